This design comes from an exercise in tuning for small area and a short achievable clock period on the open sky130 flow, not from production work. RTL that was checked went through simulation tests only; none was proved equivalent to the original. The runs stand in the order in which they began. Some may have run side by side, so a run need not build on the results above it, and the first need not be the original design. Some runs may be left out. An edit can pass the tests and still lose a function that they never use. No functional check of the RTL was part of run 2. Power and IR drop assume default switching activity.

`flow/run.sh`:
```
#!/bin/bash
# synth_recipe.tcl (not shown) runs the flow's synth.tcl, then flattens the netlist and writes it again
# the make line also repeats each setting of config.mk as NAME=value (left out here)
make -C /OpenROAD-flow-scripts/flow DESIGN_CONFIG=/design/flow/config.mk WORK_HOME=/design/flow/orfs CLKGATE_MAP_FILE= SYNTH_SCRIPT=/design/flow/synth_recipe.tcl finish
```
`flow/config.mk`:
```
export PLATFORM = sky130hd
export DESIGN_NAME = double_matrix_to_s31_32_converter_unit
export DESIGN_NICKNAME = double_matrix_to_s31_32_converter_unit
export VERILOG_FILES = /design/flow/design.v
export SDC_FILE = /design/flow/constraint.sdc
export NUM_CORES = 4
export LEC_CHECK = 0
export CAP_MARGIN = 20
export CORE_MARGIN = 2
export CORE_UTILIZATION = 25
export PLACE_DENSITY = 0.35
export SLEW_MARGIN = 20
```
`flow/constraint.sdc`:
```
create_clock -name core_clock -period 10.0 [get_ports {clk}]
set_input_delay 2.0000 -clock core_clock [delete_from_list [all_inputs] [get_ports {clk}]]
set_output_delay 2.0000 -clock core_clock [all_outputs]
set_load 0.01 [all_outputs]
```
`flow/design.v`:
```
package dmconv_pkg;
    localparam int unsigned LANES = 9;
    localparam int unsigned MANT_W   = 52;
    localparam int unsigned EXP_W    = 11;
    localparam int unsigned SIG_W    = MANT_W + 1;
    localparam int unsigned WORD_W   = 64;
    localparam int unsigned INT_W    = 31;
    localparam int unsigned FRAC_W   = 32;
    localparam int unsigned PROD_W   = SIG_W + FRAC_W;
    localparam int unsigned SHIFT_W  = 7;
    localparam logic [EXP_W-1:0] EXP_ALL_ONES = 11'h7FF;
    localparam logic [EXP_W-1:0] EXP_ONE      = 11'd1023;
    localparam logic [EXP_W-1:0] EXP_FRAC_MIN = 11'd990;
    localparam logic [EXP_W-1:0] EXP_SAT      = 11'd1054;
    localparam logic [EXP_W-1:0] EXP_SHIFT0   = 11'd1075;
    localparam logic [WORD_W-2:0] MAG_SAT = {(WORD_W-1){1'b1}};
    typedef enum logic [1:0] {
        KIND_NORMAL,
        KIND_ZERO_FRAC,
        KIND_SAT,
        KIND_NAN
    } kind_t;
    typedef struct packed {
        logic [WORD_W-1:0] word;
        logic              ovf;
    } lane_res_t;
endpackage
module dmconv_lane
(
    input  logic                          clk,
    input  logic [dmconv_pkg::WORD_W-1:0] elem,
    output logic [dmconv_pkg::WORD_W:0]   res
);
    localparam int unsigned WORD_W  = dmconv_pkg::WORD_W;
    localparam int unsigned EXP_W   = dmconv_pkg::EXP_W;
    localparam int unsigned MANT_W  = dmconv_pkg::MANT_W;
    localparam int unsigned SIG_W   = dmconv_pkg::SIG_W;
    localparam int unsigned INT_W   = dmconv_pkg::INT_W;
    localparam int unsigned FRAC_W  = dmconv_pkg::FRAC_W;
    localparam int unsigned PROD_W  = dmconv_pkg::PROD_W;
    localparam int unsigned SHIFT_W = dmconv_pkg::SHIFT_W;
    localparam logic [EXP_W-1:0]  EXP_ALL_ONES = dmconv_pkg::EXP_ALL_ONES;
    localparam logic [EXP_W-1:0]  EXP_ONE      = dmconv_pkg::EXP_ONE;
    localparam logic [EXP_W-1:0]  EXP_FRAC_MIN = dmconv_pkg::EXP_FRAC_MIN;
    localparam logic [EXP_W-1:0]  EXP_SAT      = dmconv_pkg::EXP_SAT;
    localparam logic [EXP_W-1:0]  EXP_SHIFT0   = dmconv_pkg::EXP_SHIFT0;
    localparam logic [WORD_W-2:0] MAG_SAT      = dmconv_pkg::MAG_SAT;
    localparam logic [1:0] KIND_NORMAL    = 2'd0;
    localparam logic [1:0] KIND_ZERO_FRAC = 2'd1;
    localparam logic [1:0] KIND_SAT       = 2'd2;
    localparam logic [1:0] KIND_NAN       = 2'd3;
    logic [EXP_W-1:0]   expo;
    logic [SIG_W-1:0]   sig;
    logic [SIG_W-1:0]   fbits;
    logic [SHIFT_W-1:0] sh;
    logic               sign;
    logic [1:0]         kind;
    logic               sign1_reg;
    logic [1:0]         kind1_reg;
    logic [INT_W-1:0]   int1_reg;
    logic [PROD_W-1:0]  q1_reg;
    logic [SHIFT_W-1:0] sh1_reg;
    assign expo  = elem[WORD_W-2 -: EXP_W];
    assign sig   = {1'b1, elem[MANT_W-1:0]};
    assign sign  = elem[WORD_W-1] & (elem[WORD_W-2:0] != '0);
    assign sh    = SHIFT_W'(EXP_SHIFT0 - expo);
    assign fbits = sig & ~({SIG_W{1'b1}} << sh);
    always_comb
    begin
        if (expo == EXP_ALL_ONES)
        begin
            kind = (elem[MANT_W-1:0] != '0) ? KIND_NAN : KIND_SAT;
        end
        else if (expo >= EXP_SAT)
        begin
            kind = KIND_SAT;
        end
        else if (expo < EXP_FRAC_MIN)
        begin
            kind = KIND_ZERO_FRAC;
        end
        else
        begin
            kind = KIND_NORMAL;
        end
    end
    always_ff @(posedge clk)
    begin
        sign1_reg <= sign;
        kind1_reg <= kind;
        sh1_reg   <= sh;
        int1_reg  <= (expo >= EXP_ONE) ? INT_W'(sig >> sh) : '0;
        q1_reg    <= (PROD_W'(fbits) << FRAC_W) - PROD_W'(fbits);
    end
    logic [PROD_W-1:0]  nq;
    logic [SHIFT_W-1:0] lsh;
    logic               sign2_reg;
    logic [1:0]         kind2_reg;
    logic [INT_W-1:0]   int2_reg;
    logic [FRAC_W-1:0]  pfl2_reg;
    logic [PROD_W-1:0]  dist2_reg;
    assign nq  = ~q1_reg + PROD_W'(1);
    assign lsh = SHIFT_W'(PROD_W) - sh1_reg;
    always_ff @(posedge clk)
    begin
        sign2_reg <= sign1_reg;
        kind2_reg <= kind1_reg;
        int2_reg  <= int1_reg;
        pfl2_reg  <= FRAC_W'(q1_reg >> sh1_reg);
        dist2_reg <= nq << lsh;
    end
    logic [FRAC_W-1:0] pref;
    logic [FRAC_W-1:0] top_bit;
    logic [PROD_W-1:0] thr;
    logic              up;
    logic [FRAC_W-1:0] frac;
    always_comb
    begin
        pref = pfl2_reg;
        pref = pref | (pref >> 1);
        pref = pref | (pref >> 2);
        pref = pref | (pref >> 4);
        pref = pref | (pref >> 8);
        pref = pref | (pref >> 16);
    end
    assign top_bit = pref & ~(pref >> 1);
    assign thr     = (pfl2_reg == '0) ? (PROD_W'(1) << (FRAC_W - 1))
                                      : (PROD_W'(top_bit) << FRAC_W);
    assign up      = (dist2_reg != '0) && (dist2_reg <= thr);
    assign frac    = pfl2_reg + FRAC_W'(up);
    always_ff @(posedge clk)
    begin
        case (kind2_reg)
            KIND_NAN:
            begin
                res[WORD_W:1] <= '0;
                res[0]   <= 1'b1;
            end
            KIND_SAT:
            begin
                res[WORD_W:1] <= {sign2_reg, MAG_SAT};
                res[0]   <= 1'b1;
            end
            KIND_ZERO_FRAC:
            begin
                res[WORD_W:1] <= {sign2_reg, {(WORD_W-1){1'b0}}};
                res[0]   <= 1'b0;
            end
            default:
            begin
                res[WORD_W:1] <= {sign2_reg, int2_reg, frac};
                res[0]   <= 1'b0;
            end
        endcase
    end
endmodule
module dmconv_merge
(
    input  logic                                                clk,
    input  logic                                                rst_n,
    input  logic                                                valid,
    input  logic [dmconv_pkg::LANES*(dmconv_pkg::WORD_W+1)-1:0] lane_res,
    output logic [dmconv_pkg::LANES*dmconv_pkg::WORD_W-1:0]     words,
    output logic [dmconv_pkg::LANES-1:0]                        mask,
    output logic                                                done
);
    localparam int unsigned LANES  = dmconv_pkg::LANES;
    localparam int unsigned WORD_W = dmconv_pkg::WORD_W;
    logic [LANES*WORD_W-1:0] words_reg;
    logic [LANES-1:0]  mask_reg;
    logic              done_reg;
    always_ff @(posedge clk)
    begin
        for (int k = 0; k < LANES; k++)
        begin
            words_reg[k*WORD_W +: WORD_W] <= lane_res[k*(WORD_W+1)+1 +: WORD_W];
            mask_reg[k]                   <= lane_res[k*(WORD_W+1)];
        end
    end
    always_ff @(posedge clk or negedge rst_n)
    begin
        if (!rst_n)
        begin
            done_reg <= 1'b0;
        end
        else
        begin
            done_reg <= valid;
        end
    end
    assign words = words_reg;
    assign mask  = mask_reg;
    assign done  = done_reg;
endmodule
module double_matrix_to_s31_32_converter_unit
(
    input  logic              clk,
    input  logic              rst_n,
    input  logic              start,
    output logic              busy,
    input  logic [dmconv_pkg::WORD_W-1:0] elem_r0c0,
    input  logic [dmconv_pkg::WORD_W-1:0] elem_r0c1,
    input  logic [dmconv_pkg::WORD_W-1:0] elem_r0c2,
    input  logic [dmconv_pkg::WORD_W-1:0] elem_r1c0,
    input  logic [dmconv_pkg::WORD_W-1:0] elem_r1c1,
    input  logic [dmconv_pkg::WORD_W-1:0] elem_r1c2,
    input  logic [dmconv_pkg::WORD_W-1:0] elem_r2c0,
    input  logic [dmconv_pkg::WORD_W-1:0] elem_r2c1,
    input  logic [dmconv_pkg::WORD_W-1:0] elem_r2c2,
    output logic              done,
    output logic [dmconv_pkg::WORD_W-1:0] fix_r0c0,
    output logic [dmconv_pkg::WORD_W-1:0] fix_r0c1,
    output logic [dmconv_pkg::WORD_W-1:0] fix_r0c2,
    output logic [dmconv_pkg::WORD_W-1:0] fix_r1c0,
    output logic [dmconv_pkg::WORD_W-1:0] fix_r1c1,
    output logic [dmconv_pkg::WORD_W-1:0] fix_r1c2,
    output logic [dmconv_pkg::WORD_W-1:0] fix_r2c0,
    output logic [dmconv_pkg::WORD_W-1:0] fix_r2c1,
    output logic [dmconv_pkg::WORD_W-1:0] fix_r2c2,
    output logic [dmconv_pkg::LANES-1:0] overflow_mask
);
    localparam int unsigned LANES  = dmconv_pkg::LANES;
    localparam int unsigned WORD_W = dmconv_pkg::WORD_W;
    logic [WORD_W-1:0]         elems [LANES];
    logic [LANES*WORD_W-1:0]   words;
    logic [LANES*(WORD_W+1)-1:0] lane_res;
    logic [2:0]             valid_reg;
    logic [2:0]             valid_next;
    assign busy = 1'b0;
    assign elems[0] = elem_r0c0;
    assign elems[1] = elem_r0c1;
    assign elems[2] = elem_r0c2;
    assign elems[3] = elem_r1c0;
    assign elems[4] = elem_r1c1;
    assign elems[5] = elem_r1c2;
    assign elems[6] = elem_r2c0;
    assign elems[7] = elem_r2c1;
    assign elems[8] = elem_r2c2;
    for (genvar k = 0; k < LANES; k++)
    begin : g_lane
        dmconv_lane u_lane (
            .clk  (clk),
            .elem (elems[k]),
            .res  (lane_res[k*(WORD_W+1) +: WORD_W+1])
        );
    end
    assign valid_next = {valid_reg[1:0], start & ~busy};
    always_ff @(posedge clk or negedge rst_n)
    begin
        if (!rst_n)
        begin
            valid_reg <= '0;
        end
        else
        begin
            valid_reg <= valid_next;
        end
    end
    dmconv_merge u_merge (
        .clk      (clk),
        .rst_n    (rst_n),
        .valid    (valid_reg[2]),
        .lane_res (lane_res),
        .words    (words),
        .mask     (overflow_mask),
        .done     (done)
    );
    assign fix_r0c0 = words[0*WORD_W +: WORD_W];
    assign fix_r0c1 = words[1*WORD_W +: WORD_W];
    assign fix_r0c2 = words[2*WORD_W +: WORD_W];
    assign fix_r1c0 = words[3*WORD_W +: WORD_W];
    assign fix_r1c1 = words[4*WORD_W +: WORD_W];
    assign fix_r1c2 = words[5*WORD_W +: WORD_W];
    assign fix_r2c0 = words[6*WORD_W +: WORD_W];
    assign fix_r2c1 = words[7*WORD_W +: WORD_W];
    assign fix_r2c2 = words[8*WORD_W +: WORD_W];
endmodule
```
==> impl_results.md, run 1 <==
* Status: finished clean
* Top cell type's share of synthesized area at 27.0%
* Core Footprint at 1080000 um^2
* Share of cells above drive strength 1 at 9.94%
* Antenna violations before repair at 114
* Post-route ant nets at 0
* Layout area overhead at 14.7%
* Largest area contributor in the netlist: dfxtp_1
* Initial Utilization at 25.1%
* H-tree Lvls at 5
* Worst vdd ir at 0.000169 V
* EDFF count, synth at 0
* Initial drt markers at 28500
* Slowest cell on crit path: or4_1
* WHS at 0.247 ns
* Most frequent CP cell: o21a_1
* Worst hold path type: flop to flop
* Clock latency on the worst-skew pair at 1.18 ns
* Detailed placement HPWL at 1120000 um
* First-pass GRT wire length at 1990000 um
* Global Route Usage Sum at 24.4%
* Yosys cell types at 107
* Lkg Pwr at 116 nW
* Post-synth top cells: nor2_1 (4627), nand2_1 (4254), dfxtp_1 (3663)
* Min Tclk post-route at 9.01 ns
* Async set-reset flop share out of synthesis at 0.109%
* Routed WL at 1410000 um
* Fin. Hold Viols at 0
* Routability cong. at 0.930
* Crit path DAT at 9.90 ns
* CTS tree: done
* Post-Syn Nets at 36200
* Post-CTS Setup Inserts at 0
* Most frequently used flop master after synthesis: dfxtp_1
* Residual DRC count at 0
* Number of vias per cell at 5.54
* Pwr Density at 201 nW/um^2
* Critical Path RT at 10.89 ns
* #FFs+latches synth at 3667
* Overflow after GRT at 0
* Mean post-synth cell area at 7.75 um^2
* DP Worst Slack at 0.786 ns
* IO Port Bufs at 1164
* Largest net degree at the start of global routing at 176
* Clock buffer depth at 5
* Root buffer cell: clkbuf_16
* Slew HR at 14.4%
* Max_cap viols at 0
* Slew Viols, Final at 0
* Cell with the most instances after synthesis: nor2_1
* Fmax at 111 MHz
* Die ar. at 1090000 um^2
* Final setup margin at 0.986 ns
* Setup TNS at 0 ns
* WL per Instance at 28.6 um
* Unrepaired setup endpoints after global routing: no
* Net count reported at finish at 35600
* Die width at 1050 um
* Sequential fraction of the synthesis area at 27.0%
* Worst-path fanout max at 6
* # setup viols final at 0
* Synth top area cells: dfxtp_1 (27%), mux4_2 (7.2%), mux2i_1 (7.1%), nor2_1 (6.4%), nand2_1 (5.9%)
* Clock transition at path regs at 0.06 ns
* Total number of vias at 273000
* Clk sinks at 3667
* DIE HEIGHT at 1050 um
* Worst setup SP type: flop
* I/O pin count at 1166
* Number of synthesis warnings at 5
* Cells after Synth at 35000
* Max incr delay on CP at 0.60 ns
* Setup crit end kind: flop
* Clock Skew at 0.144 ns
* Drt pass-1 iters at 7
* Mapped Area at 272000 um^2
* Final worst path period share at 90.1%
* Vias in the first global route at 262000
* Slew of the pin with the lowest slew margin at 1.28 ns
* Std cell rows at 382
* Worst Setup Path Type: flop to flop
* CTS Buf Count at 442
## worst paths after layout
check | depth (start not counted) | slack [ns] | startpoint | to
hold reg to reg | 0 | 0.25 | g_lane[7].u_lane.res[10] | u_merge.words_reg[457]
setup / recovery | 38 | 0.99 | g_lane[0].u_lane.pfl2_reg[28] | g_lane[0].u_lane.res[32]
setup reg to reg | 38 | 0.99 | g_lane[0].u_lane.pfl2_reg[28] | g_lane[0].u_lane.res[32]
max in group asynchronous | 1 | 8.70 | rst_n | valid_reg[0]
hold / removal | 0 | 0.25 | g_lane[7].u_lane.res[10] | u_merge.words_reg[457]
min in group asynchronous | 1 | 1.14 | rst_n | valid_reg[1]
## cell families (layout without fill, tap and decap cells)
| logic type | count (synthesis) | after routing | share of synthesized area (%) |
|---|---|---|---|
| adder cells (fa/ha/maj) | 577 | 577 | 2.66 |
| multiplexers | 3539 | 3539 | 17.4 |
| AND/OR/NAND/NOR | 13900 | 13900 | 23.5 |
| XOR/XNOR | 1609 | 1609 | 5.19 |
| flip-flops | 3667 | 3667 | 27.0 |
| other | 1 | 89 | 0.00138 |
| buffers and inverters | 3329 | 3088 | 4.62 |
| AO/OA/AOI/OAI | 8448 | 8448 | 19.6 |
## layout by cell type, fill, tap and decap left out, types with 864 or more instances in the layout
cell	Yosys	final
clkdlybuf4s50_1	0	1137
nand2_1	4254	4254
mux4_2	864	864
nor3_1	922	920
o21ai_0	2206	2195
xnor2_1	1028	985
a21oi_1	2260	2258
dfxtp_1	3663	3595
nor2_1	4627	4623
mux2i_1	1915	1915
## what timing repair did
action	in CTS	in global routing
hold endpoints to repair	0	0
gates resized for setup	0	2
setup endpoints to repair	0	4
hold buffers	0	0
## cell type report
type	instances	area [um^2]
Fill cell	117000	771000
Multi-Input combinational cell	28000	187000
Sequential cell	3667	73600
Tap cell	14400	18000
Timing Repair Buffer	1701	15600
Clock buffer	581	12300
Clock inverter	225	2980
Inverter	581	2200
Antenna cell	88	220
## through the flow
stage	power (W)	area [um^2]	utilization, %	std cells
floorplan	0.0346	272000	-	35000
global placement	0.0456	296000	27.3	48400
detailed placement	0.0454	296000	27.3	48400
CTS	0.0628	311000	28.8	49200
global route	0.0657	311000	28.8	49200
finish	0.0626	312000	28.8	49300
## power breakdown
part           total (W)  internal [W]  switching (W)
Combinational     0.0253       0.00900         0.0163
Clock             0.0170       0.00984        0.00714
Sequential        0.0204        0.0170        0.00339
Total             0.0626        0.0359         0.0268
## worst max-delay path: cells and delay by family (launching register included)
| family | cells | cell delay, ns |
|---|---|---|
| flip-flops | 1 | 0.36 |
| AO/OA/AOI/OAI | 11 | 1.79 |
| buffers and inverters | 1 | 0.17 |
| AND/OR/NAND/NOR | 23 | 5.83 |
| adder cells (fa/ha/maj) | 2 | 0.53 |
| XOR/XNOR | 1 | 0.15 |
## metal layers
| metal | track usage [%] | vias to the layer above | routed length (um) |
|---|---|---|---|
| li1 | - | 126000 | - |
| met1 | 34.7 | 135000 | 653000 |
| met2 | 38.5 | 10300 | 625000 |
| met3 | 2.86 | 1709 | 80400 |
| met4 | 7.47 | 32 | 48700 |
| met5 | 0 | - | 209 |
==> run 2, diff against run 1 <==
==> flow/design.v (replaced) <==
package dmconv_pkg;
    localparam int unsigned LANES = 9;
    localparam int unsigned MANT_W   = 52;
    localparam int unsigned EXP_W    = 11;
    localparam int unsigned SIG_W    = MANT_W + 1;
    localparam int unsigned WORD_W   = 64;
    localparam int unsigned INT_W    = 31;
    localparam int unsigned FRAC_W   = 32;
endpackage
module dmconv_lane
(
    input  logic        clk,
    input  logic [63:0] elem,
    output logic [64:0] res
);
    function automatic logic ge_const(input logic [10:0] x, input int unsigned c, input int n);
        logic g;
        g = 1'b1;
        for (int i = 0; i < n; i++)
        begin
            g = ((c >> i) & 1) != 0 ? (x[i] & g) : (x[i] | g);
        end
        ge_const = g;
    endfunction
    logic [10:0] expo;
    logic        nan0;
    logic        sat0;
    logic        zero0;
    logic [5:0]  u0;
    logic [53:0] v0a;
    logic [55:0] v0;
    assign expo  = elem[62:52];
    assign nan0  = (expo == 11'h7FF) && (elem[51:0] != '0);
    assign sat0  = ge_const(expo, 1054, 11);
    assign zero0 = !ge_const(expo, 990, 11);
    assign u0[0] = expo[0];
    assign u0[1] = ~expo[1];
    assign u0[2] = expo[2] ^ expo[1];
    assign u0[3] = expo[3] ^ (expo[2] & expo[1]);
    assign u0[4] = expo[4] ^ (expo[3] & expo[2] & expo[1]);
    assign u0[5] = ~(expo[5] ^ (expo[4] & expo[3] & expo[2] & expo[1]));
    assign v0a = u0[0] ? {1'b1, elem[51:0], 1'b0} : {1'b0, 1'b1, elem[51:0]};
    assign v0  = u0[1] ? {v0a, 2'b0} : {2'b0, v0a};
    logic        sgn1;
    logic        ovf1;
    logic        kill1;
    logic        ones1;
    logic [3:0]  us1;
    logic [55:0] v1;
    always_ff @(posedge clk)
    begin
        sgn1  <= elem[63] && (elem[62:0] != '0) && !nan0;
        ovf1  <= sat0;
        kill1 <= zero0 | nan0;
        ones1 <= sat0 & ~nan0;
        us1   <= u0[5:2];
        v1    <= v0;
    end
    logic [115:0] t1;
    logic [30:0]  ipart1;
    logic [31:0]  a1;
    assign t1     = {60'd0, v1} << {us1, 2'b00};
    assign ipart1 = kill1 ? '0 : ones1 ? '1 : t1[115:85];
    assign a1     = kill1 ? '0 : ones1 ? '1 : t1[84:53];
    logic [55:0] m1;
    logic [55:0] m2;
    for (genvar p = 0; p < 56; p++)
    begin : g_mask
        assign m1[p] = (p <= 24) ? 1'b1 : !ge_const(11'(us1), (84 - p) / 4 + 1, 4);
        assign m2[p] = (p > 52) ? 1'b0 : !ge_const(11'(us1), (52 - p) / 4 + 1, 4);
    end
    logic [55:0] fb1;
    logic [55:0] gs1;
    logic        hi_g1;
    logic [24:0] du_hi1;
    logic [55:0] du1;
    logic [55:0] pf1;
    logic [55:0] tb1;
    logic        over21;
    logic        over22;
    assign fb1    = v1 & m1;
    assign gs1    = v1 & m2;
    assign hi_g1  = gs1[55:24] != '0;
    assign du_hi1 = {1'b0, fb1[55:32]} - {1'b0, gs1[23:0]};
    assign du1    = {du_hi1[23:0], fb1[31:0]};
    always_comb
    begin
        pf1 = fb1;
        pf1 = pf1 | (pf1 >> 1);
        pf1 = pf1 | (pf1 >> 2);
        pf1 = pf1 | (pf1 >> 4);
        pf1 = pf1 | (pf1 >> 8);
        pf1 = pf1 | (pf1 >> 16);
        pf1 = pf1 | (pf1 >> 32);
    end
    assign tb1    = pf1 & ~(pf1 >> 1);
    assign over21 = ((du1 & ~(pf1 >> 21)) != '0)
                    || (((du1 & (tb1 >> 21)) != '0) && ((du1 & (pf1 >> 22)) != '0));
    assign over22 = ((du1 & ~(pf1 >> 22)) != '0)
                    || (((du1 & (tb1 >> 22)) != '0) && ((du1 & (pf1 >> 23)) != '0));
    logic        sgn2;
    logic        ovf2;
    logic        bad2;
    logic        over21_2;
    logic        over22_2;
    logic [30:0] ipart2;
    logic [31:0] a2;
    always_ff @(posedge clk)
    begin
        sgn2     <= sgn1;
        ovf2     <= ovf1;
        bad2     <= hi_g1 | du_hi1[24] | kill1 | ones1;
        over21_2 <= over21;
        over22_2 <= over22;
        ipart2   <= ipart1;
        a2       <= a1;
    end
    logic [31:0] low2;
    logic        a_nz2;
    logic        a_pow2;
    logic        dec2;
    always_comb
    begin
        low2[0] = 1'b1;
        for (int i = 1; i < 32; i++)
        begin
            low2[i] = low2[i-1] & ~a2[i-1];
        end
    end
    assign a_nz2  = a2 != '0;
    assign a_pow2 = (a2 & ~low2) == '0;
    assign dec2   = a_nz2 && !bad2 && (a_pow2 ? over22_2 : over21_2);
    always_ff @(posedge clk)
    begin
        res <= {sgn2, ipart2, a2 ^ ({32{dec2}} & low2), ovf2};
    end
endmodule
module dmconv_merge
#(
    parameter int unsigned STAGES = 2
)
(
    input  logic clk,
    input  logic rst_n,
    input  logic valid,
    output logic done
);
    logic [STAGES-1:0] valid_reg;
    always_ff @(posedge clk or negedge rst_n)
    begin
        if (!rst_n)
        begin
            valid_reg <= '0;
        end
        else
        begin
            valid_reg <= {valid_reg[STAGES-2:0], valid};
        end
    end
    assign done = valid_reg[STAGES-1];
endmodule
module double_matrix_to_s31_32_converter_unit
(
    input  logic              clk,
    input  logic              rst_n,
    input  logic              start,
    output logic              busy,
    input  logic [dmconv_pkg::WORD_W-1:0] elem_r0c0,
    input  logic [dmconv_pkg::WORD_W-1:0] elem_r0c1,
    input  logic [dmconv_pkg::WORD_W-1:0] elem_r0c2,
    input  logic [dmconv_pkg::WORD_W-1:0] elem_r1c0,
    input  logic [dmconv_pkg::WORD_W-1:0] elem_r1c1,
    input  logic [dmconv_pkg::WORD_W-1:0] elem_r1c2,
    input  logic [dmconv_pkg::WORD_W-1:0] elem_r2c0,
    input  logic [dmconv_pkg::WORD_W-1:0] elem_r2c1,
    input  logic [dmconv_pkg::WORD_W-1:0] elem_r2c2,
    output logic              done,
    output logic [dmconv_pkg::WORD_W-1:0] fix_r0c0,
    output logic [dmconv_pkg::WORD_W-1:0] fix_r0c1,
    output logic [dmconv_pkg::WORD_W-1:0] fix_r0c2,
    output logic [dmconv_pkg::WORD_W-1:0] fix_r1c0,
    output logic [dmconv_pkg::WORD_W-1:0] fix_r1c1,
    output logic [dmconv_pkg::WORD_W-1:0] fix_r1c2,
    output logic [dmconv_pkg::WORD_W-1:0] fix_r2c0,
    output logic [dmconv_pkg::WORD_W-1:0] fix_r2c1,
    output logic [dmconv_pkg::WORD_W-1:0] fix_r2c2,
    output logic [dmconv_pkg::LANES-1:0] overflow_mask
);
    localparam int unsigned LANES  = dmconv_pkg::LANES;
    localparam int unsigned WORD_W = dmconv_pkg::WORD_W;
    localparam int unsigned STAGES = 3;
    logic [WORD_W-1:0]           elems [LANES];
    logic [LANES*(WORD_W+1)-1:0] lane_res;
    assign busy = 1'b0;
    assign elems[0] = elem_r0c0;
    assign elems[1] = elem_r0c1;
    assign elems[2] = elem_r0c2;
    assign elems[3] = elem_r1c0;
    assign elems[4] = elem_r1c1;
    assign elems[5] = elem_r1c2;
    assign elems[6] = elem_r2c0;
    assign elems[7] = elem_r2c1;
    assign elems[8] = elem_r2c2;
    for (genvar k = 0; k < LANES; k++)
    begin : g_lane
        dmconv_lane u_lane (
            .clk  (clk),
            .elem (elems[k]),
            .res  (lane_res[k*(WORD_W+1) +: WORD_W+1])
        );
    end
    dmconv_merge #(.STAGES(STAGES)) u_merge (
        .clk   (clk),
        .rst_n (rst_n),
        .valid (start),
        .done  (done)
    );
    for (genvar k = 0; k < LANES; k++)
    begin : g_out
        assign overflow_mask[k] = lane_res[k*(WORD_W+1)];
    end
    assign fix_r0c0 = lane_res[0*(WORD_W+1)+1 +: WORD_W];
    assign fix_r0c1 = lane_res[1*(WORD_W+1)+1 +: WORD_W];
    assign fix_r0c2 = lane_res[2*(WORD_W+1)+1 +: WORD_W];
    assign fix_r1c0 = lane_res[3*(WORD_W+1)+1 +: WORD_W];
    assign fix_r1c1 = lane_res[4*(WORD_W+1)+1 +: WORD_W];
    assign fix_r1c2 = lane_res[5*(WORD_W+1)+1 +: WORD_W];
    assign fix_r2c0 = lane_res[6*(WORD_W+1)+1 +: WORD_W];
    assign fix_r2c1 = lane_res[7*(WORD_W+1)+1 +: WORD_W];
    assign fix_r2c2 = lane_res[8*(WORD_W+1)+1 +: WORD_W];
endmodule
==> flow/flow/run.sh (new file) <==
#!/bin/bash
set -u
SETUP_MARGIN=${SETUP_MARGIN:-6.6}
bash standard.sh synth > synth.log 2>&1 || exit 1
bash standard.sh "SETUP_SLACK_MARGIN=$SETUP_MARGIN" \
    "BUFFER_PORTS_ARGS=-buffer_cell sky130_fd_sc_hd__buf_1" finish > layout.log 2>&1 || exit 1
test -f out/final.def
==> flow/standard.sh (new file) <==
#!/bin/bash
# synth_recipe.tcl (not shown) runs the flow's synth.tcl, then flattens the netlist and writes it again
# the make line also repeats each setting of config.mk as NAME=value (left out here)
make -C /OpenROAD-flow-scripts/flow DESIGN_CONFIG=/design/flow/config.mk WORK_HOME=/design/flow/orfs CLKGATE_MAP_FILE= SYNTH_SCRIPT=/design/flow/synth_recipe.tcl "${@:-finish}"
--- a/flow/config.mk
+++ b/flow/config.mk
@@ -7,6 +7,7 @@
 export LEC_CHECK = 0
 export CAP_MARGIN = 20
 export CORE_MARGIN = 2
-export CORE_UTILIZATION = 25
-export PLACE_DENSITY = 0.35
+export CORE_UTILIZATION = 55
+export PLACE_DENSITY = 0.65
+export SETUP_SLACK_MARGIN = 5
 export SLEW_MARGIN = 20
removed: flow/run.sh
==> run 2 against run 1 <==
The run now fails in global routing (5_1_grt). Synthesized cell count decreased by 62%. Synthesized area decreased by 59%.
==> impl_results.md, run 2 <==
* EDFF count, synth at 0
* Cell with the most instances after synthesis: dfxtp_1
* Hold buffers post-CTS at 0
* Sequential fraction of the synthesis area at 31.7%
* Error Message: [ERROR GRT-0232] Routing congestion too high. Check the congestion heatmap in the GUI.
* DIE HEIGHT at 456 um
* Initial Utilization at 55.4%
* #FFs+latches synth at 1776
* CTS Buf Count at 173
* Worst EP Category: register data pin
* Post-GRT worst EP: g_lane[4].u_lane.over21_2$_DFF_P_/D
* Cells after Synth at 13300
* Yosys cell types at 97
* Mean post-synth cell area at 8.42 um^2
* Global Route Usage Sum at 59.2%
* IO Port Bufs at 1164
* H-tree Lvls at 4
* Antenna violations before repair at 172
* Routability cong. at 1.17
* Die width at 456 um
* Post-synth top cells: dfxtp_1 (1773), nand2_1 (1351), nor2_1 (1251)
* I/O pin count at 1166
* Largest area contributor in the netlist: dfxtp_1
* Largest net degree at the start of global routing at 65
* Post-Syn Nets at 14100
* Detailed placement HPWL at 380000 um
* Mapped Area at 112000 um^2
* Top cell type's share of synthesized area at 31.6%
* Fail Step: global routing (5_1_grt)
* Number of synthesis warnings at 5
* Clk sinks at 1776
* Clock buffer depth at 3
* Root buffer cell: clkbuf_16
* Status: stopped before the end
* Synth top area cells: dfxtp_1 (32%), mux4_2 (9.5%), mux2i_1 (5.4%), a21oi_1 (4.6%), nand2_1 (4.5%)
* Overflow after GRT at 17
* Async set-reset flop share out of synthesis at 0.169%
* Std cell rows at 165
* DP Worst Slack at 4.40 ns
* Most frequently used flop master after synthesis: dfxtp_1
==> run 2: cell types whose count changed after synthesis, sizes merged, moves of 420 or more <==
cell    change
dfxtp    -1890
clkbuf   -1302
buf       -424
nand2    -2903
mux2i    -1309
nand3     -430
a21oi    -1229
a211oi    -420
o21ai    -1480
xor2      -426
nor2     -3376
xnor2     -926
mux2      -518
nor3      -648
==> run 2: power by group through the flow <==
stage / combinational (W) / clock (W) / sequential, W
floorplan: 0.00507 / 0 / 0.00842
global placement: 0.00679 / 0 / 0.00908
detailed placement: 0.00689 / 0 / 0.00910
CTS: 0.00803 / 0.00718 / 0.00896
==> run 2: per-layer routing <==
layer / overflow / track usage (%)
met1: 0 / 64.5
met3: 1 / 32.3
met2: 7 / 80.5
met4: 5 / 53.7
met5: 4 / 14.6
==> run 2: how the worst min path moves through the flow <==
| stage | startpoint | end | slack (ns) | cells after the start |
|---|---|---|---|---|
| 4_1_cts | g_lane[2].u_lane.ipart2[24] | g_lane[2].u_lane.res[57] | 0.31 | 0 |
| 3_5_place_dp | g_lane[0].u_lane.ipart2[26] | g_lane[0].u_lane.res[59] | 0.31 | 0 |
| 3_3_place_gp | g_lane[4].u_lane.ipart2[27] | g_lane[4].u_lane.res[60] | 0.31 | 0 |
| 2_1_floorplan | g_lane[0].u_lane.ovf1 | g_lane[0].u_lane.ovf2 | 0.31 | 0 |
==> run 2: what timing repair did <==
item,CTS
hold endpoints to repair,0
setup endpoints to repair,605
pin swaps,274
setup buffers,463
cloned,83
gates resized for setup,1603
==> run 2: through the flow <==
step                      cell area [um^2]  total power, W  cells  utilization, %
after CTS                           137000          0.0242  17200            67.4
after detailed placement            118000          0.0160  16300            58.5
after global placement              118000          0.0159  16300            58.5
after floorplan                     114000          0.0135  13300               -
==> run 2: logic make-up after synthesis <==
family                   synth area share, %
AND/OR/NAND/NOR                         20.4
adder cells (fa/ha/maj)                 3.14
flip-flops                              31.7
other                                0.00334
XOR/XNOR                                2.01
multiplexers                            17.3
AO/OA/AOI/OAI                           21.0
buffers and inverters                   4.50
==> run 3, diff against run 2 <==
--- a/flow/design.v
+++ b/flow/design.v
@@ -46,6 +46,7 @@
     logic        kill1;
     logic        ones1;
     logic [3:0]  us1;
+    logic [14:0] th1;
     logic [55:0] v1;
     always_ff @(posedge clk)
     begin
@@ -54,6 +55,10 @@
         kill1 <= zero0 | nan0;
         ones1 <= sat0 & ~nan0;
         us1   <= u0[5:2];
+        for (int k = 0; k < 15; k++)
+        begin
+            th1[k] <= !ge_const(11'(u0[5:2]), k + 1, 4);
+        end
         v1    <= v0;
     end
     logic [115:0] t1;
@@ -66,8 +71,8 @@
     logic [55:0] m2;
     for (genvar p = 0; p < 56; p++)
     begin : g_mask
-        assign m1[p] = (p <= 24) ? 1'b1 : !ge_const(11'(us1), (84 - p) / 4 + 1, 4);
-        assign m2[p] = (p > 52) ? 1'b0 : !ge_const(11'(us1), (52 - p) / 4 + 1, 4);
+        assign m1[p] = (p <= 24) ? 1'b1 : th1[(84 - p) / 4];
+        assign m2[p] = (p > 52) ? 1'b0 : th1[(52 - p) / 4];
     end
     logic [55:0] fb1;
     logic [55:0] gs1;
@@ -76,12 +81,41 @@
     logic [55:0] du1;
     logic [55:0] pf1;
     logic [55:0] tb1;
-    logic        over21;
-    logic        over22;
     assign fb1    = v1 & m1;
     assign gs1    = v1 & m2;
     assign hi_g1  = gs1[55:24] != '0;
-    assign du_hi1 = {1'b0, fb1[55:32]} - {1'b0, gs1[23:0]};
+    logic [23:0] sp1;
+    logic [23:0] sg1;
+    logic [23:0] cg1;
+    assign sp1 = fb1[55:32] ^ ~gs1[23:0];
+    assign sg1 = fb1[55:32] & ~gs1[23:0];
+    always_comb
+    begin
+        logic [23:0] g;
+        logic [23:0] pp;
+        logic [23:0] ng;
+        logic [23:0] np;
+        g     = sg1;
+        pp    = sp1;
+        g[0]  = sg1[0] | sp1[0];
+        for (int l = 0; l < 5; l++)
+        begin
+            ng = g;
+            np = pp;
+            for (int k = 0; k < 24; k++)
+            begin
+                if (((k >> l) & 1) != 0)
+                begin
+                    ng[k] = g[k] | (pp[k] & g[((k >> l) << l) - 1]);
+                    np[k] = pp[k] & pp[((k >> l) << l) - 1];
+                end
+            end
+            g  = ng;
+            pp = np;
+        end
+        cg1 = g;
+    end
+    assign du_hi1 = {~cg1[23], sp1 ^ {cg1[22:0], 1'b1}};
     assign du1    = {du_hi1[23:0], fb1[31:0]};
     always_comb
     begin
@@ -93,43 +127,102 @@
         pf1 = pf1 | (pf1 >> 16);
         pf1 = pf1 | (pf1 >> 32);
     end
-    assign tb1    = pf1 & ~(pf1 >> 1);
-    assign over21 = ((du1 & ~(pf1 >> 21)) != '0)
-                    || (((du1 & (tb1 >> 21)) != '0) && ((du1 & (pf1 >> 22)) != '0));
-    assign over22 = ((du1 & ~(pf1 >> 22)) != '0)
-                    || (((du1 & (tb1 >> 22)) != '0) && ((du1 & (pf1 >> 23)) != '0));
+    assign tb1 = pf1 & ~(pf1 >> 1);
+    logic [55:0] q21;
+    logic [55:0] q22;
+    logic [55:0] t21;
+    logic [55:0] t22;
+    logic [55:0] b21;
+    logic [55:0] b22;
+    logic [15:0] ot1;
+    assign q21 = du1 & ~(pf1 >> 21);
+    assign q22 = du1 & ~(pf1 >> 22);
+    assign t21 = du1 & (tb1 >> 21);
+    assign t22 = du1 & (tb1 >> 22);
+    assign b21 = du1 & (pf1 >> 22);
+    assign b22 = du1 & (pf1 >> 23);
+    for (genvar n = 0; n < 4; n++)
+    begin : g_ot
+        assign ot1[n]     = q21[14*n +: 14] != '0;
+        assign ot1[8 + n] = q22[14*n +: 14] != '0;
+    end
+    assign ot1[4]  = t21[27:0] != '0;
+    assign ot1[5]  = t21[55:28] != '0;
+    assign ot1[6]  = b21[27:0] != '0;
+    assign ot1[7]  = b21[55:28] != '0;
+    assign ot1[12] = t22[27:0] != '0;
+    assign ot1[13] = t22[55:28] != '0;
+    assign ot1[14] = b22[27:0] != '0;
+    assign ot1[15] = b22[55:28] != '0;
+    logic [7:0] nz1;
+    logic [7:0] le1_1;
+    logic [3:0] nzp1;
+    logic [3:0] lep1;
+    logic [1:0] nzq1;
+    logic [1:0] leq1;
+    logic       a_nz1;
+    logic       a_le1_1;
+    for (genvar n = 0; n < 8; n++)
+    begin : g_nib
+        assign nz1[n]   = a1[4*n +: 4] != '0;
+        assign le1_1[n] = !((a1[4*n] | a1[4*n+1]) & (a1[4*n+2] | a1[4*n+3]))
+                          && !(a1[4*n] & a1[4*n+1]) && !(a1[4*n+2] & a1[4*n+3]);
+    end
+    for (genvar n = 0; n < 4; n++)
+    begin : g_pair
+        assign nzp1[n] = nz1[2*n] | nz1[2*n+1];
+        assign lep1[n] = le1_1[2*n] & le1_1[2*n+1] & !(nz1[2*n] & nz1[2*n+1]);
+    end
+    for (genvar n = 0; n < 2; n++)
+    begin : g_quad
+        assign nzq1[n] = nzp1[2*n] | nzp1[2*n+1];
+        assign leq1[n] = lep1[2*n] & lep1[2*n+1] & !(nzp1[2*n] & nzp1[2*n+1]);
+    end
+    assign a_nz1   = nzq1[0] | nzq1[1];
+    assign a_le1_1 = leq1[0] & leq1[1] & !(nzq1[0] & nzq1[1]);
     logic        sgn2;
     logic        ovf2;
-    logic        bad2;
-    logic        over21_2;
-    logic        over22_2;
+    logic        ok2;
+    logic [15:0] ot2;
+    logic        a_le1;
     logic [30:0] ipart2;
     logic [31:0] a2;
     always_ff @(posedge clk)
     begin
         sgn2     <= sgn1;
         ovf2     <= ovf1;
-        bad2     <= hi_g1 | du_hi1[24] | kill1 | ones1;
-        over21_2 <= over21;
-        over22_2 <= over22;
+        ok2      <= a_nz1 & !hi_g1 & !du_hi1[24] & !kill1 & !ones1;
+        a_le1    <= a_le1_1;
+        ot2      <= ot1;
         ipart2   <= ipart1;
         a2       <= a1;
     end
     logic [31:0] low2;
-    logic        a_nz2;
-    logic        a_pow2;
+    logic        over21_2;
+    logic        over22_2;
     logic        dec2;
     always_comb
     begin
-        low2[0] = 1'b1;
-        for (int i = 1; i < 32; i++)
-        begin
-            low2[i] = low2[i-1] & ~a2[i-1];
-        end
-    end
-    assign a_nz2  = a2 != '0;
-    assign a_pow2 = (a2 & ~low2) == '0;
-    assign dec2   = a_nz2 && !bad2 && (a_pow2 ? over22_2 : over21_2);
+        logic [31:0] z;
+        z = ~a2;
+        for (int l = 0; l < 5; l++)
+        begin
+            logic [31:0] nzv;
+            nzv = z;
+            for (int k = 0; k < 32; k++)
+            begin
+                if (((k >> l) & 1) != 0)
+                begin
+                    nzv[k] = z[k] & z[((k >> l) << l) - 1];
+                end
+            end
+            z = nzv;
+        end
+        low2 = {z[30:0], 1'b1};
+    end
+    assign over21_2 = (ot2[3:0] != '0) || ((ot2[5:4] != '0) && (ot2[7:6] != '0));
+    assign over22_2 = (ot2[11:8] != '0) || ((ot2[13:12] != '0) && (ot2[15:14] != '0));
+    assign dec2     = ok2 && (over21_2 || (a_le1 && over22_2));
     always_ff @(posedge clk)
     begin
         res <= {sgn2, ipart2, a2 ^ ({32{dec2}} & low2), ovf2};
==> flow/flow/run.sh (replaced) <==
#!/bin/bash
set -u
SETUP_MARGIN=${SETUP_MARGIN:-6.5}
PLATFORM_DONT_USE="sky130_fd_sc_hd__probe_p_8 sky130_fd_sc_hd__probec_p_8 sky130_fd_sc_hd__lpflow_bleeder_1 sky130_fd_sc_hd__lpflow_clkbufkapwr_1 sky130_fd_sc_hd__lpflow_clkbufkapwr_16 sky130_fd_sc_hd__lpflow_clkbufkapwr_2 sky130_fd_sc_hd__lpflow_clkbufkapwr_4 sky130_fd_sc_hd__lpflow_clkbufkapwr_8 sky130_fd_sc_hd__lpflow_clkinvkapwr_1 sky130_fd_sc_hd__lpflow_clkinvkapwr_16 sky130_fd_sc_hd__lpflow_clkinvkapwr_2 sky130_fd_sc_hd__lpflow_clkinvkapwr_4 sky130_fd_sc_hd__lpflow_clkinvkapwr_8 sky130_fd_sc_hd__lpflow_decapkapwr_12 sky130_fd_sc_hd__lpflow_decapkapwr_3 sky130_fd_sc_hd__lpflow_decapkapwr_4 sky130_fd_sc_hd__lpflow_decapkapwr_6 sky130_fd_sc_hd__lpflow_decapkapwr_8 sky130_fd_sc_hd__lpflow_inputiso0n_1 sky130_fd_sc_hd__lpflow_inputiso0p_1 sky130_fd_sc_hd__lpflow_inputiso1n_1 sky130_fd_sc_hd__lpflow_inputiso1p_1 sky130_fd_sc_hd__lpflow_inputisolatch_1 sky130_fd_sc_hd__lpflow_isobufsrc_1 sky130_fd_sc_hd__lpflow_isobufsrc_16 sky130_fd_sc_hd__lpflow_isobufsrc_2 sky130_fd_sc_hd__lpflow_isobufsrc_4 sky130_fd_sc_hd__lpflow_isobufsrc_8 sky130_fd_sc_hd__lpflow_isobufsrckapwr_16 sky130_fd_sc_hd__lpflow_lsbuf_lh_hl_isowell_tap_1 sky130_fd_sc_hd__lpflow_lsbuf_lh_hl_isowell_tap_2 sky130_fd_sc_hd__lpflow_lsbuf_lh_hl_isowell_tap_4 sky130_fd_sc_hd__lpflow_lsbuf_lh_isowell_4 sky130_fd_sc_hd__lpflow_lsbuf_lh_isowell_tap_1 sky130_fd_sc_hd__lpflow_lsbuf_lh_isowell_tap_2 sky130_fd_sc_hd__lpflow_lsbuf_lh_isowell_tap_4"
ADDERS="sky130_fd_sc_hd__fa_1 sky130_fd_sc_hd__fa_2 sky130_fd_sc_hd__fa_4 sky130_fd_sc_hd__fah_1 sky130_fd_sc_hd__fahcin_1 sky130_fd_sc_hd__fahcon_1 sky130_fd_sc_hd__ha_1 sky130_fd_sc_hd__ha_2 sky130_fd_sc_hd__ha_4"
SLOW="sky130_fd_sc_hd__or4_* sky130_fd_sc_hd__or4b_* sky130_fd_sc_hd__or4bb_* sky130_fd_sc_hd__nor4_* sky130_fd_sc_hd__nor4b_* sky130_fd_sc_hd__nor4bb_* sky130_fd_sc_hd__a2111o_* sky130_fd_sc_hd__a2111oi_* sky130_fd_sc_hd__o2111a_* sky130_fd_sc_hd__o2111ai_* sky130_fd_sc_hd__or3_* sky130_fd_sc_hd__or3b_* sky130_fd_sc_hd__and4_* sky130_fd_sc_hd__and4b_* sky130_fd_sc_hd__and4bb_*"
bash standard.sh "DONT_USE_CELLS=$PLATFORM_DONT_USE $ADDERS $SLOW" synth > synth.log 2>&1 || exit 1
bash standard.sh "DONT_USE_CELLS=$PLATFORM_DONT_USE $ADDERS $SLOW" "SETUP_SLACK_MARGIN=$SETUP_MARGIN" \
    "BUFFER_PORTS_ARGS=-buffer_cell sky130_fd_sc_hd__buf_1" finish > layout.log 2>&1 || exit 1
test -f out/final.def
--- a/flow/config.mk
+++ b/flow/config.mk
@@ -7,7 +7,7 @@
 export LEC_CHECK = 0
 export CAP_MARGIN = 20
 export CORE_MARGIN = 2
-export CORE_UTILIZATION = 55
-export PLACE_DENSITY = 0.65
+export CORE_UTILIZATION = 45
+export PLACE_DENSITY = 0.55
 export SETUP_SLACK_MARGIN = 5
 export SLEW_MARGIN = 20
==> run 3 against run 2 <==
Now clean on timing, DRC and antenna. Synthesized area rose by 7.1%. Synthesized cell count rose by 8.3%.
==> impl_results.md, run 3 <==
* Net count reported at finish at 15500
* Cell with the most instances after synthesis: dfxtp_1
* Most common cell after layout, fill and taps aside: dfxtp_1
* Synth top area cells: dfxtp_1 (34%), mux4_2 (9.4%), mux2i_1 (5.2%), nor2_1 (5.0%), nand2_1 (5.0%)
* Share of cells above drive strength 1 at 15.1%
* Pwr Density at 191 nW/um^2
* FF-to-FF Start: g_lane[8].u_lane.v1[5]
* WL per Instance at 28.3 um
* Number of vias per cell at 6.46
* Worst setup SP type: flop
* First-pass GRT wire length at 760000 um
* Overflow after GRT at 0
* Worst hold path type: flop to flop
* Global Route Usage Sum at 36.9%
* Slew HR at 23.3%
* Slew of the pin with the lowest slew margin at 1.15 ns
* Setup crit end kind: flop
* Unrepaired setup endpoints after global routing: yes
* Worst-path fanout max at 12
* Core Footprint at 265000 um^2
* Max reg flops at 585
* Biggest register: g_lane.u_lane.res
* Mean post-synth cell area at 8.33 um^2
* Crit path DAT at 4.24 ns
* Clk sinks at 2037
* Fmax at 286 MHz
* Min Tclk post-route at 3.49 ns
* CTS Buf Count at 217
* Std cell rows at 189
* H-tree Lvls at 4
* Residual DRC count at 0
* Routability cong. at 1.04
* Post-synth top cells: dfxtp_1 (2034), nor2_1 (1604), nand2_1 (1589)
* Worst Hold Launch: g_lane[4].u_lane.ipart2[20]
* Yosys cell types at 111
* Clock transition at path regs at 0.07 ns
* Total number of vias at 120000
* Number of synthesis warnings at 5
* Die ar. at 271000 um^2
* Lkg Pwr at 53.7 nW
* WHS Endpoint: g_lane[4].u_lane.res[53]
* #FFs+latches synth at 2037
* Critical Path RT at 10.75 ns
* Final worst path period share at 34.9%
* CTS tree: done
* Worst r2r path cells at 11
* Post-route ant nets at 0
* Drt pass-1 iters at 10
* I/O pin count at 1166
* Cells after Synth at 14400
* Worst Setup Path Type: flop to flop
* Clock Skew at 0.0619 ns
* Fin. Hold Viols at 0
* Final core utilization at 51.7%
* Setup TNS at 0 ns
* Vias in the first global route at 113000
* Status: finished clean
* Top cell type's share of synthesized area at 33.9%
* Async set-reset flop share out of synthesis at 0.147%
* Largest area contributor in the netlist: dfxtp_1
* Initial drt markers at 15500
* IO Port Bufs at 1164
* Min-Delay Path Depth at 0
* Hold buffers post-CTS at 0
* Die width at 521 um
* Root buffer cell: clkbuf_16
* Detailed placement HPWL at 398000 um
* Worst reg2reg path endpoint: g_lane[8].u_lane.ot2[11]
* Most frequently used flop master after synthesis: dfxtp_1
* # setup viols final at 0
* DIE HEIGHT at 521 um
* Sequential fraction of the synthesis area at 33.9%
* Most frequent cells in the layout: dfxtp_1 (1733), nor2_1 (1581), nand2_1 (1579), a21oi_1 (997), buf_1 (958)
* Slew Viols, Final at 0
* Post-Syn Nets at 15000
* Initial Utilization at 45.3%
* Layout area overhead at 14.1%
* Largest net degree at the start of global routing at 80
* EDFF count, synth at 0
* Worst vdd ir at 0.000171 V
* Antenna violations before repair at 76
* Clock buffer depth at 4
* Routed WL at 528000 um
* Clock latency on the worst-skew pair at 0.94 ns
* Mapped Area at 120000 um^2
* R2R setup slack at 6.51 ns
* Max_cap viols at 0
## run 3: changes by cell type after synthesis, moves of 108 or more
cell / before / now
or3_1: 110 / 0
nor2_1: 1251 / 1604
nor4_1: 305 / 0
xor2_1: 155 / 292
nand2b_1: 120 / 228
buf_2: 4 / 135
ha_1: 243 / 0
nand3_1: 320 / 456
dfxtp_1: 1773 / 2034
nand2_1: 1351 / 1589
## run 3: worst max-delay path by stage
stage | startpoint | to | cells past startpoint
3_3_place_gp | elem_r0c2[53] | g_lane[2].u_lane.th1[4] | 7
2_1_floorplan | elem_r0c0[52] | g_lane[0].u_lane.v1[10] | 3
4_1_cts | g_lane[0].u_lane.us1[0] | g_lane[0].u_lane.a_le1 | 10
3_5_place_dp | elem_r0c2[53] | g_lane[2].u_lane.th1[4] | 7
5_1_grt | g_lane[0].u_lane.us1[0] | g_lane[0].u_lane.a_le1 | 10
6_report | g_lane[8].u_lane.v1[5] | g_lane[8].u_lane.ot2[11] | 11
## run 3: timing repair
| item | CTS | global route |
|---|---|---|
| gates resized for setup | 600 | 357 |
| setup buffers | 32 | 79 |
| endpoints found under the hold margin | 0 | 0 |
| pin swaps | 14 | 32 |
| setup endpoints to repair | 283 | 136 |
| cloned | 3 | 3 |
## run 3: per-stage QoR
step           worst slack [ns]  power (W)  area (um^2)  std cells  hold slack (ns)
3_3_place_gp               5.79     0.0171       126000      18100            0.311
6_report                   6.51     0.0262       137000      18700            0.317
4_1_cts                    6.42     0.0259       135000      18500            0.319
3_5_place_dp               5.64     0.0171       126000      18100            0.312
5_1_grt                    6.35     0.0272       137000      18600            0.320
2_1_floorplan              6.53     0.0145       120000      14400            0.310
## run 3: final cells by class
| type | instances | area (um^2) |
|---|---|---|
| Clock inverter | 133 | 1780 |
| Timing Repair Buffer | 1461 | 7550 |
| Tap cell | 3533 | 4420 |
| Clock buffer | 269 | 5950 |
| Fill cell | 25400 | 128000 |
| Sequential cell | 2037 | 41400 |
| Inverter | 373 | 1440 |
| Multi-Input combinational cell | 10800 | 74400 |
| Timing Repair inverter | 3 | 20.0 |
| Antenna cell | 47 | 118 |
## run 3: kinds of logic after synthesis
logic type,after synthesis,synth area share [%]
AND/OR/NAND/NOR,5207,20.0
AO/OA/AOI/OAI,3733,20.5
flip-flops,2037,33.9
buffers and inverters,1594,5.16
multiplexers,1340,16.6
XOR/XNOR,496,3.61
adder cells (fa/ha/maj),18,0.151
other,1,0.00312
## run 3: critical path: stages, from the launching register on
cell and delay (ns):
dfxtp_1 0.95, o21ai_0 0.29, a21oi_1 0.24, o31ai_1 0.11, a31o_2 0.29, o2bb2ai_2 0.19, a21oi_4 0.24, nor2_1 0.09
or2_2 0.33, mux2i_1 0.14, o31ai_1 0.23, nand3_1 0.21
## run 3: report_power, final
part | internal (W) | leakage [nW] | switching, W | total, W
Combinational | 0.00275 | 32.9 | 0.00436 | 0.00711
Sequential | 0.00898 | 17.1 | 0.00143 | 0.0104
Clock | 0.00510 | 3.76 | 0.00360 | 0.00870
## run 3: per-layer routing
layer  global-route usage [%]  routed length [um]  vias to the layer above
met5                        0                 204                        -
met4                     22.4               35900                       34
met3                     7.94               53000                     1497
met2                     56.7              233000                     7471
met1                     47.5              206000                    58000
li1                         -                   -                    53400
==> run 4, diff against run 3 <==
--- a/flow/design.v
+++ b/flow/design.v
@@ -154,6 +154,8 @@
     assign ot1[13] = t22[55:28] != '0;
     assign ot1[14] = b22[27:0] != '0;
     assign ot1[15] = b22[55:28] != '0;
+    logic [31:0] ar1;
+    assign ar1 = t1[84:53];
     logic [7:0] nz1;
     logic [7:0] le1_1;
     logic [3:0] nzp1;
@@ -164,9 +166,9 @@
     logic       a_le1_1;
     for (genvar n = 0; n < 8; n++)
     begin : g_nib
-        assign nz1[n]   = a1[4*n +: 4] != '0;
-        assign le1_1[n] = !((a1[4*n] | a1[4*n+1]) & (a1[4*n+2] | a1[4*n+3]))
-                          && !(a1[4*n] & a1[4*n+1]) && !(a1[4*n+2] & a1[4*n+3]);
+        assign nz1[n]   = ar1[4*n +: 4] != '0;
+        assign le1_1[n] = !((ar1[4*n] | ar1[4*n+1]) & (ar1[4*n+2] | ar1[4*n+3]))
+                          && !(ar1[4*n] & ar1[4*n+1]) && !(ar1[4*n+2] & ar1[4*n+3]);
     end
     for (genvar n = 0; n < 4; n++)
     begin : g_pair
==> run 4 against run 3 <==
Still clean on timing, DRC and antenna. Power hardly changed. Sequential power hardly changed. Combinational power is 3.4% higher. Critical path type is now flop to output port.
==> impl_results.md, run 4 <==
* Placed cells at 18100
* First-pass GRT wire length at 766000 um
* Crit path DAT at 1.49 ns
* CP top delay family: flip-flops
* Worst Setup Path Type: flop to output port
* Lkg Pwr at 53.4 nW
* Final worst path period share at 34.9%
* Clock transition at path regs at 0.06 ns
* Routed WL at 534000 um
* Most common cell after layout, fill and taps aside: dfxtp_1
* Residual DRC count at 0
* Mapped Area at 120000 um^2
* Total number of vias at 121000
* Vias in the first global route at 114000
* Synth top area cells: dfxtp_1 (34%), mux4_2 (9.4%), nand2_1 (5.3%), mux2i_1 (5.3%), a21oi_1 (5.2%)
* Register area at 41400 um^2
* DP Worst Slack at 5.76 ns
* Slowest cell on crit path: dfxtp_4
* Antenna violations before repair at 96
* Worst setup SP type: flop
* Largest area contributor in the netlist: dfxtp_1
* Clock Skew at 0.0410 ns
* Fmax at 286 MHz
* Net count reported at finish at 15500
* Routability cong. at 1.05
* Setup TNS at 0 ns
* DIE HEIGHT at 521 um
* CTS tree: done
* Hold buffers post-CTS at 0
* Root buffer cell: clkbuf_16
* Biggest register: g_lane.u_lane.res
* Setup crit end kind: output port
* Cell chain of the critical path: buf_6
* Max reg flops at 585
* Layout area overhead at 13.0%
* Most frequent cells in the layout: dfxtp_1 (1754), nand2_1 (1696), nor2_1 (1506), a21oi_1 (1252), buf_1 (975)
* Worst-path fanout max at 2
* Clock latency on the worst-skew pair at 0.90 ns
* Clk sinks at 2037
* Most frequently used flop master after synthesis: dfxtp_1
* Max incr delay on CP at 0.46 ns
* Critical path startpoint: g_lane[3].u_lane.res[19]
* Worst hold path type: flop to flop
* Yosys cell types at 114
* Worst Hold Launch: g_lane[1].u_lane.ipart2[22]
* IO Port Bufs at 1164
* Share of cells above drive strength 1 at 13.9%
* Async set-reset flop share out of synthesis at 0.147%
* Core Footprint at 266000 um^2
* Layout filler cell count at 25500
* Post-route ant nets at 0
* Overflow after GRT at 0
* Status: finished clean
* Clock buffer depth at 4
* Fin cells at 18700
* WP buf/inv at 1
* Drt pass-1 iters at 10
* Slew HR at 19.7%
* WHS at 0.296 ns
* Max_cap viols at 0
* Pwr Density at 193 nW/um^2
* Number of vias per cell at 6.50
* Slew of the pin with the lowest slew margin at 1.19 ns
* Detailed placement HPWL at 401000 um
* Die ar. at 272000 um^2
* Initial drt markers at 15600
* Post-synth top cells: dfxtp_1 (2034), nand2_1 (1699), nor2_1 (1524)
* Unrepaired setup endpoints after global routing: yes
* Slew Viols, Final at 0
* Post-Syn Nets at 15000
* # setup viols final at 0
* I/O pin count at 1166
* Final setup margin at 6.51 ns
* Die width at 521 um
* Mean post-synth cell area at 8.32 um^2
* Cells after Synth at 14500
* Sequential fraction of the synthesis area at 33.9%
* Top cell type's share of synthesized area at 33.8%
* Number of synthesis warnings at 5
* H-tree Lvls at 4
* WL per Instance at 28.6 um
* Critical Path RT at 8.00 ns
* CTS Buf Count at 218
* Initial Utilization at 45.3%
* #FFs+latches synth at 2037
* Footprint of the multi-input gates at 74200 um^2
* EDFF count, synth at 0
* Cell with the most instances after synthesis: dfxtp_1
* Fin. Hold Viols at 0
* Worst vdd ir at 0.000139 V
* Largest net degree at the start of global routing at 75
* FF-to-FF Start: g_lane[8].u_lane.v1[52]
* Min Tclk post-route at 3.49 ns
* Std cell rows at 189
* Global Route Usage Sum at 37.2%
run 4: cell count changes in the layout (fill, tap and decap cells not counted), sizes merged, moves of 62 or more:
cell / delta
a21oi: +239
a221oi: -126
a22oi: +110
inv: -62
nand2: +107
nor2: -78
run 4: worst paths after layout:
path                                             to  slack, ns  cells past startpoint
min reg2reg                g_lane[1].u_lane.res[55]       0.30                      0
min in group asynchronous      u_merge.valid_reg[0]       0.88                      1
max reg2reg                g_lane[8].u_lane.ot2[12]       6.53                     12
min                        g_lane[1].u_lane.res[55]       0.30                      0
max in group asynchronous      u_merge.valid_reg[1]       8.97                      1
max                                    fix_r1c0[18]       6.51                      1
run 4: kinds of logic (layout without fill, tap and decap cells):
logic type	after synthesis	in the layout	synth area share (%)
AOI/OAI and AO/OA	3876	3876	20.8
and+or+nand+nor	5163	5163	19.9
adders and majority gates	17	17	0.142
xor gates and xnor gates	490	490	3.57
buffers and inverters	1529	2128	5.03
other	1	61	0.00312
DFF	2037	2037	33.9
muxes	1350	1350	16.6
run 4: area by class of cell:
cell class / count / area share, %
sequential: 2037 / 30.4
timing repair inverter: 5 / 0.0239
inverter: 314 / 0.889
clock inverter: 105 / 1.07
clock buffer: 299 / 4.51
tap: 3533 / 3.25
timing repair buffer: 1405 / 5.19
multi-input combinational: 10900 / 54.5
antenna: 60 / 0.110
run 4: metal layers:
metal  GRT usage [%]  vias up  share of wire, %
met5               0        -             0.025
li1                -    53400                 -
met1            48.3    58500                39
met3            9.60     1488                11
met2            56.1     7840                43
met4            21.3       20               6.5
run 4: power breakdown:
group,internal [W],switching (W),total (W)
Clock,0.00497,0.00355,0.00853
Sequential,0.00897,0.00139,0.0104
Combinational,0.00278,0.00458,0.00735
run 4: metrics by stage:
step | cell area [um^2] | total power, W | utilization [%]
after floorplan | 120000 | 0.0147 | -
after global placement | 126000 | 0.0173 | 47.4
after detailed placement | 126000 | 0.0174 | 47.4
after CTS | 135000 | 0.0260 | 50.7
after global routing | 136000 | 0.0272 | 51.2
final | 136000 | 0.0262 | 51.2
run 4: timing repair:
action / in CTS / in global routing
endpoints found under the setup margin: 240 / 106
gates resized for setup: 530 / 253
pin swaps: 2 / 16
cloned: 3 / 3
setup buffers: 8 / 39
==> run 5, diff against run 4 <==
==> flow/run.sh (new file) <==
#!/bin/bash
# synth_recipe.tcl (not shown) runs the flow's synth.tcl, then flattens the netlist and writes it again
# the make line also repeats each setting of config.mk as NAME=value (left out here)
make -C /OpenROAD-flow-scripts/flow DESIGN_CONFIG=/design/flow/config.mk WORK_HOME=/design/flow/orfs CLKGATE_MAP_FILE= SYNTH_SCRIPT=/design/flow/synth_recipe.tcl finish
removed: flow/flow/run.sh
removed: flow/standard.sh
==> run 5 against run 4 <==
Flip-flop and latch count is the same. Non-clock buffer count shrank 100. Sequential share of layout area shrank 0.50 points. Utilization grew 2.4 points. Die area shrank 4.1%. Cell area grew 0.36%. Via count shrank 8.5%. Clock power shrank 0.8%. Count of clock-buffer cells in the layout shrank 32. Routed wire length shrank 6.3%. Critical path depth grew 18. Power shrank 0.56%. Critical path type is now flop to flop.
==> impl_results.md, run 5 <==
* Overflow after GRT at 0
* First-pass GRT wire length at 719000 um
* Post-Syn Nets at 13400
* Share of cells above drive strength 1 at 12.4%
* Worst setup SP type: flop
* Largest area contributor in the netlist: dfxtp_1
* Post-synth top cells: dfxtp_1 (2034), nand2_1 (1376), nor2_1 (1041)
* R2R setup slack at 5.28 ns
* Cell with the most instances after synthesis: dfxtp_1
* Most frequent cells in the layout: dfxtp_1 (2004), nand2_1 (1376), clkdlybuf4s50_1 (1146), nor2_1 (1041), a21oi_1 (922)
* Layout area overhead at 18.3%
* Async set-reset flop share out of synthesis at 0.147%
* Antenna violations before repair at 70
* DIE HEIGHT at 510 um
* Switch Pwr at 0.00905 W
* Pwr Density at 191 nW/um^2
* Placed inst area at 129000 um^2
* CTS tree: done
* Clk pwr share at 32.4%
* I/O pin count at 1166
* Sequential fraction of the synthesis area at 35.4%
* Clock transition at path regs at 0.06 ns
* DP Worst Slack at 5.31 ns
* Final setup margin at 5.28 ns
* Crit path DAT at 5.42 ns
* Cell chain of the critical path: nand2_1, ha_1, fa_1, nand2b_1, a21oi_1, o21ai_0, o21ai_0, o31ai_2, o21ai_0, a21o_1, fa_1, xnor2_1, o21ai_0, nor2_1, o221ai_1, nor3_1, o21ai_0, a211oi_1, o311ai_0
* Worst r2r path cells at 19
* Slew Viols, Final at 0
* WL per Instance at 30.0 um
* #FFs+latches synth at 2037
* Detailed placement HPWL at 383000 um
* Power share of the combinational group at 28.2%
* Fin. Hold Viols at 0
* Clk sinks at 2037
* Worst reg2reg path endpoint: g_lane[6].u_lane.ot2[11]
* Worst-path fanout max at 15
* Routed WL at 500000 um
* Slowest cell on crit path: dfxtp_1
* Fmax at 212 MHz
* Die width at 510 um
* Root buffer cell: clkbuf_16
* Largest net degree at the start of global routing at 74
* Critical Path RT at 10.70 ns
* Biggest register: g_lane.u_lane.res
* Seq pwr share at 39.4%
* Int Pwr at 0.0170 W
* Number of synthesis warnings at 5
* Switching part of the total power at 34.7%
* Mapped Area at 115000 um^2
* Most frequently used flop master after synthesis: dfxtp_1
* Yosys cell types at 100
* Drt pass-1 iters at 9
* CTS Buf Count at 210
* Max_cap viols at 0
* Setup TNS at 0 ns
* Final core utilization at 53.6%
* Vias in the first global route at 106000
* Post-route ant nets at 0
* Clock Skew at 0.0655 ns
* Most common cell after layout, fill and taps aside: dfxtp_1
* Core Footprint at 255000 um^2
* Final worst path period share at 47.2%
* Top cell type's share of synthesized area at 35.3%
* Max reg flops at 585
* Crit path to: g_lane[6].u_lane.ot2[11]
* Slew HR at 16.7%
* Initial drt markers at 15900
* Residual DRC count at 0
* Min Tclk post-route at 4.72 ns
* Status: finished clean
* Fin area at 137000 um^2
* Die ar. at 260000 um^2
* H-tree Lvls at 4
* Worst hold path type: flop to flop
* Net count reported at finish at 14000
* EDFF count, synth at 0
* Unrepaired setup endpoints after global routing: yes
* Synth top area cells: dfxtp_1 (35%), mux4_2 (15%), nand2_1 (4.5%), a21oi_1 (4.0%), nor2_1 (3.4%)
* WHS at 0.313 ns
* Most frequent CP cell: o21ai_0
* Worst vdd ir at 0.000183 V
* Slew of the pin with the lowest slew margin at 1.25 ns
* FF-to-FF Start: g_lane[6].u_lane.th1[13]
* Global Route Usage Sum at 36.8%
* # setup viols final at 0
* Std cell rows at 185
* Cells after Synth at 12500
* WP buf/inv at 0
* Total number of vias at 111000
* Mean post-synth cell area at 9.22 um^2
* Lkg Pwr at 52.7 nW
* CP top delay family: compound AO/OA/AOI/OAI gates
* Worst Setup Path Type: flop to flop
* Max incr delay on CP at 0.64 ns
* Clock latency on the worst-skew pair at 0.91 ns
* Number of vias per cell at 6.65
* Routability cong. at 1.07
* Setup crit end kind: flop
* Worst path depth at 19
* IO Port Bufs at 1164
* Initial Utilization at 45.3%
* Clock buffer depth at 3
* Critical path startpoint: g_lane[6].u_lane.th1[13]
[run 5: how the worst min path moves through the flow]
stage,startpoint,endpoint,cells after the start
2_1_floorplan,g_lane[0].u_lane.ovf1,g_lane[0].u_lane.ovf2,0
3_3_place_gp,g_lane[8].u_lane.sgn2,g_lane[8].u_lane.res[64],0
3_5_place_dp,g_lane[6].u_lane.ovf1,g_lane[6].u_lane.ovf2,0
4_1_cts,g_lane[4].u_lane.ipart2[15],g_lane[4].u_lane.res[48],0
5_1_grt,g_lane[8].u_lane.ipart2[23],g_lane[8].u_lane.res[56],0
6_report,g_lane[4].u_lane.ipart2[15],g_lane[4].u_lane.res[48],0
[run 5: per-stage QoR]
step	power, W	cells
floorplan	0.0144	12500
global placement	0.0174	16300
detailed placement	0.0175	16300
CTS	0.0259	16600
global route	0.0270	16700
finish	0.0261	16700
[run 5: logic make-up after synthesis]
group                    after synthesis  share of synthesized area, %
flip-flops                          2037                          35.4
XOR/XNOR                             293                          2.22
multiplexers                        1274                          19.6
other                                  1                       0.00325
AND/OR/NAND/NOR                     4440                          18.5
adder cells (fa/ha/maj)              294                          3.45
buffers and inverters               1226                          4.03
AO/OA/AOI/OAI                       2946                          16.8
[run 5: area by class of cell]
| class | instances | area, um^2 |
|---|---|---|
| Antenna cell | 37 | 92.6 |
| Clock buffer | 267 | 5850 |
| Clock inverter | 126 | 1730 |
| Fill cell | 22800 | 118000 |
| Inverter | 299 | 1120 |
| Multi-Input combinational cell | 9248 | 70000 |
| Sequential cell | 2037 | 40900 |
| Tap cell | 3366 | 4210 |
| Timing Repair Buffer | 1305 | 12700 |
[run 5: timing repair]
action | 4_1_cts | 5_1_grt
endpoints found under the setup margin | 0 | 3
setup buffers | 0 | 0
gates resized for setup | 0 | 3
hold buffers | 0 | 0
[run 5: power by group through the flow]
stage | logic (W) | registers (W) | clock network [W]
after floorplan | 0.00475 | 0.00961 | 0
after global placement | 0.00703 | 0.0104 | 0
after detailed placement | 0.00707 | 0.0104 | 0
after CTS | 0.00712 | 0.0102 | 0.00860
after global routing | 0.00784 | 0.0103 | 0.00891
final | 0.00736 | 0.0103 | 0.00846
[run 5: worst reg2reg max path, cell delays in order (launching register included)]
cell,delay (ns)
dfxtp_1,0.64
nand2_1,0.30
ha_1,0.28
fa_1,0.47
nand2b_1,0.19
a21oi_1,0.17
o21ai_0,0.14
o21ai_0,0.46
o31ai_2,0.21
o21ai_0,0.19
a21o_1,0.16
fa_1,0.18
xnor2_1,0.12
o21ai_0,0.11
nor2_1,0.11
o221ai_1,0.11
nor3_1,0.21
o21ai_0,0.15
a211oi_1,0.21
o311ai_0,0.15
[run 5: per-layer routing]
| layer | part of all wire [%] | global-route usage (%) | vias to the layer above |
|---|---|---|---|
| li1 | - | - | 48200 |
| met1 | 38 | 47.6 | 53500 |
| met2 | 43 | 54.8 | 7863 |
| met3 | 12 | 11.4 | 1428 |
| met4 | 6.2 | 19.8 | 26 |
| met5 | 0.035 | 0 | - |
==> run 6, diff against run 5 <==
==> flow/flow/run.sh (new file) <==
#!/bin/bash
set -u
SETUP_MARGIN=${SETUP_MARGIN:-6.8}
PLATFORM_DONT_USE="sky130_fd_sc_hd__probe_p_8 sky130_fd_sc_hd__probec_p_8 sky130_fd_sc_hd__lpflow_bleeder_1 sky130_fd_sc_hd__lpflow_clkbufkapwr_1 sky130_fd_sc_hd__lpflow_clkbufkapwr_16 sky130_fd_sc_hd__lpflow_clkbufkapwr_2 sky130_fd_sc_hd__lpflow_clkbufkapwr_4 sky130_fd_sc_hd__lpflow_clkbufkapwr_8 sky130_fd_sc_hd__lpflow_clkinvkapwr_1 sky130_fd_sc_hd__lpflow_clkinvkapwr_16 sky130_fd_sc_hd__lpflow_clkinvkapwr_2 sky130_fd_sc_hd__lpflow_clkinvkapwr_4 sky130_fd_sc_hd__lpflow_clkinvkapwr_8 sky130_fd_sc_hd__lpflow_decapkapwr_12 sky130_fd_sc_hd__lpflow_decapkapwr_3 sky130_fd_sc_hd__lpflow_decapkapwr_4 sky130_fd_sc_hd__lpflow_decapkapwr_6 sky130_fd_sc_hd__lpflow_decapkapwr_8 sky130_fd_sc_hd__lpflow_inputiso0n_1 sky130_fd_sc_hd__lpflow_inputiso0p_1 sky130_fd_sc_hd__lpflow_inputiso1n_1 sky130_fd_sc_hd__lpflow_inputiso1p_1 sky130_fd_sc_hd__lpflow_inputisolatch_1 sky130_fd_sc_hd__lpflow_isobufsrc_1 sky130_fd_sc_hd__lpflow_isobufsrc_16 sky130_fd_sc_hd__lpflow_isobufsrc_2 sky130_fd_sc_hd__lpflow_isobufsrc_4 sky130_fd_sc_hd__lpflow_isobufsrc_8 sky130_fd_sc_hd__lpflow_isobufsrckapwr_16 sky130_fd_sc_hd__lpflow_lsbuf_lh_hl_isowell_tap_1 sky130_fd_sc_hd__lpflow_lsbuf_lh_hl_isowell_tap_2 sky130_fd_sc_hd__lpflow_lsbuf_lh_hl_isowell_tap_4 sky130_fd_sc_hd__lpflow_lsbuf_lh_isowell_4 sky130_fd_sc_hd__lpflow_lsbuf_lh_isowell_tap_1 sky130_fd_sc_hd__lpflow_lsbuf_lh_isowell_tap_2 sky130_fd_sc_hd__lpflow_lsbuf_lh_isowell_tap_4"
ADDERS="sky130_fd_sc_hd__fa_1 sky130_fd_sc_hd__fa_2 sky130_fd_sc_hd__fa_4 sky130_fd_sc_hd__fah_1 sky130_fd_sc_hd__fahcin_1 sky130_fd_sc_hd__fahcon_1 sky130_fd_sc_hd__ha_1 sky130_fd_sc_hd__ha_2 sky130_fd_sc_hd__ha_4"
SLOW="sky130_fd_sc_hd__or4_* sky130_fd_sc_hd__or4b_* sky130_fd_sc_hd__or4bb_* sky130_fd_sc_hd__nor4_* sky130_fd_sc_hd__nor4b_* sky130_fd_sc_hd__nor4bb_* sky130_fd_sc_hd__a2111o_* sky130_fd_sc_hd__a2111oi_* sky130_fd_sc_hd__o2111a_* sky130_fd_sc_hd__o2111ai_* sky130_fd_sc_hd__or3_* sky130_fd_sc_hd__or3b_* sky130_fd_sc_hd__and4_* sky130_fd_sc_hd__and4b_* sky130_fd_sc_hd__and4bb_*"
bash standard.sh "DONT_USE_CELLS=$PLATFORM_DONT_USE $ADDERS $SLOW" synth > synth.log 2>&1 || exit 1
bash standard.sh "DONT_USE_CELLS=$PLATFORM_DONT_USE $ADDERS $SLOW" "SETUP_SLACK_MARGIN=$SETUP_MARGIN" \
    "BUFFER_PORTS_ARGS=-buffer_cell sky130_fd_sc_hd__buf_1" finish > layout.log 2>&1 || exit 1
test -f out/final.def
==> flow/standard.sh (new file) <==
#!/bin/bash
# synth_recipe.tcl (not shown) runs the flow's synth.tcl, then flattens the netlist and writes it again
# the make line also repeats each setting of config.mk as NAME=value (left out here)
make -C /OpenROAD-flow-scripts/flow DESIGN_CONFIG=/design/flow/config.mk WORK_HOME=/design/flow/orfs CLKGATE_MAP_FILE= SYNTH_SCRIPT=/design/flow/synth_recipe.tcl "${@:-finish}"
removed: flow/run.sh
==> run 6 against run 5 <==
Via count increased by 9.9%. Combinational power increased by 5.0%. Cell count increased by 12%. Critical path type is now flop to output port. Critical endpoint is now done. Non-clock buffer count increased by 217. Global-route usage increased by 0.55 points. Die area increased by 4.3%. Setup slack improved by 1.2 ns. Fmax increased by 34%. Cell area increased by 3.6%. Clock skew decreased by 0.023 ns.
==> impl_results.md, run 6 <==
* Status: finished clean
* Die width at 521 um
* M3 GR Usage at 9.43%
* Clk sinks at 2037
* Largest net degree at the start of global routing at 75
* Lkg Pwr at 56.3 nW
* Most frequently used flop master after synthesis: dfxtp_1
* Worst hold path type: flop to flop
* Layout filler cell count at 24800
* Worst Setup Path Type: flop to output port
* Slew HR at 20.0%
* I/O pin count at 1166
* Max_cap viols at 0
* Overflow after GRT at 0
* CTS tree: done
* Max incr delay on CP at 0.44 ns
* Routability cong. at 1.02
* Clock buffer depth at 4
* Most frequent cells in the layout: nand2_1 (1679), nor2_1 (1493), dfxtp_1 (1401), a21oi_1 (1227), o21ai_0 (701)
* Switch Pwr at 0.00961 W
* Drt pass-1 iters at 9
* Register area at 42000 um^2
* Post-Syn Nets at 15000
* Max reg flops at 585
* Footprint of the multi-input gates at 75500 um^2
* Core Footprint at 266000 um^2
* DIE HEIGHT at 521 um
* Initial Utilization at 45.3%
* Mean post-synth cell area at 8.32 um^2
* Setup TNS at 0 ns
* Setup crit end kind: output port
* WL per Instance at 28.7 um
* Seq pwr share at 39.2%
* Global Route Usage Sum at 37.3%
* Sequential fraction of the synthesis area at 33.9%
* Root buffer cell: clkbuf_16
* Unrepaired setup endpoints after global routing: yes
* Initial drt markers at 16300
* Cell with the most instances after synthesis: dfxtp_1
* Final worst path period share at 35.1%
* Detailed placement HPWL at 399000 um
* First-pass GRT wire length at 768000 um
* Slowest cell on crit path: dfrtp_1
* Clock latency on the worst-skew pair at 0.92 ns
* Int Pwr at 0.0170 W
* Crit path DAT at 1.51 ns
* DP Worst Slack at 5.87 ns
* Number of vias per cell at 6.50
* CP top delay family: flip-flops
* Pwr Density at 188 nW/um^2
* H-tree Lvls at 4
* Antenna violations before repair at 117
* Worst vdd ir at 0.000149 V
* Clk pwr share at 31.8%
* EDFF count, synth at 0
* Routed WL at 538000 um
* Critical Path RT at 8.00 ns
* Share of cells above drive strength 1 at 21.2%
* Top cell type's share of synthesized area at 33.8%
* M1 GR Usage at 48.2%
* Vias in the first global route at 114000
* Cells after Synth at 14500
* Worst setup SP type: flop
* Fmax at 285 MHz
* WP buf/inv at 1
* CTS Buf Count at 216
* Mapped Area at 120000 um^2
* Fin. Hold Viols at 0
* Total number of vias at 122000
* Post-synth top cells: dfxtp_1 (2034), nand2_1 (1699), nor2_1 (1524)
* Largest area contributor in the netlist: dfxtp_1
* Post-route ant nets at 0
* IO Port Bufs at 1164
* Slew Viols, Final at 0
* Number of synthesis warnings at 5
* Top Usage Layer GRT: met2
* Biggest register: g_lane.u_lane.res
* Switching part of the total power at 36.1%
* Slew of the pin with the lowest slew margin at 1.19 ns
* Clock transition at path regs at 0.06 ns
* GR met2 Demand/Resource at 57.3%
* Async set-reset flop share out of synthesis at 0.147%
* Cell chain of the critical path: buf_2
* #FFs+latches synth at 2037
* Yosys cell types at 114
* Residual DRC count at 0
* Layout area overhead at 17.5%
* Die ar. at 272000 um^2
* Power share of the combinational group at 29.0%
* Clock Skew at 0.0422 ns
* Std cell rows at 189
* Net count reported at finish at 15600
* Min Tclk post-route at 3.51 ns
* Hold buffers post-CTS at 0
* Most common cell after layout, fill and taps aside: nand2_1
* Synth top area cells: dfxtp_1 (34%), mux4_2 (9.4%), nand2_1 (5.3%), mux2i_1 (5.3%), a21oi_1 (5.2%)
* Final setup margin at 6.49 ns
* Worst-path fanout max at 1
* # setup viols final at 0
run 6: changes by cell type in the layout (fill, tap and decap cells not counted), sizes merged, moves of 280 or more:
cell / delta
a21oi: +348
buf: +1337
clkdlybuf4s50: -1146
mux2i: +326
nand2: +325
nor2: +489
nor4: -280
o21ai: +301
run 6: final timing paths:
path	start	endpoint	slack, ns	cells past startpoint
max in group asynchronous	rst_n	u_merge.valid_reg[0]	8.91	1
min in group asynchronous	rst_n	u_merge.valid_reg[2]	0.91	1
hold / removal	g_lane[5].u_lane.ipart2[5]	g_lane[5].u_lane.res[38]	0.30	0
setup reg to reg	g_lane[4].u_lane.v1[21]	g_lane[4].u_lane.ok2	6.76	11
hold reg to reg	g_lane[5].u_lane.ipart2[5]	g_lane[5].u_lane.res[38]	0.30	0
setup / recovery	u_merge.valid_reg[2]	done	6.49	1
run 6: power groups by stage:
| stage | logic (W) | clock network, W | registers [W] |
|---|---|---|---|
| 4_1_cts | 0.00722 | 0.00859 | 0.0104 |
| 2_1_floorplan | 0.00515 | 0 | 0.00955 |
| 3_3_place_gp | 0.00683 | 0 | 0.0105 |
| 5_1_grt | 0.00825 | 0.00893 | 0.0105 |
| 3_5_place_dp | 0.00686 | 0 | 0.0105 |
| 6_report | 0.00773 | 0.00848 | 0.0105 |
run 6: final cells by class:
class	count	area share (%)
Timing Repair Buffer	1522	7.51
Sequential cell	2037	29.7
Multi-Input combinational cell	10900	53.4
Inverter	314	0.875
Antenna cell	56	0.0990
Clock inverter	109	1.02
Clock buffer	286	4.31
Timing Repair inverter	4	0.0212
Tap cell	3533	3.12
run 6: cells by family after synthesis:
family                     count (synthesis)  share of synthesized area [%]
and+or+nand+nor                         5163                           19.9
AOI/OAI and AO/OA                       3876                           20.8
DFF                                     2037                           33.9
buffers and inverters                   1529                           5.03
muxes                                   1350                           16.6
xor gates and xnor gates                 490                           3.57
adders and majority gates                 17                          0.142
other                                      1                        0.00312
run 6: what timing repair did:
action                     in CTS  in global routing
gates resized for setup      1629                672
gates cloned                    5                  8
setup endpoints to repair     711                722
setup buffers                  38                127
pin swaps                      21                 57
run 6: metal layers:
| metal | routed length [um] | vias to the layer above |
|---|---|---|
| li1 | - | 53700 |
| met3 | 60000 | 1566 |
| met1 | 209000 | 58900 |
| met2 | 236000 | 7670 |
| met4 | 32600 | 94 |
| met5 | 665 | - |
run 6: through the flow:
step	hold WS (ns)	area [um^2]	utilization [%]	std cells	power, W
finish	0.305	141000	53.3	18800	0.0267
global route	0.320	141000	53.3	18700	0.0276
CTS	0.319	138000	51.9	18600	0.0262
detailed placement	0.312	126000	47.4	18100	0.0173
global placement	0.310	126000	47.4	18100	0.0173
floorplan	0.310	121000	-	14500	0.0147

## what the ideal ports hide
In the flow no input, the clock included, has a driving cell. The finished layouts below were timed again as built, in two steps.
Step 1: set_driving_cell puts a clkbuf_16 on clk and a buf_2 on each other input, an assumption about the parent block.
Step 2, shift: input delay + t, output delay - t, t = (earliest + latest rising clock arrival at the registers) / 2. This alone moves slack from input paths to output paths.
Slacks: ideal ports / drivers / drivers and shift; pairs: ideal ports / drivers.
| run | t, ns | setup WS [ns] | latest minus earliest clock arrival (ns) | worst data-port slew with drivers (ns) |
|---|---|---|---|---|
| run 1 | 1.245 | 0.986 / 0.986 / 0.862 | 0.171 / 0.171 | 0.33 |
| run 3 | 1.016 | 6.507 / 6.413 / 5.717 | 0.065 / 0.065 | 0.29 |
| run 4 | 0.998 | 6.507 / 6.402 / 5.434 | 0.066 / 0.066 | 0.28 |
| run 5 | 0.964 | 5.283 / 5.283 / 5.283 | 0.077 / 0.077 | 0.21 |
| run 6 | 1.006 | 6.487 / 6.376 / 5.871 | 0.046 / 0.046 | 0.32 |
After both steps setup and hold are still met in every run listed. The setup slack of run 4, which loses most, moves by -0.105 ns with the drivers and by -1.073 ns with both steps.
